What follows belongs to an exercise in optimizing a design on an open flow for small area, a short achievable clock period and few clock cycles per item; a production flow would make more cautious choices. At most, simulation tests tie the RTL to the original design; equivalence was not proved. Order is by start time. A run may have started before the one above it ended, and the first run may already hold edits. Some runs may be left out. An edit can pass the tests and still lose a function that they never use. Function not checked in run 2: the RTL went through the layout flow alone. No activity file was given, so power comes from the tool's default toggle rates.

==> design.v <==
package k423_pkg;
  localparam int XLEN      = 32;
  localparam int ADDR_W    = 32;
  localparam int INST_W    = 32;
  localparam int REG_IDX_W = 5;
  localparam int NUM_REGS = 32;
  typedef logic [XLEN-1:0]      xlen_t;
  typedef logic [ADDR_W-1:0]    addr_t;
  typedef logic [INST_W-1:0]    inst_t;
  typedef logic [REG_IDX_W-1:0] reg_idx_t;
  localparam logic [6:0] OPC_OP     = 7'b0110011;
  localparam logic [6:0] OPC_OP_IMM = 7'b0010011;
  localparam logic [6:0] OPC_LUI    = 7'b0110111;
  localparam logic [6:0] OPC_BRANCH = 7'b1100011;
  localparam logic [6:0] OPC_JAL    = 7'b1101111;
  typedef enum logic [3:0] {
    ALU_ADD,
    ALU_SUB,
    ALU_AND,
    ALU_OR,
    ALU_XOR,
    ALU_SLT,
    ALU_SLTU,
    ALU_SLL,
    ALU_SRL,
    ALU_SRA,
    ALU_PASS_B
  } alu_op_e;
  typedef enum logic [2:0] {
    BR_NONE,
    BR_EQ,
    BR_NE,
    BR_LT,
    BR_GE,
    BR_JUMP
  } br_op_e;
endpackage
module k423_fetch #(
  parameter k423_pkg::addr_t RESET_PC = '0
) (
  input  logic             clk_i,
  input  logic             arst_n_i,
  input  logic             br_tkn_i,
  input  k423_pkg::addr_t  br_pc_i,
  output k423_pkg::addr_t  imem_addr_o,
  input  k423_pkg::inst_t  imem_rdata_i,
  output logic             if_vld_o,
  output k423_pkg::addr_t  if_pc_o,
  output k423_pkg::inst_t  if_inst_o
);
  k423_pkg::addr_t pc_q;
  k423_pkg::addr_t pc_nxt;
  logic            if_vld_q;
  k423_pkg::addr_t if_pc_q;
  k423_pkg::inst_t if_inst_q;
  assign pc_nxt = br_tkn_i ? br_pc_i : pc_q + 32'd4;
  always_ff @(posedge clk_i or negedge arst_n_i) begin
    if (!arst_n_i) begin
      pc_q <= RESET_PC;
    end else begin
      pc_q <= pc_nxt;
    end
  end
  assign imem_addr_o = pc_q;
  always_ff @(posedge clk_i or negedge arst_n_i) begin
    if (!arst_n_i) begin
      if_vld_q <= 1'b0;
    end else begin
      if_vld_q <= ~br_tkn_i;
    end
  end
  always_ff @(posedge clk_i) begin
    if_pc_q   <= pc_q;
    if_inst_q <= imem_rdata_i;
  end
  assign if_vld_o  = if_vld_q;
  assign if_pc_o   = if_pc_q;
  assign if_inst_o = if_inst_q;
endmodule
module k423_decode (
  input  logic                clk_i,
  input  logic                arst_n_i,
  input  logic                br_tkn_i,
  input  logic                if_vld_i,
  input  k423_pkg::addr_t     if_pc_i,
  input  k423_pkg::inst_t     if_inst_i,
  output k423_pkg::reg_idx_t  rs1_idx_o,
  output k423_pkg::reg_idx_t  rs2_idx_o,
  input  k423_pkg::xlen_t     rs1_data_i,
  input  k423_pkg::xlen_t     rs2_data_i,
  output logic                id_vld_o,
  output k423_pkg::addr_t     id_pc_o,
  output k423_pkg::alu_op_e   id_alu_op_o,
  output k423_pkg::br_op_e    id_br_op_o,
  output k423_pkg::xlen_t     id_op_a_o,
  output k423_pkg::xlen_t     id_op_b_o,
  output k423_pkg::xlen_t     id_rs1_o,
  output k423_pkg::xlen_t     id_rs2_o,
  output k423_pkg::xlen_t     id_imm_o,
  output logic                id_rd_vld_o,
  output k423_pkg::reg_idx_t  id_rd_idx_o
);
  logic [6:0]         opcode;
  logic [2:0]         funct3;
  logic [6:0]         funct7;
  k423_pkg::reg_idx_t rd_idx;
  k423_pkg::xlen_t    imm_i;
  k423_pkg::xlen_t    imm_u;
  k423_pkg::xlen_t    imm_b;
  k423_pkg::xlen_t    imm_j;
  logic               f7_ok;
  k423_pkg::alu_op_e  alu_op;
  k423_pkg::br_op_e   br_op;
  k423_pkg::xlen_t    op_a;
  k423_pkg::xlen_t    op_b;
  k423_pkg::xlen_t    imm;
  logic               rd_vld;
  assign opcode = if_inst_i[6:0];
  assign funct3 = if_inst_i[14:12];
  assign funct7 = if_inst_i[31:25];
  assign rd_idx = if_inst_i[11:7];
  assign rs1_idx_o = if_inst_i[19:15];
  assign rs2_idx_o = if_inst_i[24:20];
  assign imm_i = {{20{if_inst_i[31]}}, if_inst_i[31:20]};
  assign imm_u = {if_inst_i[31:12], 12'b0};
  assign imm_b = {{19{if_inst_i[31]}}, if_inst_i[31], if_inst_i[7],
                  if_inst_i[30:25], if_inst_i[11:8], 1'b0};
  assign imm_j = {{11{if_inst_i[31]}}, if_inst_i[31], if_inst_i[19:12],
                  if_inst_i[20], if_inst_i[30:21], 1'b0};
  assign f7_ok = (funct7 == 7'b0000000) ||
                 ((funct7 == 7'b0100000) && (funct3 == 3'b000 || funct3 == 3'b101));
  always_comb begin
    alu_op = k423_pkg::ALU_ADD;
    br_op  = k423_pkg::BR_NONE;
    op_a   = rs1_data_i;
    op_b   = rs2_data_i;
    imm    = imm_i;
    rd_vld = 1'b0;
    case (opcode)
      k423_pkg::OPC_OP: begin
        rd_vld = f7_ok;
        case (funct3)
          3'b000:  alu_op = funct7[5] ? k423_pkg::ALU_SUB : k423_pkg::ALU_ADD;
          3'b001:  alu_op = k423_pkg::ALU_SLL;
          3'b010:  alu_op = k423_pkg::ALU_SLT;
          3'b011:  alu_op = k423_pkg::ALU_SLTU;
          3'b100:  alu_op = k423_pkg::ALU_XOR;
          3'b101:  alu_op = funct7[5] ? k423_pkg::ALU_SRA : k423_pkg::ALU_SRL;
          3'b110:  alu_op = k423_pkg::ALU_OR;
          default: alu_op = k423_pkg::ALU_AND;
        endcase
      end
      k423_pkg::OPC_OP_IMM: begin
        op_b   = imm_i;
        rd_vld = 1'b1;
        case (funct3)
          3'b000:  alu_op = k423_pkg::ALU_ADD;
          3'b010:  alu_op = k423_pkg::ALU_SLT;
          3'b100:  alu_op = k423_pkg::ALU_XOR;
          3'b110:  alu_op = k423_pkg::ALU_OR;
          3'b111:  alu_op = k423_pkg::ALU_AND;
          default: rd_vld = 1'b0;
        endcase
      end
      k423_pkg::OPC_LUI: begin
        alu_op = k423_pkg::ALU_PASS_B;
        op_a   = '0;
        op_b   = imm_u;
        imm    = imm_u;
        rd_vld = 1'b1;
      end
      k423_pkg::OPC_BRANCH: begin
        imm = imm_b;
        case (funct3)
          3'b000:  br_op = k423_pkg::BR_EQ;
          3'b001:  br_op = k423_pkg::BR_NE;
          3'b100:  br_op = k423_pkg::BR_LT;
          3'b101:  br_op = k423_pkg::BR_GE;
          default: br_op = k423_pkg::BR_NONE;
        endcase
      end
      k423_pkg::OPC_JAL: begin
        op_a   = if_pc_i;
        op_b   = 32'd4;
        imm    = imm_j;
        br_op  = k423_pkg::BR_JUMP;
        rd_vld = 1'b1;
      end
      default: rd_vld = 1'b0;
    endcase
    if (rd_idx == '0) begin
      rd_vld = 1'b0;
    end
  end
  always_ff @(posedge clk_i or negedge arst_n_i) begin
    if (!arst_n_i) begin
      id_vld_o <= 1'b0;
    end else begin
      id_vld_o <= if_vld_i & ~br_tkn_i;
    end
  end
  always_ff @(posedge clk_i) begin
    id_pc_o     <= if_pc_i;
    id_alu_op_o <= alu_op;
    id_br_op_o  <= br_op;
    id_op_a_o   <= op_a;
    id_op_b_o   <= op_b;
    id_rs1_o    <= rs1_data_i;
    id_rs2_o    <= rs2_data_i;
    id_imm_o    <= imm;
    id_rd_vld_o <= rd_vld;
    id_rd_idx_o <= rd_idx;
  end
endmodule
module k423_regfile (
  input  logic                clk_i,
  input  logic                arst_n_i,
  input  k423_pkg::reg_idx_t  rs1_idx_i,
  input  k423_pkg::reg_idx_t  rs2_idx_i,
  output k423_pkg::xlen_t     rs1_data_o,
  output k423_pkg::xlen_t     rs2_data_o,
  input  logic                ex_rd_vld_i,
  input  k423_pkg::reg_idx_t  ex_rd_idx_i,
  input  k423_pkg::xlen_t     ex_rd_data_i,
  input  k423_pkg::addr_t     ex_pc_i,
  output k423_pkg::addr_t     wb_pc_o,
  output logic                wb_rd_vld_o,
  output k423_pkg::reg_idx_t  wb_rd_idx_o,
  output k423_pkg::xlen_t     wb_rd_o
);
  k423_pkg::xlen_t    regs_q [k423_pkg::NUM_REGS-1:1];
  logic               wb_vld_q;
  k423_pkg::reg_idx_t wb_idx_q;
  k423_pkg::xlen_t    wb_data_q;
  k423_pkg::addr_t    wb_pc_q;
  always_ff @(posedge clk_i or negedge arst_n_i) begin
    if (!arst_n_i) begin
      wb_vld_q <= 1'b0;
    end else begin
      wb_vld_q <= ex_rd_vld_i;
    end
  end
  always_ff @(posedge clk_i) begin
    wb_idx_q  <= ex_rd_idx_i;
    wb_data_q <= ex_rd_data_i;
    wb_pc_q   <= ex_pc_i;
  end
  always_ff @(posedge clk_i) begin
    if (wb_vld_q) begin
      regs_q[wb_idx_q] <= wb_data_q;
    end
  end
  always_comb begin
    if (rs1_idx_i == '0) begin
      rs1_data_o = '0;
    end else if (ex_rd_vld_i && ex_rd_idx_i == rs1_idx_i) begin
      rs1_data_o = ex_rd_data_i;
    end else if (wb_vld_q && wb_idx_q == rs1_idx_i) begin
      rs1_data_o = wb_data_q;
    end else begin
      rs1_data_o = regs_q[rs1_idx_i];
    end
  end
  always_comb begin
    if (rs2_idx_i == '0) begin
      rs2_data_o = '0;
    end else if (ex_rd_vld_i && ex_rd_idx_i == rs2_idx_i) begin
      rs2_data_o = ex_rd_data_i;
    end else if (wb_vld_q && wb_idx_q == rs2_idx_i) begin
      rs2_data_o = wb_data_q;
    end else begin
      rs2_data_o = regs_q[rs2_idx_i];
    end
  end
  assign wb_pc_o     = wb_pc_q;
  assign wb_rd_vld_o = wb_vld_q;
  assign wb_rd_idx_o = wb_idx_q;
  assign wb_rd_o     = wb_data_q;
endmodule
module k423_execute (
  input  logic                id_vld_i,
  input  k423_pkg::addr_t     id_pc_i,
  input  k423_pkg::alu_op_e   id_alu_op_i,
  input  k423_pkg::br_op_e    id_br_op_i,
  input  k423_pkg::xlen_t     id_op_a_i,
  input  k423_pkg::xlen_t     id_op_b_i,
  input  k423_pkg::xlen_t     id_rs1_i,
  input  k423_pkg::xlen_t     id_rs2_i,
  input  k423_pkg::xlen_t     id_imm_i,
  input  logic                id_rd_vld_i,
  input  k423_pkg::reg_idx_t  id_rd_idx_i,
  output logic                br_tkn_o,
  output k423_pkg::addr_t     br_pc_o,
  output logic                ex_rd_vld_o,
  output k423_pkg::reg_idx_t  ex_rd_idx_o,
  output k423_pkg::xlen_t     ex_rd_data_o,
  output k423_pkg::addr_t     ex_pc_o
);
  k423_pkg::xlen_t alu_res;
  logic [4:0]      shamt;
  logic            rs_eq;
  logic            rs_lt;
  logic            take;
  k423_pkg::addr_t target;
  assign shamt = id_op_b_i[4:0];
  always_comb begin
    case (id_alu_op_i)
      k423_pkg::ALU_ADD:    alu_res = id_op_a_i + id_op_b_i;
      k423_pkg::ALU_SUB:    alu_res = id_op_a_i - id_op_b_i;
      k423_pkg::ALU_AND:    alu_res = id_op_a_i & id_op_b_i;
      k423_pkg::ALU_OR:     alu_res = id_op_a_i | id_op_b_i;
      k423_pkg::ALU_XOR:    alu_res = id_op_a_i ^ id_op_b_i;
      k423_pkg::ALU_SLT:    alu_res = {31'b0, $signed(id_op_a_i) < $signed(id_op_b_i)};
      k423_pkg::ALU_SLTU:   alu_res = {31'b0, id_op_a_i < id_op_b_i};
      k423_pkg::ALU_SLL:    alu_res = id_op_a_i << shamt;
      k423_pkg::ALU_SRL:    alu_res = id_op_a_i >> shamt;
      k423_pkg::ALU_SRA:    alu_res = $signed(id_op_a_i) >>> shamt;
      k423_pkg::ALU_PASS_B: alu_res = id_op_b_i;
      default:              alu_res = '0;
    endcase
  end
  assign rs_eq = (id_rs1_i == id_rs2_i);
  assign rs_lt = ($signed(id_rs1_i) < $signed(id_rs2_i));
  always_comb begin
    case (id_br_op_i)
      k423_pkg::BR_EQ:   take = rs_eq;
      k423_pkg::BR_NE:   take = ~rs_eq;
      k423_pkg::BR_LT:   take = rs_lt;
      k423_pkg::BR_GE:   take = ~rs_lt;
      k423_pkg::BR_JUMP: take = 1'b1;
      default:           take = 1'b0;
    endcase
  end
  assign target = id_pc_i + id_imm_i;
  assign br_tkn_o     = id_vld_i & take;
  assign br_pc_o      = id_vld_i ? target : '0;
  assign ex_rd_vld_o  = id_vld_i & id_rd_vld_i;
  assign ex_rd_idx_o  = id_vld_i ? id_rd_idx_i : '0;
  assign ex_rd_data_o = id_vld_i ? alu_res : '0;
  assign ex_pc_o      = id_vld_i ? id_pc_i : '0;
endmodule
module k423_core #(
  parameter k423_pkg::addr_t RESET_PC = '0
) (
  input  logic                clk_i,
  input  logic                arst_n_i,
  output k423_pkg::addr_t     imem_addr_o,
  input  k423_pkg::inst_t     imem_rdata_i,
  output k423_pkg::addr_t     debug_wb_pc_o,
  output logic                debug_wb_rd_vld_o,
  output k423_pkg::reg_idx_t  debug_wb_rd_idx_o,
  output k423_pkg::xlen_t     debug_wb_rd_o
);
  logic               br_tkn;
  k423_pkg::addr_t    br_pc;
  logic               if_vld;
  k423_pkg::addr_t    if_pc;
  k423_pkg::inst_t    if_inst;
  k423_pkg::reg_idx_t rs1_idx;
  k423_pkg::reg_idx_t rs2_idx;
  k423_pkg::xlen_t    rs1_data;
  k423_pkg::xlen_t    rs2_data;
  logic               id_vld;
  k423_pkg::addr_t    id_pc;
  k423_pkg::alu_op_e  id_alu_op;
  k423_pkg::br_op_e   id_br_op;
  k423_pkg::xlen_t    id_op_a;
  k423_pkg::xlen_t    id_op_b;
  k423_pkg::xlen_t    id_rs1;
  k423_pkg::xlen_t    id_rs2;
  k423_pkg::xlen_t    id_imm;
  logic               id_rd_vld;
  k423_pkg::reg_idx_t id_rd_idx;
  logic               ex_rd_vld;
  k423_pkg::reg_idx_t ex_rd_idx;
  k423_pkg::xlen_t    ex_rd_data;
  k423_pkg::addr_t    ex_pc;
  k423_fetch #(
    .RESET_PC ( RESET_PC )
  ) u_k423_fetch (
    .clk_i        ( clk_i        ),
    .arst_n_i     ( arst_n_i     ),
    .br_tkn_i     ( br_tkn       ),
    .br_pc_i      ( br_pc        ),
    .imem_addr_o  ( imem_addr_o  ),
    .imem_rdata_i ( imem_rdata_i ),
    .if_vld_o     ( if_vld       ),
    .if_pc_o      ( if_pc        ),
    .if_inst_o    ( if_inst      )
  );
  k423_decode u_k423_decode (
    .clk_i       ( clk_i     ),
    .arst_n_i    ( arst_n_i  ),
    .br_tkn_i    ( br_tkn    ),
    .if_vld_i    ( if_vld    ),
    .if_pc_i     ( if_pc     ),
    .if_inst_i   ( if_inst   ),
    .rs1_idx_o   ( rs1_idx   ),
    .rs2_idx_o   ( rs2_idx   ),
    .rs1_data_i  ( rs1_data  ),
    .rs2_data_i  ( rs2_data  ),
    .id_vld_o    ( id_vld    ),
    .id_pc_o     ( id_pc     ),
    .id_alu_op_o ( id_alu_op ),
    .id_br_op_o  ( id_br_op  ),
    .id_op_a_o   ( id_op_a   ),
    .id_op_b_o   ( id_op_b   ),
    .id_rs1_o    ( id_rs1    ),
    .id_rs2_o    ( id_rs2    ),
    .id_imm_o    ( id_imm    ),
    .id_rd_vld_o ( id_rd_vld ),
    .id_rd_idx_o ( id_rd_idx )
  );
  k423_regfile u_k423_regfile (
    .clk_i        ( clk_i             ),
    .arst_n_i     ( arst_n_i          ),
    .rs1_idx_i    ( rs1_idx           ),
    .rs2_idx_i    ( rs2_idx           ),
    .rs1_data_o   ( rs1_data          ),
    .rs2_data_o   ( rs2_data          ),
    .ex_rd_vld_i  ( ex_rd_vld         ),
    .ex_rd_idx_i  ( ex_rd_idx         ),
    .ex_rd_data_i ( ex_rd_data        ),
    .ex_pc_i      ( ex_pc             ),
    .wb_pc_o      ( debug_wb_pc_o     ),
    .wb_rd_vld_o  ( debug_wb_rd_vld_o ),
    .wb_rd_idx_o  ( debug_wb_rd_idx_o ),
    .wb_rd_o      ( debug_wb_rd_o     )
  );
  k423_execute u_k423_execute (
    .id_vld_i     ( id_vld     ),
    .id_pc_i      ( id_pc      ),
    .id_alu_op_i  ( id_alu_op  ),
    .id_br_op_i   ( id_br_op   ),
    .id_op_a_i    ( id_op_a    ),
    .id_op_b_i    ( id_op_b    ),
    .id_rs1_i     ( id_rs1     ),
    .id_rs2_i     ( id_rs2     ),
    .id_imm_i     ( id_imm     ),
    .id_rd_vld_i  ( id_rd_vld  ),
    .id_rd_idx_i  ( id_rd_idx  ),
    .br_tkn_o     ( br_tkn     ),
    .br_pc_o      ( br_pc      ),
    .ex_rd_vld_o  ( ex_rd_vld  ),
    .ex_rd_idx_o  ( ex_rd_idx  ),
    .ex_rd_data_o ( ex_rd_data ),
    .ex_pc_o      ( ex_pc      )
  );
endmodule
==> run.sh <==
#!/bin/bash
# synth_recipe.tcl (not shown) runs the flow's synth.tcl, then flattens the netlist and writes it again
# the make line also repeats each setting of config.mk as NAME=value (left out here)
make -C /OpenROAD-flow-scripts/flow DESIGN_CONFIG=/design/flow/config.mk WORK_HOME=/design/flow/orfs CLKGATE_MAP_FILE= SYNTH_SCRIPT=/design/flow/synth_recipe.tcl finish
==> config.mk <==
export PLATFORM = sky130hd
export DESIGN_NAME = k423_core
export DESIGN_NICKNAME = k423_core
export VERILOG_FILES = /design/flow/design.v
export SDC_FILE = /design/flow/constraint.sdc
export NUM_CORES = 4
export LEC_CHECK = 0
export CAP_MARGIN = 20
export CORE_MARGIN = 2
export CORE_UTILIZATION = 40
export SLEW_MARGIN = 20
==> constraint.sdc <==
create_clock -name core_clock -period 5.5 [get_ports {clk_i}]
set_input_delay 1.1000 -clock core_clock [delete_from_list [all_inputs] [get_ports {clk_i}]]
set_output_delay 1.1000 -clock core_clock [all_outputs]
set_load 0.01 [all_outputs]
==> results of run 1 <==
==> worst max-delay path, cell delays in order, from the launching register on <==
cell,delay [ns]
dfxtp_4,0.75
buf_4,0.51
mux2i_1,0.57
nor3_1,0.10
a211oi_1,0.51
nor3_1,0.12
a211oi_1,0.81
o211ai_1,0.28
a211oi_1,0.26
o21a_1,0.31
o22ai_1,0.24
a22o_1,0.30
==> routing by layer <==
layer,GRT usage [%],wire length [µm]
met1,36.7,97100
met3,5.84,21500
met2,44.4,116000
met4,13.8,14100
met5,0,41
==> layout make-up <==
type	instances	area share, %
Timing Repair Buffer	348	4.08
Antenna cell	2	0.00630
Tap cell	2310	3.64
Clock inverter	70	1.05
Multi-Input combinational cell	3063	38.1
Sequential cell	1365	47.2
Clock buffer	206	5.23
Inverter	147	0.695
==> logic make-up after synthesis <==
kind of cell / Yosys count / share of synthesized area (%)
flip-flops: 1365 / 53.9
AO/OA/AOI/OAI: 926 / 8.78
XOR/XNOR: 88 / 1.11
buffers and inverters: 487 / 2.91
AND/OR/NAND/NOR: 1009 / 6.67
multiplexers: 869 / 23.5
adder cells (fa/ha/maj): 171 / 3.11
==> placed cells by master, fill, tap and decap left out, types with 35 or more instances in the layout <==
master           synthesis  routed
edfxtp_1               992     992
mux2i_1                233     233
ha_1                   168     168
nor2_1                 395     363
o22ai_1                 35      35
a211oi_1                48      48
a21oi_1                268     268
and2_1                  45      45
o21ai_0                197     195
mux4_2                 605     605
nand3_1                 57      55
inv_1                  143     143
dfrtp_1                 35      35
clkdlybuf4s50_1          0     134
nand2_1                266     266
buf_4                   12     190
xor2_1                  44      44
dfxtp_1                338     324
a21o_1                  45      45
xnor2_1                 44      44
clkbuf_1               177      38
nor3_1                  63      59
clkbuf_16                0     154
==> power groups by stage <==
stage          combinational [mW]  sequential, mW  clock [mW]
2_1_floorplan                3.74            14.0           0
3_3_place_gp                 7.40            13.9           0
3_5_place_dp                 7.43            13.9           0
4_1_cts                      7.46            13.7        10.4
5_1_grt                      8.09            13.7        10.8
6_report                     7.59            13.7        10.2
==> stage by stage <==
step	utilization [%]	area, µm²	power (mW)	hold WS [ns]	worst slack, ns
6_report	46.2	79400	31.5	0.354	0.574
5_1_grt	46.2	79400	32.6	0.357	0.329
4_1_cts	46.2	79400	31.5	0.353	0.722
3_5_place_dp	43.3	74400	21.3	0.341	0.743
3_3_place_gp	43.2	74300	21.3	0.335	0.621
2_1_floorplan	-	69400	17.8	0.331	1.31
==> worst paths after layout <==
kind,startpoint,to,slack [ns],cells past startpoint
max in group asynchronous,arst_n_i,u_k423_fetch.pc_q[1],4.49,1
min in group asynchronous,arst_n_i,u_k423_regfile.wb_vld_q,0.41,1
setup reg to reg,u_k423_decode.id_op_b_o[0],u_k423_decode.id_op_a_o[29],0.57,11
hold / removal,u_k423_fetch.if_pc_q[27],u_k423_decode.id_pc_o[27],0.35,0
hold reg to reg,u_k423_fetch.if_pc_q[27],u_k423_decode.id_pc_o[27],0.35,0
setup / recovery,u_k423_decode.id_op_b_o[0],u_k423_decode.id_op_a_o[29],0.57,11
==> notes.md, run 1 <==
clk_skew=0.0506 ns; Critical Path AT=5.60 ns; fmax=0.203 GHz; maximum number of pins on one net before global-route repair=89; drt wl/cell=33.1 µm; Clock Path Buffers=3; ys async rst share=2.56%; run status=timing/DRC/antenna clean; Initial DRT Pass Iterations=6; Worst Max-Slew Pin Slew=1.22 ns; ANT nets after route=0; Syn Inst Count=4,915; final wirelength=249 mm; Syn Area/Cell=14.1 µm²; Worst Path Class, Setup=flop to flop; synth cell count leaders=edfxtp_1, mux4_2, nor2_1, dfxtp_1, a21oi_1; Mapped Nets=5,120; initial antenna violation count=10; min cycle time layout=4.93 ns; number of synthesis warnings=4; Die W=421 µm; #FFs+latches synth=1,365; fin nets=5,280; max FFs per register=992; critical path required time=6.18 ns; Slew headroom=17.7%; Tot GR Track Use=28.0%; fraction of layout instances using a drive strength above 1=22.4%; Setup crit start kind=flop; Pint=21.4 mW; Post-CTS Hold Buffers=0; fill cell count=15,200; Hold Fails Final Rpt=0; final setup vio count=0; Setup TNS=0 ns; Hold WC Path Type=flop to flop; Leak=27.9 nW; DR vias=47,200; crit-path max FO=38; Row Count=152; RSZ-0062 raised after global routing=false; DRC viols=0; first-pass GRT wire length=352 mm; TritonCTS clock tree=built; maxcap violations=0; DRT iter0 DRCs=6,267; cell chosen for the clock root=clkbuf_16; CORE AREA=172,000 µm²; post-cts sizing count=0; PD cells=397 nW/µm²; Layout Area Growth over Synthesis=14.4%; Period Utilization, post-route=89.6%; top-level I/O count=136; I/O Buffers=135; top cells by area, synth=edfxtp_1, mux4_2, dfxtp_1; post-detail-place hpwl=165 mm; most instantiated library cell after synthesis=edfxtp_1; total clock sinks=1,365; max-slew violations=0; area of the multi-input gates=30,300 µm²; Peak VDD IR=0.320 mV; Reg clk slew, reported paths=0.06 ns; Initial Util=40.4%; Storage cell area=37,500 µm²; Synth top area share=42.9%; Num CTS Buffers=150; worst skew pair latency=0.82 ns; EDFF count, synth=992; H-tree depth=4; final non-filler cell total=7,511; vias in the first global route=46,500; Comb pwr share=24.1%; die area=177,000 µm²; net switching power=10.1 mW; synth unique cells=106; number of setup buffers added after CTS=0; crit path capture type=flop; Vias/cell=6.28; Clk pwr share=32.5%; Reg power frac=43.4%; Biggest register=u_k423_regfile.regs_q; switching part of the total power=32.0%; Yosys top cell by area=edfxtp_1; Synth Flop Type=edfxtp_1; RD Place Congestion=1.02; DP Cell Count=7,232; Post-Syn Area=69,400 µm²; die height=421 µm; total grt overflow=0; post-synthesis sequential area ratio=53.9%
Testbench counts, summed over its fixed seeds: cycles 39,754, retired 24,000.
==> inputs of run 2 (changes only) <==
==> design.v (replaced) <==
package k423_pkg;
  localparam int XLEN      = 32;
  localparam int ADDR_W    = 32;
  localparam int INST_W    = 32;
  localparam int REG_IDX_W = 5;
  localparam int NUM_REGS = 32;
  typedef logic [XLEN-1:0]      xlen_t;
  typedef logic [ADDR_W-1:0]    addr_t;
  typedef logic [INST_W-1:0]    inst_t;
  typedef logic [REG_IDX_W-1:0] reg_idx_t;
  localparam logic [6:0] OPC_OP     = 7'b0110011;
  localparam logic [6:0] OPC_OP_IMM = 7'b0010011;
  localparam logic [6:0] OPC_LUI    = 7'b0110111;
  localparam logic [6:0] OPC_BRANCH = 7'b1100011;
  localparam logic [6:0] OPC_JAL    = 7'b1101111;
  typedef enum logic [2:0] {
    RES_ADD,     
    RES_SLT,     
    RES_XOR,
    RES_OR,
    RES_AND,
    RES_SHIFT,   
    RES_PASS_B,  
    RES_LINK     
  } res_sel_e;
  typedef enum logic [2:0] {
    BR_NONE,
    BR_EQ,
    BR_NE,
    BR_LT,
    BR_GE,
    BR_JUMP
  } br_op_e;
endpackage
module k423_fetch #(
  parameter k423_pkg::addr_t RESET_PC = '0
) (
  input  logic             clk_i,
  input  logic             arst_n_i,
  input  logic             pred_tkn_i,
  input  logic [20:1]      off_i,
  input  logic             redir_i,
  input  k423_pkg::addr_t  redir_pc_i,
  output k423_pkg::addr_t  pc_o,
  output k423_pkg::addr_t  pc4_o,
  output k423_pkg::addr_t  alt_o,
  output k423_pkg::addr_t  imem_addr_o
);
  k423_pkg::addr_t pc_q;
  k423_pkg::addr_t tgt;
  k423_pkg::addr_t nxt;
  assign pc4_o = pc_q + 32'd4;
  assign tgt   = pc_q + {{11{off_i[20]}}, off_i, 1'b0};
  assign nxt   = pred_tkn_i ? tgt : pc4_o;
  assign alt_o = pred_tkn_i ? pc4_o : tgt;
  always_ff @(posedge clk_i or negedge arst_n_i) begin
    if (!arst_n_i) begin
      pc_q <= RESET_PC;
    end else begin
      pc_q <= redir_i ? redir_pc_i : nxt;
    end
  end
  assign pc_o        = pc_q;
  assign imem_addr_o = pc_q;
endmodule
module k423_decode (
  input  logic                  clk_i,
  input  logic                  arst_n_i,
  input  k423_pkg::inst_t       inst_i,
  input  k423_pkg::addr_t       pc_i,
  input  k423_pkg::addr_t       pc4_i,
  input  k423_pkg::addr_t       alt_i,
  output logic                  pred_tkn_o,
  output logic [20:1]           off_o,
  input  logic                  kill_i,
  output k423_pkg::reg_idx_t    rs1_idx_o,
  output k423_pkg::reg_idx_t    rs2_idx_o,
  input  k423_pkg::xlen_t       rs1_data_i,
  input  k423_pkg::xlen_t       rs2_data_i,
  input  k423_pkg::xlen_t       ex_res_i,
  output k423_pkg::res_sel_e    id_res_sel_o,
  output logic                  id_sub_o,
  output logic                  id_unsigned_o,
  output logic                  id_sh_left_o,
  output logic                  id_sh_arith_o,
  output logic                  id_chk_o,
  output logic                  id_use_lt_o,
  output logic                  id_flip_o,
  output k423_pkg::xlen_t       id_op_a_o,
  output k423_pkg::xlen_t       id_op_b_o,
  output k423_pkg::addr_t       id_pc_o,
  output k423_pkg::addr_t       id_alt_o,
  output logic                  id_rd_vld_o,
  output k423_pkg::reg_idx_t    id_rd_idx_o
);
  logic [6:0]          opcode;
  logic [2:0]          funct3;
  logic [6:0]          funct7;
  k423_pkg::reg_idx_t  rd_idx;
  k423_pkg::xlen_t     imm_i;
  k423_pkg::xlen_t     imm_u;
  logic [20:1]         off_b;
  logic [20:1]         off_j;
  logic                f7_ok;
  k423_pkg::res_sel_e  res_sel;
  logic                sub;
  logic                uns;
  logic                sh_left;
  logic                sh_arith;
  logic                is_br;
  logic                is_jal;
  logic                use_lt;
  logic                br_inv;
  logic                use_imm;
  k423_pkg::xlen_t     imm;
  logic                rd_vld;
  logic                pred;
  logic                chk;
  logic                fwd_a;
  logic                fwd_b;
  assign opcode = inst_i[6:0];
  assign funct3 = inst_i[14:12];
  assign funct7 = inst_i[31:25];
  assign rd_idx = inst_i[11:7];
  assign rs1_idx_o = inst_i[19:15];
  assign rs2_idx_o = inst_i[24:20];
  assign imm_i = {{20{inst_i[31]}}, inst_i[31:20]};
  assign imm_u = {inst_i[31:12], 12'b0};
  assign off_b = {{9{inst_i[31]}}, inst_i[7], inst_i[30:25], inst_i[11:8]};
  assign off_j = {inst_i[31], inst_i[19:12], inst_i[20], inst_i[30:21]};
  assign f7_ok = (funct7 == 7'b0000000) ||
                 ((funct7 == 7'b0100000) && (funct3 == 3'b000 || funct3 == 3'b101));
  always_comb begin
    res_sel  = k423_pkg::RES_ADD;
    sub      = 1'b0;
    uns      = 1'b0;
    sh_left  = 1'b0;
    sh_arith = 1'b0;
    is_br    = 1'b0;
    is_jal   = 1'b0;
    use_lt   = 1'b0;
    br_inv   = 1'b0;
    use_imm  = 1'b0;
    imm      = imm_i;
    rd_vld   = 1'b0;
    case (opcode)
      k423_pkg::OPC_OP: begin
        rd_vld = f7_ok;
        case (funct3)
          3'b000:  sub = funct7[5];
          3'b001:  begin res_sel = k423_pkg::RES_SHIFT; sh_left = 1'b1; end
          3'b010:  res_sel = k423_pkg::RES_SLT;
          3'b011:  begin res_sel = k423_pkg::RES_SLT; uns = 1'b1; end
          3'b100:  res_sel = k423_pkg::RES_XOR;
          3'b101:  begin res_sel = k423_pkg::RES_SHIFT; sh_arith = funct7[5]; end
          3'b110:  res_sel = k423_pkg::RES_OR;
          default: res_sel = k423_pkg::RES_AND;
        endcase
      end
      k423_pkg::OPC_OP_IMM: begin
        use_imm = 1'b1;
        rd_vld  = 1'b1;
        case (funct3)
          3'b000:  res_sel = k423_pkg::RES_ADD;
          3'b010:  res_sel = k423_pkg::RES_SLT;
          3'b100:  res_sel = k423_pkg::RES_XOR;
          3'b110:  res_sel = k423_pkg::RES_OR;
          3'b111:  res_sel = k423_pkg::RES_AND;
          default: rd_vld = 1'b0;
        endcase
      end
      k423_pkg::OPC_LUI: begin
        res_sel = k423_pkg::RES_PASS_B;
        use_imm = 1'b1;
        imm     = imm_u;
        rd_vld  = 1'b1;
      end
      k423_pkg::OPC_BRANCH: begin
        is_br  = (funct3[2:1] == 2'b00) || (funct3[2:1] == 2'b10);
        use_lt = funct3[2];
        br_inv = funct3[0];
      end
      k423_pkg::OPC_JAL: begin
        res_sel = k423_pkg::RES_PASS_B;
        use_imm = 1'b1;
        imm     = pc4_i;
        is_jal  = 1'b1;
        rd_vld  = 1'b1;
      end
      default: rd_vld = 1'b0;
    endcase
    if (rd_idx == '0) begin
      rd_vld = 1'b0;
    end
  end
  assign pred  = is_jal | (is_br & inst_i[31]);
  assign chk   = is_br & ~(~inst_i[31] & (off_b == 20'd2));
  assign off_o = is_jal ? off_j : off_b;
  assign pred_tkn_o = pred;
  assign fwd_a = id_rd_vld_o && (id_rd_idx_o == rs1_idx_o);
  assign fwd_b = id_rd_vld_o && (id_rd_idx_o == rs2_idx_o) && !use_imm;
  always_ff @(posedge clk_i or negedge arst_n_i) begin
    if (!arst_n_i) begin
      id_chk_o    <= 1'b0;
      id_rd_vld_o <= 1'b0;
    end else begin
      id_chk_o    <= chk & ~kill_i;
      id_rd_vld_o <= rd_vld & ~kill_i;
    end
  end
  always_ff @(posedge clk_i) begin
    id_res_sel_o  <= res_sel;
    id_sub_o      <= sub;
    id_unsigned_o <= uns;
    id_sh_left_o  <= sh_left;
    id_sh_arith_o <= sh_arith;
    id_use_lt_o   <= use_lt;
    id_flip_o     <= br_inv ^ pred;
    id_op_a_o     <= fwd_a ? ex_res_i : rs1_data_i;
    id_op_b_o     <= use_imm ? imm : (fwd_b ? ex_res_i : rs2_data_i);
    id_pc_o       <= pc_i;
    id_alt_o      <= alt_i;
    id_rd_idx_o   <= rd_idx;
  end
endmodule
module k423_regfile (
  input  logic                clk_i,
  input  k423_pkg::reg_idx_t  rs1_idx_i,
  input  k423_pkg::reg_idx_t  rs2_idx_i,
  output k423_pkg::xlen_t     rs1_data_o,
  output k423_pkg::xlen_t     rs2_data_o,
  input  logic                we_i,
  input  k423_pkg::reg_idx_t  wa_i,
  input  k423_pkg::xlen_t     wd_i
);
  k423_pkg::xlen_t regs_q [k423_pkg::NUM_REGS-1:1];
  k423_pkg::xlen_t rf [k423_pkg::NUM_REGS];
  always_ff @(posedge clk_i) begin
    if (we_i) begin
      regs_q[wa_i] <= wd_i;
    end
  end
  always_comb begin
    rf[0] = '0;
    for (int i = 1; i < k423_pkg::NUM_REGS; i++) begin
      rf[i] = regs_q[i];
    end
  end
  assign rs1_data_o = rf[rs1_idx_i];
  assign rs2_data_o = rf[rs2_idx_i];
endmodule
module k423_execute (
  input  logic                  clk_i,
  input  logic                  arst_n_i,
  input  k423_pkg::res_sel_e    id_res_sel_i,
  input  logic                  id_sub_i,
  input  logic                  id_unsigned_i,
  input  logic                  id_sh_left_i,
  input  logic                  id_sh_arith_i,
  input  logic                  id_chk_i,
  input  logic                  id_use_lt_i,
  input  logic                  id_flip_i,
  input  k423_pkg::xlen_t       id_op_a_i,
  input  k423_pkg::xlen_t       id_op_b_i,
  input  k423_pkg::addr_t       id_pc_i,
  input  k423_pkg::addr_t       id_alt_i,
  input  logic                  id_rd_vld_i,
  input  k423_pkg::reg_idx_t    id_rd_idx_i,
  output logic                  redir_o,
  output k423_pkg::addr_t       redir_pc_o,
  output logic                  rf_we_o,
  output k423_pkg::reg_idx_t    rf_wa_o,
  output k423_pkg::xlen_t       rf_wd_o,
  output k423_pkg::addr_t       wb_pc_o,
  output logic                  wb_rd_vld_o,
  output k423_pkg::reg_idx_t    wb_rd_idx_o,
  output k423_pkg::xlen_t       wb_rd_o
);
  k423_pkg::xlen_t a;
  k423_pkg::xlen_t b;
  logic [32:0]     sum;
  logic            rs_eq;
  k423_pkg::xlen_t lt_t;
  k423_pkg::xlen_t eq_t;
  logic            rs_lt;
  k423_pkg::xlen_t sh_in;
  logic [32:0]     sh_wide;
  k423_pkg::xlen_t sh_out;
  k423_pkg::xlen_t alu_res;
  logic               wb_vld_q;
  k423_pkg::reg_idx_t wb_idx_q;
  k423_pkg::xlen_t    wb_data_q;
  k423_pkg::addr_t    wb_pc_q;
  assign a = id_op_a_i;
  assign b = id_op_b_i;
  assign sum = {1'b0, a} + {1'b0, b ^ {32{id_sub_i}}} + {32'b0, id_sub_i};
  always_comb begin
    lt_t = ~a & b;
    eq_t = ~(a ^ b);
    for (int w = 1; w < 32; w = w * 2) begin
      for (int i = 0; i < 32; i = i + 2 * w) begin
        lt_t[i] = lt_t[i + w] | (eq_t[i + w] & lt_t[i]);
        eq_t[i] = eq_t[i + w] & eq_t[i];
      end
    end
  end
  assign rs_eq = eq_t[0];
  assign rs_lt = (id_unsigned_i || !(a[31] ^ b[31])) ? lt_t[0] : a[31];
  always_comb begin
    for (int i = 0; i < 32; i++) begin
      sh_in[i] = id_sh_left_i ? a[31-i] : a[i];
    end
  end
  assign sh_wide = $signed({id_sh_arith_i & a[31], sh_in}) >>> b[4:0];
  always_comb begin
    for (int i = 0; i < 32; i++) begin
      sh_out[i] = id_sh_left_i ? sh_wide[31-i] : sh_wide[i];
    end
  end
  always_comb begin
    case (id_res_sel_i)
      k423_pkg::RES_ADD:   alu_res = sum[31:0];
      k423_pkg::RES_SLT:   alu_res = {31'b0, rs_lt};
      k423_pkg::RES_XOR:   alu_res = a ^ b;
      k423_pkg::RES_OR:    alu_res = a | b;
      k423_pkg::RES_AND:   alu_res = a & b;
      k423_pkg::RES_SHIFT: alu_res = sh_out;
      default:             alu_res = b;
    endcase
  end
  assign redir_o    = id_chk_i & ((id_use_lt_i ? rs_lt : rs_eq) ^ id_flip_i);
  assign redir_pc_o = id_alt_i;
  assign rf_we_o = id_rd_vld_i;
  assign rf_wa_o = id_rd_idx_i;
  assign rf_wd_o = alu_res;
  always_ff @(posedge clk_i or negedge arst_n_i) begin
    if (!arst_n_i) begin
      wb_vld_q <= 1'b0;
    end else begin
      wb_vld_q <= id_rd_vld_i;
    end
  end
  always_ff @(posedge clk_i) begin
    wb_idx_q  <= id_rd_idx_i;
    wb_data_q <= alu_res;
    wb_pc_q   <= id_pc_i;
  end
  assign wb_pc_o     = wb_pc_q;
  assign wb_rd_vld_o = wb_vld_q;
  assign wb_rd_idx_o = wb_idx_q;
  assign wb_rd_o     = wb_data_q;
endmodule
module k423_core #(
  parameter k423_pkg::addr_t RESET_PC = '0
) (
  input  logic                clk_i,
  input  logic                arst_n_i,
  output k423_pkg::addr_t     imem_addr_o,
  input  k423_pkg::inst_t     imem_rdata_i,
  output k423_pkg::addr_t     debug_wb_pc_o,
  output logic                debug_wb_rd_vld_o,
  output k423_pkg::reg_idx_t  debug_wb_rd_idx_o,
  output k423_pkg::xlen_t     debug_wb_rd_o
);
  logic                pred_tkn;
  logic [20:1]         off;
  logic                redir;
  k423_pkg::addr_t     redir_pc;
  k423_pkg::addr_t     if_pc;
  k423_pkg::addr_t     if_pc4;
  k423_pkg::addr_t     if_alt;
  k423_pkg::reg_idx_t  rs1_idx;
  k423_pkg::reg_idx_t  rs2_idx;
  k423_pkg::xlen_t     rs1_data;
  k423_pkg::xlen_t     rs2_data;
  k423_pkg::res_sel_e  id_res_sel;
  logic                id_sub;
  logic                id_unsigned;
  logic                id_sh_left;
  logic                id_sh_arith;
  logic                id_chk;
  logic                id_use_lt;
  logic                id_flip;
  k423_pkg::xlen_t     id_op_a;
  k423_pkg::xlen_t     id_op_b;
  k423_pkg::addr_t     id_pc;
  k423_pkg::addr_t     id_alt;
  logic                id_rd_vld;
  k423_pkg::reg_idx_t  id_rd_idx;
  logic                rf_we;
  k423_pkg::reg_idx_t  rf_wa;
  k423_pkg::xlen_t     rf_wd;
  k423_fetch #(
    .RESET_PC ( RESET_PC )
  ) u_k423_fetch (
    .clk_i       ( clk_i       ),
    .arst_n_i    ( arst_n_i    ),
    .pred_tkn_i  ( pred_tkn    ),
    .off_i       ( off         ),
    .redir_i     ( redir       ),
    .redir_pc_i  ( redir_pc    ),
    .pc_o        ( if_pc       ),
    .pc4_o       ( if_pc4      ),
    .alt_o       ( if_alt      ),
    .imem_addr_o ( imem_addr_o )
  );
  k423_decode u_k423_decode (
    .clk_i         ( clk_i        ),
    .arst_n_i      ( arst_n_i     ),
    .inst_i        ( imem_rdata_i ),
    .pc_i          ( if_pc        ),
    .pc4_i         ( if_pc4       ),
    .alt_i         ( if_alt       ),
    .pred_tkn_o    ( pred_tkn     ),
    .off_o         ( off          ),
    .kill_i        ( redir        ),
    .rs1_idx_o     ( rs1_idx      ),
    .rs2_idx_o     ( rs2_idx      ),
    .rs1_data_i    ( rs1_data     ),
    .rs2_data_i    ( rs2_data     ),
    .ex_res_i      ( rf_wd        ),
    .id_res_sel_o  ( id_res_sel   ),
    .id_sub_o      ( id_sub       ),
    .id_unsigned_o ( id_unsigned  ),
    .id_sh_left_o  ( id_sh_left   ),
    .id_sh_arith_o ( id_sh_arith  ),
    .id_chk_o      ( id_chk       ),
    .id_use_lt_o   ( id_use_lt    ),
    .id_flip_o     ( id_flip      ),
    .id_op_a_o     ( id_op_a      ),
    .id_op_b_o     ( id_op_b      ),
    .id_pc_o       ( id_pc        ),
    .id_alt_o      ( id_alt       ),
    .id_rd_vld_o   ( id_rd_vld    ),
    .id_rd_idx_o   ( id_rd_idx    )
  );
  k423_regfile u_k423_regfile (
    .clk_i      ( clk_i    ),
    .rs1_idx_i  ( rs1_idx  ),
    .rs2_idx_i  ( rs2_idx  ),
    .rs1_data_o ( rs1_data ),
    .rs2_data_o ( rs2_data ),
    .we_i       ( rf_we    ),
    .wa_i       ( rf_wa    ),
    .wd_i       ( rf_wd    )
  );
  k423_execute u_k423_execute (
    .clk_i         ( clk_i             ),
    .arst_n_i      ( arst_n_i          ),
    .id_res_sel_i  ( id_res_sel        ),
    .id_sub_i      ( id_sub            ),
    .id_unsigned_i ( id_unsigned       ),
    .id_sh_left_i  ( id_sh_left        ),
    .id_sh_arith_i ( id_sh_arith       ),
    .id_chk_i      ( id_chk            ),
    .id_use_lt_i   ( id_use_lt         ),
    .id_flip_i     ( id_flip           ),
    .id_op_a_i     ( id_op_a           ),
    .id_op_b_i     ( id_op_b           ),
    .id_pc_i       ( id_pc             ),
    .id_alt_i      ( id_alt            ),
    .id_rd_vld_i   ( id_rd_vld         ),
    .id_rd_idx_i   ( id_rd_idx         ),
    .redir_o       ( redir             ),
    .redir_pc_o    ( redir_pc          ),
    .rf_we_o       ( rf_we             ),
    .rf_wa_o       ( rf_wa             ),
    .rf_wd_o       ( rf_wd             ),
    .wb_pc_o       ( debug_wb_pc_o     ),
    .wb_rd_vld_o   ( debug_wb_rd_vld_o ),
    .wb_rd_idx_o   ( debug_wb_rd_idx_o ),
    .wb_rd_o       ( debug_wb_rd_o     )
  );
endmodule
--- a/config.mk
+++ b/config.mk
@@ -10,2 +10,3 @@
 export CORE_UTILIZATION = 40
+export SETUP_SLACK_MARGIN = 2.0
 export SLEW_MARGIN = 20
==> notes.md, run 2 <==
most frequent CP cell=nand4_1; Power, Total=31.1 mW; maxcap violations=0; fmax=0.274 GHz; RSZ-0062 raised after global routing=true; top cells by area, synth=edfxtp_1, a22oi_1, dfxtp_1; DRC viols=0; first-pass GRT wire length=416 mm; reg2reg setup slack=1.84 ns; total clock sinks=1,237; ys async rst share=2.83%; run status=timing/DRC/antenna clean; post-synthesis sequential area ratio=58.9%; area of the multi-input gates=24,800 µm²; worst path cell trace=buf_8 > buf_6 > xor2_1 > ha_1 > nand4_1 > or4_1 > a31o_4 > nand4_1 > a41oi_2 > xnor2_2 > a211oi_4 > buf_12 > nor2_4 > clkbuf_16; Mapped Nets=5,051; critical path required time=6.07 ns; H-tree depth=4; Leak=26.6 nW; cell chosen for the clock root=clkbuf_16; Clock Path Buffers=3; Num CTS Buffers=135; final setup vio count=0; Critical Path AT=4.23 ns; Initial DRT Pass Iterations=13; Post-CTS Hold Buffers=0; Post-Syn Area=59,200 µm²; DRT iter0 DRCs=11,900; total grt overflow=0; number of synthesis warnings=5; Hold WC Path Type=flop to flop; synth unique cells=87; I/O Buffers=135; post-detail-place hpwl=186 mm; Slew headroom=12.7%; final wirelength=309 mm; met3 Use GR=16.8%; busiest layer in global routing=met2; grt met1 use=49.4%; Row Count=141; Biggest register=u_k423_regfile.regs_q; Synth Flop Type=edfxtp_1; Synth top area share=50.3%; initial antenna violation count=14; met2 usage=56.1%; most instantiated library cell after synthesis=edfxtp_1; reg2reg start=u_k423_decode.id_sub_o; TritonCTS clock tree=built; max-slew violations=0; Syn Inst Count=4,858; die height=389 µm; synth cell count leaders=edfxtp_1, a22oi_1, nand2_1, clkbuf_1, nor2_1; Hold Fails Final Rpt=0; DR vias=54,400; ANT nets after route=0; top-level I/O count=136; fraction of layout instances using a drive strength above 1=23.1%; Tot GR Track Use=39.6%; Worst R2R Path Depth=14; vias in the first global route=50,300; crit-path max FO=8; CORE AREA=147,000 µm²; maximum number of pins on one net before global-route repair=58; die area=151,000 µm²; fill cell count=12,700; RR Endpoint=u_k423_regfile.regs_q[10][19]; Slowest-stage cell, CP=or4_1; Die W=389 µm; crit path capture type=flop; Period Utilization, post-route=66.5%; EDFF count, synth=992; Setup crit start kind=flop; Syn Area/Cell=12.2 µm²; Setup TNS=0 ns; Worst Max-Slew Pin Slew=1.31 ns; Vias/cell=7.32; Reg clk slew, reported paths=0.07 ns; max FFs per register=992; Storage cell area=34,900 µm²; fin nets=5,576; min cycle time layout=3.66 ns; Worst Hold Launch=u_k423_decode.id_pc_o[10]; Peak VDD IR=0.349 mV; most common cell after layout, fill and taps aside=edfxtp_1; RD Place Congestion=1.02; Initial Util=40.2%; Crit. Startpoint=u_k423_decode.id_sub_o; hold path cells=0; clk_skew=0.0649 ns; Yosys top cell by area=edfxtp_1; PD cells=416 nW/µm²; largest stage delay on the critical path=0.54 ns; drt wl/cell=41.6 µm; worst skew pair latency=0.84 ns; commonest cells after routing, fill and taps aside=edfxtp_1, a22oi_1, buf_4, nand2_1, dfxtp_1; Layout Area Growth over Synthesis=26.4%; WHS Endpoint=u_k423_execute.wb_pc_q[10]; Worst Path Class, Setup=flop to flop; #FFs+latches synth=1,237
run 2: changes by cell type after synthesis, moves of 83 or more:
| cell | delta |
|---|---|
| a22o_1 | +96 |
| a221oi_1 | +129 |
| nand3_1 | +90 |
| clkbuf_1 | +109 |
| dfxtp_1 | -128 |
| nor2_1 | -122 |
| nand2_1 | +83 |
| mux4_2 | -556 |
| mux2i_1 | -192 |
| a22oi_1 | +612 |
run 2: report_power, final:
part / leakage [nW] / internal, mW / switching, mW
Combinational: 13.3 / 3.57 / 5.58
Sequential: 11.1 / 11.9 / 0.532
Clock: 2.23 / 5.32 / 4.23
Total: 26.6 / 20.8 / 10.3
run 2: cell families after synthesis:
group	Yosys count	synth area share, %
xor+xnor	120	1.77
flops	1237	58.9
mux	156	4.13
simple gates	1113	8.77
fa+ha+maj	159	3.38
compound gates	1613	20.1
buf+inv	460	3.01
run 2: per-stage QoR:
stage                     cell area (µm²)  hold WS [ns]  setup slack [ns]  cells  util (%)
after global routing                74900         0.329              1.79   7425      50.8
final                               74900         0.313              1.84   7431      50.8
after detailed placement            66000         0.312             0.178   6925      44.8
after global placement              65700         0.310             0.190   6913      44.5
after CTS                           73700         0.318              1.94   7375      49.9
after floorplan                     59500         0.310              1.28   4858         -
run 2: per-layer routing:
layer | vias up | part of all wire (%)
li1 | 20600 | -
met1 | 26600 | 35
met2 | 5594 | 41
met3 | 1574 | 16
met4 | 21 | 8.3
met5 | - | 0.18
run 2: final cells by class:
type | count | area share [%]
Timing Repair Buffer | 700 | 9.84
Tap cell | 1930 | 3.23
Antenna cell | 7 | 0.0234
Multi-Input combinational cell | 3172 | 33.2
Clock buffer | 165 | 4.78
Sequential cell | 1237 | 46.7
Inverter | 126 | 0.707
Clock inverter | 83 | 1.42
Timing Repair inverter | 11 | 0.155
run 2: worst max-delay path, delay by kind of cell (launching register included):
family / cells / cell delay [ns]
flip-flops: 1 / 0.36
buffers and inverters: 4 / 0.66
adder cells (fa/ha/maj): 1 / 0.34
AO/OA/AOI/OAI: 3 / 0.70
XOR/XNOR: 2 / 0.35
AND/OR/NAND/NOR: 4 / 0.95
run 2: worst max-delay path by stage:
stage,end
after floorplan,u_k423_fetch.pc_q[27]
after global placement,u_k423_fetch.pc_q[28]
after detailed placement,u_k423_fetch.pc_q[28]
after CTS,u_k423_regfile.regs_q[22][19]
after global routing,u_k423_regfile.regs_q[26][19]
final,u_k423_regfile.regs_q[10][19]
run 2: what timing repair did:
item,4_1_cts,5_1_grt
pin swaps,106,84
hold endpoints to repair,0,0
endpoints found under the setup margin,1141,872
gates cloned,21,5
setup buffers,181,41
resized for setup,274,175
==> inputs of run 3 (changes only) <==
--- a/design.v
+++ b/design.v
@@ -40,8 +40,8 @@
   input  logic             pred_tkn_i,
-  input  logic [20:1]      off_i,
+  input  logic             keep_tgt_i,
+  input  k423_pkg::inst_t  inst_i,
   input  logic             redir_i,
   input  k423_pkg::addr_t  redir_pc_i,
-  output k423_pkg::addr_t  pc_o,
   output k423_pkg::addr_t  pc4_o,
-  output k423_pkg::addr_t  alt_o,
+  output k423_pkg::addr_t  pcx_o,
   output k423_pkg::addr_t  imem_addr_o
@@ -49,2 +49,4 @@
   k423_pkg::addr_t pc_q;
+  k423_pkg::addr_t tgt_b;
+  k423_pkg::addr_t tgt_j;
   k423_pkg::addr_t tgt;
@@ -52,5 +54,7 @@
   assign pc4_o = pc_q + 32'd4;
-  assign tgt   = pc_q + {{11{off_i[20]}}, off_i, 1'b0};
+  assign tgt_b = pc_q + {{20{inst_i[31]}}, inst_i[7], inst_i[30:25], inst_i[11:8], 1'b0};
+  assign tgt_j = pc_q + {{12{inst_i[31]}}, inst_i[19:12], inst_i[20], inst_i[30:21], 1'b0};
+  assign tgt   = inst_i[2] ? tgt_j : tgt_b;
   assign nxt   = pred_tkn_i ? tgt : pc4_o;
-  assign alt_o = pred_tkn_i ? pc4_o : tgt;
+  assign pcx_o = keep_tgt_i ? tgt_b : pc_q;
   always_ff @(posedge clk_i or negedge arst_n_i) begin
@@ -62,3 +66,2 @@
   end
-  assign pc_o        = pc_q;
   assign imem_addr_o = pc_q;
@@ -69,7 +72,6 @@
   input  k423_pkg::inst_t       inst_i,
-  input  k423_pkg::addr_t       pc_i,
   input  k423_pkg::addr_t       pc4_i,
-  input  k423_pkg::addr_t       alt_i,
+  input  k423_pkg::addr_t       pcx_i,
   output logic                  pred_tkn_o,
-  output logic [20:1]           off_o,
+  output logic                  keep_tgt_o,
   input  logic                  kill_i,
@@ -88,6 +90,6 @@
   output logic                  id_flip_o,
+  output logic                  id_pred_o,
   output k423_pkg::xlen_t       id_op_a_o,
   output k423_pkg::xlen_t       id_op_b_o,
-  output k423_pkg::addr_t       id_pc_o,
-  output k423_pkg::addr_t       id_alt_o,
+  output k423_pkg::addr_t       id_pcx_o,
   output logic                  id_rd_vld_o,
@@ -102,3 +104,2 @@
   logic [20:1]         off_b;
-  logic [20:1]         off_j;
   logic                f7_ok;
@@ -129,3 +130,2 @@
   assign off_b = {{9{inst_i[31]}}, inst_i[7], inst_i[30:25], inst_i[11:8]};
-  assign off_j = {inst_i[31], inst_i[19:12], inst_i[20], inst_i[30:21]};
   assign f7_ok = (funct7 == 7'b0000000) ||
@@ -197,4 +197,4 @@
   assign chk   = is_br & ~(~inst_i[31] & (off_b == 20'd2));
-  assign off_o = is_jal ? off_j : off_b;
   assign pred_tkn_o = pred;
+  assign keep_tgt_o = is_br & ~pred;
   assign fwd_a = id_rd_vld_o && (id_rd_idx_o == rs1_idx_o);
@@ -220,4 +220,4 @@
     id_op_b_o     <= use_imm ? imm : (fwd_b ? ex_res_i : rs2_data_i);
-    id_pc_o       <= pc_i;
-    id_alt_o      <= alt_i;
+    id_pred_o     <= pred;
+    id_pcx_o      <= pcx_i;
     id_rd_idx_o   <= rd_idx;
@@ -262,6 +262,6 @@
   input  logic                  id_flip_i,
+  input  logic                  id_pred_i,
   input  k423_pkg::xlen_t       id_op_a_i,
   input  k423_pkg::xlen_t       id_op_b_i,
-  input  k423_pkg::addr_t       id_pc_i,
-  input  k423_pkg::addr_t       id_alt_i,
+  input  k423_pkg::addr_t       id_pcx_i,
   input  logic                  id_rd_vld_i,
@@ -331,3 +331,3 @@
   assign redir_o    = id_chk_i & ((id_use_lt_i ? rs_lt : rs_eq) ^ id_flip_i);
-  assign redir_pc_o = id_alt_i;
+  assign redir_pc_o = id_pred_i ? id_pcx_i + 32'd4 : id_pcx_i;
   assign rf_we_o = id_rd_vld_i;
@@ -345,3 +345,3 @@
     wb_data_q <= alu_res;
-    wb_pc_q   <= id_pc_i;
+    wb_pc_q   <= id_pcx_i;
   end
@@ -365,8 +365,7 @@
   logic                pred_tkn;
-  logic [20:1]         off;
   logic                redir;
   k423_pkg::addr_t     redir_pc;
-  k423_pkg::addr_t     if_pc;
+  logic                keep_tgt;
   k423_pkg::addr_t     if_pc4;
-  k423_pkg::addr_t     if_alt;
+  k423_pkg::addr_t     if_pcx;
   k423_pkg::reg_idx_t  rs1_idx;
@@ -383,6 +382,6 @@
   logic                id_flip;
+  logic                id_pred;
   k423_pkg::xlen_t     id_op_a;
   k423_pkg::xlen_t     id_op_b;
-  k423_pkg::addr_t     id_pc;
-  k423_pkg::addr_t     id_alt;
+  k423_pkg::addr_t     id_pcx;
   logic                id_rd_vld;
@@ -398,8 +397,8 @@
     .pred_tkn_i  ( pred_tkn    ),
-    .off_i       ( off         ),
+    .keep_tgt_i  ( keep_tgt    ),
+    .inst_i      ( imem_rdata_i ),
     .redir_i     ( redir       ),
     .redir_pc_i  ( redir_pc    ),
-    .pc_o        ( if_pc       ),
     .pc4_o       ( if_pc4      ),
-    .alt_o       ( if_alt      ),
+    .pcx_o       ( if_pcx      ),
     .imem_addr_o ( imem_addr_o )
@@ -410,7 +409,6 @@
     .inst_i        ( imem_rdata_i ),
-    .pc_i          ( if_pc        ),
     .pc4_i         ( if_pc4       ),
-    .alt_i         ( if_alt       ),
+    .pcx_i         ( if_pcx       ),
     .pred_tkn_o    ( pred_tkn     ),
-    .off_o         ( off          ),
+    .keep_tgt_o    ( keep_tgt     ),
     .kill_i        ( redir        ),
@@ -429,6 +427,6 @@
     .id_flip_o     ( id_flip      ),
+    .id_pred_o     ( id_pred      ),
     .id_op_a_o     ( id_op_a      ),
     .id_op_b_o     ( id_op_b      ),
-    .id_pc_o       ( id_pc        ),
-    .id_alt_o      ( id_alt       ),
+    .id_pcx_o      ( id_pcx       ),
     .id_rd_vld_o   ( id_rd_vld    ),
@@ -457,6 +455,6 @@
     .id_flip_i     ( id_flip           ),
+    .id_pred_i     ( id_pred           ),
     .id_op_a_i     ( id_op_a           ),
     .id_op_b_i     ( id_op_b           ),
-    .id_pc_i       ( id_pc             ),
-    .id_alt_i      ( id_alt            ),
+    .id_pcx_i      ( id_pcx            ),
     .id_rd_vld_i   ( id_rd_vld         ),
--- a/config.mk
+++ b/config.mk
@@ -9,3 +9,5 @@
 export CORE_MARGIN = 2
-export CORE_UTILIZATION = 40
+export CORE_UTILIZATION = 60
+export CTS_CLUSTER_DIAMETER = 120
+export CTS_CLUSTER_SIZE = 25
 export SETUP_SLACK_MARGIN = 2.0
==> notes.md, run 3 <==
run status=timing/DRC/antenna clean; max-slew violations=0; synth cell count leaders=edfxtp_1, a22oi_1, nand2_1, clkbuf_1, nor2_1; clk_skew=0.0622 ns; DP Area=65,300 µm²; ys async rst share=2.90%; most instantiated library cell after synthesis=edfxtp_1; Worst Hold Launch=u_k423_decode.id_pcx_o[0]; RSZ-0062 raised after global routing=true; Num CTS Buffers=54; fin nets=5,645; Row Count=116; Hold Fails Final Rpt=0; most common cell after layout, fill and taps aside=edfxtp_1; cell chosen for the clock root=clkbuf_16; min cycle time layout=3.69 ns; crit-path max FO=15; Leak=24.7 nW; Initial DRT Pass Iterations=21; Mapped Nets=5,288; fill cell count=6,931; Storage cell area=34,400 µm²; Tot GR Track Use=58.0%; synth unique cells=87; number of synthesis warnings=5; Biggest register=u_k423_regfile.regs_q; drt wl/cell=45.4 µm; DRC viols=0; Die W=321 µm; worst skew pair latency=0.78 ns; H-tree depth=2; final non-filler cell total=6,803; DRT iter0 DRCs=15,600; die area=103,000 µm²; post-layout instance area=71,100 µm²; #FFs+latches synth=1,207; Initial Util=60.4%; Worst R2R Path Depth=11; Syn Area/Cell=11.9 µm²; reg2reg setup slack=1.81 ns; DR vias=58,000; maximum number of pins on one net before global-route repair=50; top-level I/O count=136; commonest cells after routing, fill and taps aside=edfxtp_1, a22oi_1, buf_4, nand2_1, nor2_1; initial antenna violation count=27; EDFF count, synth=992; post-synthesis sequential area ratio=56.7%; Synth Flop Type=edfxtp_1; critical path required time=6.07 ns; Synth top area share=49.3%; total grt overflow=0; Yosys top cell by area=edfxtp_1; final wirelength=309 mm; first-pass GRT wire length=412 mm; vias in the first global route=52,400; die height=321 µm; total clock sinks=1,207; max FFs per register=992; Syn Inst Count=5,080; final setup vio count=0; Post-Syn Area=60,400 µm²; fmax=0.271 GHz; RD Place Congestion=1.06; Hold WC Path Type=flop to flop; Vias/cell=8.53; Critical Path AT=4.26 ns; Final Core Density=71.1%; Power, Total=27.2 mW; WHS Endpoint=u_k423_execute.wb_pc_q[0]; CORE AREA=100,000 µm²; Worst Max-Slew Pin Slew=1.43 ns; reg2reg start=u_k423_decode.id_sub_o; Worst Path Class, Setup=flop to flop; crit path capture type=flop; TritonCTS clock tree=built; post-detail-place hpwl=180 mm; Slew headroom=4.47%; Period Utilization, post-route=67.1%; RR Endpoint=u_k423_regfile.regs_q[8][26]; Clock Path Buffers=3; Peak VDD IR=0.380 mV; ANT nets after route=0; I/O Buffers=135; Setup TNS=0 ns; area of the multi-input gates=26,500 µm²; Layout Area Growth over Synthesis=17.7%; maxcap violations=0; DP Cell Count=6,422; fraction of layout instances using a drive strength above 1=19.4%; hold path cells=0; PD cells=383 nW/µm²; Reg clk slew, reported paths=0.12 ns; Setup crit start kind=flop; top cells by area, synth=edfxtp_1, a22oi_1, dfxtp_1
-- run 3: changes by cell type after synthesis, sizes merged, moves of 14 or more --
cell	before	now
nand2	349	313
o21ai	154	185
dfxtp	210	180
xnor2	46	74
a211oi	31	57
mux2	53	28
xor2	74	97
nor2	274	294
and3	17	33
clkbuf	286	300
ha	157	171
nand2b	18	32
-- run 3: metal layers --
metal / vias up / global-route usage [%] / wire [µm]
met4: 69 / 44.9 / 36100
met5: - / 17.4 / 2770
met2: 7237 / 76.2 / 115000
met3: 2464 / 33.6 / 60600
li1: 21100 / - / -
met1: 27100 / 67.4 / 93900
-- run 3: worst max-delay path, stage by stage (launching register included) --
cell	delay, ns
dfxtp_4	0.41
buf_8	0.18
xor2_1	0.17
ha_1	0.41
a21oi_2	0.24
o21bai_1	0.09
a21oi_1	0.25
mux2i_1	0.42
a222oi_1	0.23
o22ai_4	0.56
nand2b_4	0.30
buf_4	0.24
-- run 3: final cells by class --
type	count	area share, %
clock buffer	96	2.12
sequential	1207	48.4
multi-input combinational	3404	37.3
timing repair inverter	7	0.0739
clock inverter	5	0.132
antenna	23	0.0810
tap	1298	2.29
timing repair buffer	640	8.97
inverter	123	0.704
-- run 3: worst max path at each step --
stage                                  startpoint                       endpoint  slack (ns)  cells past startpoint
finish                     u_k423_decode.id_sub_o   u_k423_regfile.regs_q[8][26]        1.81                     11
global route           u_k423_decode.id_op_b_o[0]    u_k423_regfile.regs_q[1][4]        1.86                     12
CTS                 u_k423_decode.id_res_sel_o[1]     u_k423_decode.id_op_b_o[1]        1.84                      9
detailed placement               imem_rdata_i[22]     u_k423_decode.id_op_b_o[7]        0.20                     10
global placement                 imem_rdata_i[22]     u_k423_decode.id_op_b_o[7]        0.16                     10
floorplan              u_k423_decode.id_op_b_o[2]  u_k423_regfile.regs_q[10][15]        1.58                     14
-- run 3: report_power, final --
part / internal [mW] / leakage, nW / switching (mW)
combinational: 3.69 / 13.1 / 6.19
sequential: 11.6 / 10.8 / 0.803
clock: 1.90 / 0.754 / 3.00
total: 17.2 / 24.7 / 9.99
-- run 3: kinds of logic (layout without fill, tap and decap cells) --
| logic type | Yosys count | in the layout | share of synthesized area [%] |
|---|---|---|---|
| AOI/OAI and AO/OA | 1718 | 1724 | 20.9 |
| DFF | 1207 | 1207 | 56.7 |
| adders and majority gates | 174 | 174 | 3.64 |
| buffers and inverters | 482 | 871 | 3.14 |
| xor gates and xnor gates | 171 | 171 | 2.48 |
| other | 0 | 23 | 0 |
| and+or+nand+nor | 1185 | 1192 | 9.40 |
| muxes | 143 | 143 | 3.69 |
-- run 3: through the flow --
step / hold slack [ns] / setup slack (ns)
floorplan: 0.326 / 1.58
finish: 0.354 / 1.81
global placement: 0.334 / 0.160
CTS: 0.356 / 1.84
detailed placement: 0.337 / 0.196
global route: 0.358 / 1.86
-- run 3: timing repair --
| item | in CTS | in global routing |
|---|---|---|
| gates cloned | 17 | 4 |
| setup endpoints to repair | 1100 | 873 |
| hold buffers | 0 | 0 |
| setup buffers | 178 | 56 |
| pin swaps | 67 | 53 |
| resized for setup | 193 | 219 |
Testbench counts for the RTL of run 3, summed over its fixed seeds: cycles 32,921, retired 24,000.
==> inputs of run 4 (changes only) <==
--- a/design.v
+++ b/design.v
@@ -82,4 +82,8 @@
   input  k423_pkg::xlen_t       ex_res_i,
+  input  logic                  wb_vld_i,
+  input  k423_pkg::reg_idx_t    wb_idx_i,
+  input  k423_pkg::xlen_t       wb_data_i,
   output k423_pkg::res_sel_e    id_res_sel_o,
   output logic                  id_sub_o,
+  output logic                  id_is_add_o,
   output logic                  id_unsigned_o,
@@ -121,2 +125,6 @@
   logic                fwd_b;
+  logic                wbf_a;
+  logic                wbf_b;
+  k423_pkg::xlen_t     rs1_val;
+  k423_pkg::xlen_t     rs2_val;
   assign opcode = inst_i[6:0];
@@ -195,3 +203,3 @@
   end
-  assign pred  = is_jal | (is_br & inst_i[31]);
+  assign pred  = is_jal | (is_br & (inst_i[31] | funct3[0]));
   assign chk   = is_br & ~(~inst_i[31] & (off_b == 20'd2));
@@ -201,2 +209,6 @@
   assign fwd_b = id_rd_vld_o && (id_rd_idx_o == rs2_idx_o) && !use_imm;
+  assign wbf_a = wb_vld_i && (wb_idx_i == rs1_idx_o);
+  assign wbf_b = wb_vld_i && (wb_idx_i == rs2_idx_o);
+  assign rs1_val = wbf_a ? wb_data_i : rs1_data_i;
+  assign rs2_val = wbf_b ? wb_data_i : rs2_data_i;
   always_ff @(posedge clk_i or negedge arst_n_i) begin
@@ -218,4 +230,5 @@
     id_flip_o     <= br_inv ^ pred;
-    id_op_a_o     <= fwd_a ? ex_res_i : rs1_data_i;
-    id_op_b_o     <= use_imm ? imm : (fwd_b ? ex_res_i : rs2_data_i);
+    id_op_a_o     <= fwd_a ? ex_res_i : rs1_val;
+    id_is_add_o   <= (res_sel == k423_pkg::RES_ADD);
+    id_op_b_o     <= use_imm ? imm : ({32{sub}} ^ (fwd_b ? ex_res_i : rs2_val));
     id_pred_o     <= pred;
@@ -256,2 +269,3 @@
   input  logic                  id_sub_i,
+  input  logic                  id_is_add_i,
   input  logic                  id_unsigned_i,
@@ -270,2 +284,3 @@
   output k423_pkg::addr_t       redir_pc_o,
+  output k423_pkg::xlen_t       ex_res_o,
   output logic                  rf_we_o,
@@ -282,4 +297,2 @@
   logic            rs_eq;
-  k423_pkg::xlen_t lt_t;
-  k423_pkg::xlen_t eq_t;
   logic            rs_lt;
@@ -288,2 +301,3 @@
   k423_pkg::xlen_t sh_out;
+  k423_pkg::xlen_t oth_res;
   k423_pkg::xlen_t alu_res;
@@ -295,15 +309,5 @@
   assign b = id_op_b_i;
-  assign sum = {1'b0, a} + {1'b0, b ^ {32{id_sub_i}}} + {32'b0, id_sub_i};
-  always_comb begin
-    lt_t = ~a & b;
-    eq_t = ~(a ^ b);
-    for (int w = 1; w < 32; w = w * 2) begin
-      for (int i = 0; i < 32; i = i + 2 * w) begin
-        lt_t[i] = lt_t[i + w] | (eq_t[i + w] & lt_t[i]);
-        eq_t[i] = eq_t[i + w] & eq_t[i];
-      end
-    end
-  end
-  assign rs_eq = eq_t[0];
-  assign rs_lt = (id_unsigned_i || !(a[31] ^ b[31])) ? lt_t[0] : a[31];
+  assign sum = {a, 1'b1} + {b, id_sub_i};
+  assign rs_eq = (a == b);
+  assign rs_lt = {a[31] ^ ~id_unsigned_i, a[30:0]} < {b[31] ^ ~id_unsigned_i, b[30:0]};
   always_comb begin
@@ -321,16 +325,17 @@
     case (id_res_sel_i)
-      k423_pkg::RES_ADD:   alu_res = sum[31:0];
-      k423_pkg::RES_SLT:   alu_res = {31'b0, rs_lt};
-      k423_pkg::RES_XOR:   alu_res = a ^ b;
-      k423_pkg::RES_OR:    alu_res = a | b;
-      k423_pkg::RES_AND:   alu_res = a & b;
-      k423_pkg::RES_SHIFT: alu_res = sh_out;
-      default:             alu_res = b;
+      k423_pkg::RES_SLT:   oth_res = {31'b0, rs_lt};
+      k423_pkg::RES_XOR:   oth_res = a ^ b;
+      k423_pkg::RES_OR:    oth_res = a | b;
+      k423_pkg::RES_AND:   oth_res = a & b;
+      k423_pkg::RES_SHIFT: oth_res = sh_out;
+      default:             oth_res = b;
     endcase
   end
+  assign alu_res = id_is_add_i ? sum[32:1] : oth_res;
   assign redir_o    = id_chk_i & ((id_use_lt_i ? rs_lt : rs_eq) ^ id_flip_i);
   assign redir_pc_o = id_pred_i ? id_pcx_i + 32'd4 : id_pcx_i;
-  assign rf_we_o = id_rd_vld_i;
-  assign rf_wa_o = id_rd_idx_i;
-  assign rf_wd_o = alu_res;
+  assign ex_res_o = alu_res;
+  assign rf_we_o = wb_vld_q;
+  assign rf_wa_o = wb_idx_q;
+  assign rf_wd_o = wb_data_q;
   always_ff @(posedge clk_i or negedge arst_n_i) begin
@@ -376,2 +381,3 @@
   logic                id_sub;
+  logic                id_is_add;
   logic                id_unsigned;
@@ -388,2 +394,3 @@
   k423_pkg::reg_idx_t  id_rd_idx;
+  k423_pkg::xlen_t     ex_res;
   logic                rf_we;
@@ -418,5 +425,9 @@
     .rs2_data_i    ( rs2_data     ),
-    .ex_res_i      ( rf_wd        ),
+    .ex_res_i      ( ex_res       ),
+    .wb_vld_i      ( rf_we        ),
+    .wb_idx_i      ( rf_wa        ),
+    .wb_data_i     ( rf_wd        ),
     .id_res_sel_o  ( id_res_sel   ),
     .id_sub_o      ( id_sub       ),
+    .id_is_add_o   ( id_is_add    ),
     .id_unsigned_o ( id_unsigned  ),
@@ -449,2 +460,3 @@
     .id_sub_i      ( id_sub            ),
+    .id_is_add_i   ( id_is_add         ),
     .id_unsigned_i ( id_unsigned       ),
@@ -463,2 +475,3 @@
     .redir_pc_o    ( redir_pc          ),
+    .ex_res_o      ( ex_res            ),
     .rf_we_o       ( rf_we             ),
==> flow/run.sh (new file) <==
#!/bin/bash
# The standard layout, except that the input and output ports are buffered
# with buf_4 rather than the cell buffer_ports picks by default (a slow delay
# buffer). Every port still gets its own buffer.
set -euo pipefail
export BUFFER_PORTS_ARGS="-buffer_cell sky130_fd_sc_hd__buf_4"
bash standard.sh > standard_flow.log 2>&1
==> standard.sh (new file) <==
#!/bin/bash
# synth_recipe.tcl (not shown) runs the flow's synth.tcl, then flattens the netlist and writes it again
# the make line also repeats each setting of config.mk as NAME=value (left out here)
make -C /OpenROAD-flow-scripts/flow DESIGN_CONFIG=/design/flow/config.mk WORK_HOME=/design/flow/orfs CLKGATE_MAP_FILE= SYNTH_SCRIPT=/design/flow/synth_recipe.tcl "${@:-finish}"
--- a/config.mk
+++ b/config.mk
@@ -12,3 +12,3 @@
 export CTS_CLUSTER_SIZE = 25
-export SETUP_SLACK_MARGIN = 2.0
+export SETUP_SLACK_MARGIN = 2.1
 export SLEW_MARGIN = 20
removed: run.sh
==> notes.md, run 4 <==
Yosys top cell by area=edfxtp_1; max FFs per register=992; synth cell count leaders=edfxtp_1, a22oi_1, nand2_1, nor2_1, clkbuf_1; ANT nets after route=0; vias in the first global route=51,500; initial antenna violation count=20; cell chosen for the clock root=clkbuf_16; ys async rst share=2.90%; Num CTS Buffers=56; final non-filler cell total=6,821; Hold Fails Final Rpt=0; critical path required time=6.15 ns; Setup crit start kind=input port; run status=timing/DRC/antenna clean; Vias/cell=8.35; Tot GR Track Use=55.4%; I/O Buffers=135; post-layout instance area=69,700 µm²; max-slew violations=0; Peak VDD IR=0.333 mV; commonest cells after routing, fill and taps aside=edfxtp_1, a22oi_1, buf_4, nand2_1, nand3_1; Initial DRT Pass Iterations=17; Initial Util=60.7%; maximum number of pins on one net before global-route repair=65; Slew headroom=10.6%; die area=104,000 µm²; worst path cell trace=buf_6 > nor3b_1 > and2_4 > a22oi_1 > nand2_1 > nor4_1 > a21oi_1 > a211oi_1 > a21oi_2 > nor2_1 > a211oi_1 > buf_4; crit path capture type=flop; Top delay family on crit path=simple AND/OR/NAND/NOR gates; CORE AREA=100,000 µm²; worst skew pair latency=0.78 ns; DP Cell Count=6,587; post-detail-place hpwl=185 mm; final wirelength=296 mm; M1 wire length=92.4 mm; Worst Path Class, Setup=input port to flop; Mapped Nets=5,414; Layout Area Growth over Synthesis=14.4%; DRC viols=0; Final Core Density=69.4%; Leak=24.0 nW; RD Place Congestion=1.06; fraction of layout instances using a drive strength above 1=19.5%; total grt overflow=0; Clock Path Buffers=3; first-pass GRT wire length=400 mm; TritonCTS clock tree=built; most frequent CP cell=a211oi_1; Row Count=116; DP Area=65,100 µm²; Period Utilization, post-route=66.6%; min cycle time layout=3.66 ns; fmax=0.273 GHz; top sig layer=met5; EDFF count, synth=992; DRT iter0 DRCs=14,500; total clock sinks=1,208; drt wl/cell=43.4 µm; Biggest register=u_k423_regfile.regs_q; Die W=323 µm; fill cell count=7,277; clk_skew=0.0862 ns; Post-CTS Hold Buffers=0; Syn Inst Count=5,237; H-tree depth=2; met3 WL=55.5 mm; top-level I/O count=136; Setup TNS=0 ns; RSZ-0062 raised after global routing=true; WP buf/inv=2; Hold WC Path Type=input port to asynchronous set/reset pin; Syn Area/Cell=11.6 µm²; most common cell after layout, fill and taps aside=edfxtp_1; fin nets=5,609; maxcap violations=0; number of synthesis warnings=5; Power, Total=25.5 mW; #FFs+latches synth=1,208; DP Worst Slack=0.697 ns; Synth top area share=48.9%; die height=323 µm; hold_ws=0.369 ns; Post-Syn Area=60,900 µm²; Slowest-stage cell, CP=and2_4; top cells by area, synth=edfxtp_1, a22oi_1, dfxtp_1; PD cells=366 nW/µm²; Met2 Wirelength=115 mm; crit-path max FO=21; DR vias=56,900; synth unique cells=102; Critical Path AT=4.32 ns; Synth Flop Type=edfxtp_1; Worst Max-Slew Pin Slew=1.34 ns; final setup vio count=0; final setup margin=1.84 ns; post-synthesis sequential area ratio=56.3%; Reg clk slew, reported paths=0.11 ns; largest stage delay on the critical path=0.70 ns; most instantiated library cell after synthesis=edfxtp_1
## run 4: cell families after synthesis
family	count (synthesis)	synth area share, %
buf+inv	514	3.33
mux	121	3.16
xor+xnor	153	2.21
compound gates	1832	22.1
flops	1208	56.3
fa+ha+maj	143	2.97
simple gates	1266	9.93
## run 4: cell type report
| cell class | instances | area, µm² | share of cell area [%] |
|---|---|---|---|
| Tap cell | 1357 | 1700 | 2.44 |
| Clock buffer | 71 | 1460 | 2.09 |
| Inverter | 131 | 503 | 0.722 |
| Timing Repair Buffer | 518 | 4770 | 6.85 |
| Multi-Input combinational cell | 3517 | 26600 | 38.2 |
| Antenna cell | 13 | 32.5 | 0.0467 |
| Clock inverter | 6 | 166 | 0.239 |
| Sequential cell | 1208 | 34400 | 49.4 |
## run 4: power by group
part           total, mW  internal, mW  switching, mW  leakage [nW]
combinational       8.13          2.95           5.17          12.4
sequential          12.5          11.5           1.01          10.8
clock               4.90          1.91           2.99         0.772
## run 4: per-layer routing
layer	vias up	global-route usage [%]
met3	2191	27.9
met1	26600	66.4
met4	36	41.8
li1	21300	-
met5	-	3.06
met2	6844	75.5
## run 4: path summary, 6_finish.rpt
check / start / to / slack, ns / depth (start not counted)
setup / recovery: imem_rdata_i[23] / u_k423_decode.id_op_b_o[22] / 1.84 / 12
hold reg to reg: u_k423_decode.id_pcx_o[0] / u_k423_execute.wb_pc_q[0] / 0.37 / 0
max in group asynchronous: arst_n_i / u_k423_fetch.pc_q[3] / 4.74 / 1
min in group core_clock: u_k423_decode.id_pcx_o[0] / u_k423_execute.wb_pc_q[0] / 0.37 / 0
hold / removal: arst_n_i / u_k423_fetch.pc_q[22] / 0.37 / 1
setup reg to reg: u_k423_decode.id_op_b_o[2] / u_k423_decode.id_op_b_o[16] / 1.98 / 14
## run 4: timing repair
action	4_1_cts	5_1_grt
pin swaps	43	50
resized for setup	192	179
endpoints found under the setup margin	120	93
setup buffers	81	50
gates cloned	5	2
Testbench counts for the RTL of run 4, summed over its fixed seeds: cycles 32,529, retired 24,000.

-- static timing again, ports no longer ideal --
How much do the figures lean on ideal ports? The routed layouts below were timed once more, with nothing changed but the port constraints.
Step 1, drivers: a clkbuf_16 drives clk_i and a buf_2 each remaining input, both assumed.
Step 2 moves the port delays by t, midway between the first and last clock arrival at a register: inputs arrive t later, outputs are due t later. That takes back most of the time a late clock gives input paths.
Three values: ideal, step 1, step 2; two values: the first two.
run	t (ns)	setup WS [ns]	clock arrival spread, ns
run 1	0.884	0.574 / 0.574 / 0.574	0.053 / 0.052
run 2	0.883	1.844 / 1.844 / 1.020	0.068 / 0.067
run 3	0.821	1.808 / 1.808 / 1.119	0.063 / 0.062
run 4	0.802	1.838 / 1.858 / 1.055	0.101 / 0.101
After both steps setup and hold are still met in every run listed. For run 2, which loses most, drivers alone change the setup slack by 0.000 ns; drivers and shift together by -0.824 ns.
